This is an optimization exercise on Yosys and OpenROAD, whose aim is a short achievable clock period and few clock cycles per item, not a production implementation. The RTL was checked by simulation tests, not by an equivalence proof against the original design. The runs stand in the order in which they began. Some may have run side by side, so a run need not build on the results above it, and the first need not be the original design. Some runs may be left out. An edit can pass the tests and still lose a function that they never use. Power figures rest on the tool's default switching activity, not on a simulated workload.

[run.sh]
#!/bin/bash
# synth_recipe.tcl (not shown) runs the flow's synth.tcl, then flattens the netlist and writes it again
# the make line also repeats each setting of config.mk as NAME=value (left out here)
make -C /OpenROAD-flow-scripts/flow DESIGN_CONFIG=/design/flow/config.mk WORK_HOME=/design/flow/orfs CLKGATE_MAP_FILE= SYNTH_SCRIPT=/design/flow/synth_recipe.tcl finish
[config.mk]
export PLATFORM = sky130hd
export DESIGN_NAME = rv_top
export DESIGN_NICKNAME = rv_top
export VERILOG_FILES = /design/flow/design.v
export SDC_FILE = /design/flow/constraint.sdc
export NUM_CORES = 4
export LEC_CHECK = 0
export ABC_CLOCK_PERIOD_IN_PS = 2500
export CAP_MARGIN = 20
export CORE_MARGIN = 2
export CORE_UTILIZATION = 40
export SETUP_SLACK_MARGIN = 5
export SLEW_MARGIN = 20
[constraint.sdc]
create_clock -name core_clock -period 8.5 [get_ports {clk}]
set_input_delay 1.7000 -clock core_clock [delete_from_list [all_inputs] [get_ports {clk}]]
set_output_delay 1.7000 -clock core_clock [all_outputs]
set_load 0.01 [all_outputs]
[design.v]
package rv_pkg;
  localparam logic [6:0] OP_REG    = 7'b0110011;
  localparam logic [6:0] OP_IMM    = 7'b0010011;
  localparam logic [6:0] OP_LOAD   = 7'b0000011;
  localparam logic [6:0] OP_STORE  = 7'b0100011;
  localparam logic [6:0] OP_BRANCH = 7'b1100011;
  localparam logic [6:0] OP_JAL    = 7'b1101111;
  typedef struct packed {
    logic [6:0] funct7;
    logic [4:0] rs2;
    logic [4:0] rs1;
    logic [2:0] funct3;
    logic [4:0] rd;
    logic [6:0] opcode;
  } rv_r_fmt_t;
  typedef struct packed {
    logic [11:0] imm12;
    logic [4:0]  rs1;
    logic [2:0]  funct3;
    logic [4:0]  rd;
    logic [6:0]  opcode;
  } rv_i_fmt_t;
  typedef struct packed {
    logic [6:0] imm_hi;
    logic [4:0] rs2;
    logic [4:0] rs1;
    logic [2:0] funct3;
    logic [4:0] imm_lo;
    logic [6:0] opcode;
  } rv_s_fmt_t;
  typedef struct packed {
    logic       imm12;
    logic [5:0] imm10_5;
    logic [4:0] rs2;
    logic [4:0] rs1;
    logic [2:0] funct3;
    logic [3:0] imm4_1;
    logic       imm11;
    logic [6:0] opcode;
  } rv_b_fmt_t;
  typedef union packed {
    rv_r_fmt_t r_fmt;
    rv_i_fmt_t i_fmt;
    rv_s_fmt_t s_fmt;
    rv_b_fmt_t b_fmt;
  } rv_inst_u;
  typedef enum logic [2:0] {
    ALU_ADD, ALU_SUB, ALU_AND, ALU_OR, ALU_XOR, ALU_SLT
  } rv_alu_op_e;
  typedef enum logic [1:0] {RES_ALU, RES_MEM, RES_PC4} rv_result_src_e;
  typedef enum logic [1:0] {IMM_I, IMM_S, IMM_B, IMM_J} rv_imm_sel_e;
  typedef enum logic [1:0] {FWD_REG, FWD_MEM, FWD_WB} rv_fwd_sel_e;
endpackage
module rv_regfile (
  input  logic        clk,
  input  logic        reset,
  input  logic [4:0]  rs1,
  input  logic [4:0]  rs2,
  input  logic [4:0]  rd,
  input  logic        we,
  input  logic [31:0] wd,
  output logic [31:0] rd1,
  output logic [31:0] rd2
);
  logic [31:0] regs [32];
  always_ff @(posedge clk) begin
    if (reset) begin
      for (int i = 0; i < 32; i++)
        regs[i] <= '0;
    end else if (we && rd != 5'd0) begin
      regs[rd] <= wd;
    end
  end
  assign rd1 = (rs1 == 5'd0) ? '0 : regs[rs1];
  assign rd2 = (rs2 == 5'd0) ? '0 : regs[rs2];
endmodule
module rv_add32 (
  input  logic [31:0] a,
  input  logic [31:0] b,
  input  logic        cin,
  output logic [31:0] s
);
  logic [31:0] p, g;
  logic [31:0] gl [6];
  logic [31:0] pl [6];
  assign p = a | b;
  assign g = a & b;
  always_comb begin
    gl[0] = g;
    pl[0] = p;
    gl[0][0] = g[0] | (p[0] & cin);
    for (int l = 0; l < 5; l++) begin
      for (int i = 0; i < 32; i++) begin
        if (i >= (1 << l)) begin
          gl[l+1][i] = gl[l][i] | (pl[l][i] & gl[l][i - (1 << l)]);
          pl[l+1][i] = pl[l][i] & pl[l][i - (1 << l)];
        end else begin
          gl[l+1][i] = gl[l][i];
          pl[l+1][i] = pl[l][i];
        end
      end
    end
  end
  assign s = a ^ (b ^ {gl[5][30:0], cin});
endmodule
import rv_pkg::*;
module rv_top (
  input  logic        clk,
  input  logic        reset,
  output logic [31:0] imem_addr,
  input  logic [31:0] imem_data,
  output logic [31:0] dmem_addr,
  output logic [31:0] write_data,
  input  logic [31:0] read_data,
  output logic        mem_req,
  output logic        mem_write
);
  localparam int BTB_IB = 5;               
  localparam int BTB_N  = 1 << BTB_IB;
  localparam int BTB_TB = 6;               
  localparam int BTB_AB = 13;              
  logic [31:0] pc;
  logic              btb_v   [BTB_N];
  logic [BTB_TB-1:0] btb_tag [BTB_N];
  logic [BTB_AB-1:1] btb_tgt [BTB_N];
  logic [1:0]        btb_ctr [BTB_N];
  logic              btb_p   [BTB_N];      
  logic              btb_lp  [BTB_N];      
  logic [3:0]        btb_trip[BTB_N];
  logic [3:0]        btb_cnt [BTB_N];
  logic [BTB_N-1:0]  f_oh;                  
  logic [BTB_TB-1:0] f_tag;
  logic              f_hit, f_pred_taken;
  logic [31:0]       f_pred_tgt, f_pc4;
  logic [BTB_AB-1:1] f_tgt_lo;
  assign imem_addr    = pc;
  assign f_tag        = pc[BTB_IB+BTB_TB+1:BTB_IB+2];
  logic [BTB_N-1:0] f_match, f_take;
  always_comb
    for (int i = 0; i < BTB_N; i++) begin
      f_match[i] = btb_v[i] && btb_tag[i] == f_tag;
      f_take[i]  = f_match[i] && btb_p[i];
    end
  assign f_hit        = |(f_oh & f_match);
  assign f_pred_taken = |(f_oh & f_take);
  always_comb begin
    f_tgt_lo = '0;
    for (int i = 0; i < BTB_N; i++)
      f_tgt_lo = f_tgt_lo | ({(BTB_AB-1){f_oh[i]}} & btb_tgt[i]);
  end
  assign f_pred_tgt   = {pc[31:BTB_AB], f_tgt_lo, 1'b0};
  assign f_pc4        = pc + 32'd4;
  logic        d_valid;
  logic [31:0] d_ir, d_pc, d_pred_tgt;
  logic        d_hit, d_pred_taken;
  logic [6:0]  d_opc;
  logic [2:0]  d_f3;
  logic [4:0]  d_rd, d_rs1, d_rs2;
  logic        d_is_r, d_is_addi, d_is_lw, d_is_sw, d_is_br, d_is_jal;
  logic        d_use1, d_use2, d_wr;
  logic [31:0] d_imm_i, d_imm_s, d_imm_b, d_imm_j;
  logic [31:0] d_tgt, d_pc4;
  logic [31:0] rf_rd1, rf_rd2, d_v1, d_v2, d_a, d_b;
  logic        d_fa, d_fb, d_fs;
  logic        load_use, d_redirect;
  logic        e_valid;
  logic [31:0] e_a, e_b, e_sd, e_pc, e_pc4, e_tgt, e_pred_tgt;
  logic        e_sub, e_and, e_or, e_xor, e_slt, e_add, e_logic;
  logic        e_wr, e_is_lw, e_is_sw, e_is_br, e_bne, e_is_jal;
  logic [4:0]  e_rd;
  logic        e_hit, e_pred_taken;
  logic        e_bwd, e_t4;
  logic [31:0] x_a, x_b, x_bi, x_sum, x_res;
  logic        x_slt, x_eq, x_taken, x_tgt_ok, e_mispredict;
  logic [31:0] m_res, m_wd;
  logic        m_wr, m_is_lw;
  logic [4:0]  m_rd;
  logic [31:0] pc_norm_t, pc_norm_n, pc_norm, e_red_eq, e_red_ne;
  logic        mis_t, mis_n, mis_eq, mis_ne, t_eq, t_ne;
  assign pc_norm_t = load_use ? pc : d_redirect ? d_tgt : f_pred_tgt;
  assign pc_norm_n = load_use ? pc : d_redirect ? d_tgt : f_pc4;
  assign pc_norm   = f_pred_taken ? pc_norm_t : pc_norm_n;
  assign mis_t = e_valid && !(e_pred_taken ? x_tgt_ok : (e_t4 && e_is_br));
  assign mis_n = e_valid && e_pred_taken;
  assign t_eq = e_is_jal || (e_is_br && !e_bne);
  assign t_ne = e_is_jal || (e_is_br && e_bne);
  assign mis_eq = t_eq ? mis_t : mis_n;
  assign mis_ne = t_ne ? mis_t : mis_n;
  assign e_red_eq = t_eq ? e_tgt : e_pc4;
  assign e_red_ne = t_ne ? e_tgt : e_pc4;
  logic [31:0] pc_if_eq, pc_if_ne;
  assign pc_if_eq = reset ? 32'h0000_0000 : mis_eq ? e_red_eq : pc_norm;
  assign pc_if_ne = reset ? 32'h0000_0000 : mis_ne ? e_red_ne : pc_norm;
  always_ff @(posedge clk)
    pc <= x_eq ? pc_if_eq : pc_if_ne;
  function automatic logic [BTB_N-1:0] oh(input logic [BTB_IB-1:0] i);
    oh = {{(BTB_N-1){1'b0}}, 1'b1} << i;
  endfunction
  logic [BTB_N-1:0] oh_norm_t, oh_norm_n, oh_norm, oh_if_eq, oh_if_ne, oh_inc;
  assign oh_inc    = {f_oh[BTB_N-2:0], f_oh[BTB_N-1]};
  assign oh_norm_t = load_use ? f_oh : d_redirect ? oh(d_tgt[BTB_IB+1:2]) :
                     oh(f_pred_tgt[BTB_IB+1:2]);
  assign oh_norm_n = load_use ? f_oh : d_redirect ? oh(d_tgt[BTB_IB+1:2]) : oh_inc;
  assign oh_norm   = f_pred_taken ? oh_norm_t : oh_norm_n;
  assign oh_if_eq  = reset ? oh(BTB_IB'(0)) :
                     mis_eq ? oh(e_red_eq[BTB_IB+1:2]) : oh_norm;
  assign oh_if_ne  = reset ? oh(BTB_IB'(0)) :
                     mis_ne ? oh(e_red_ne[BTB_IB+1:2]) : oh_norm;
  always_ff @(posedge clk)
    f_oh <= x_eq ? oh_if_eq : oh_if_ne;
  always_ff @(posedge clk) begin
    if (reset || e_mispredict || (d_redirect && !load_use))
      d_valid <= 1'b0;
    else if (!load_use)
      d_valid <= 1'b1;
  end
  always_ff @(posedge clk) begin
    if (!load_use) begin
      d_ir         <= imem_data;
      d_pc         <= pc;
      d_hit        <= f_hit;
      d_pred_taken <= f_pred_taken;
      d_pred_tgt   <= f_pred_tgt;
    end
  end
  assign d_opc = d_ir[6:0];
  assign d_f3  = d_ir[14:12];
  assign d_rd  = d_ir[11:7];
  assign d_rs1 = d_ir[19:15];
  assign d_rs2 = d_ir[24:20];
  assign d_is_r    = d_opc == OP_REG && (d_f3 == 3'b000 || d_f3 == 3'b010 ||
                     d_f3 == 3'b100 || d_f3 == 3'b110 || d_f3 == 3'b111);
  assign d_is_addi = d_opc == OP_IMM && d_f3 == 3'b000;
  assign d_is_lw   = d_opc == OP_LOAD && d_f3 == 3'b010;
  assign d_is_sw   = d_opc == OP_STORE && d_f3 == 3'b010;
  assign d_is_br   = d_opc == OP_BRANCH && d_f3[2:1] == 2'b00;
  assign d_is_jal  = d_opc == OP_JAL;
  assign d_use1 = d_is_r || d_is_addi || d_is_lw || d_is_sw || d_is_br;
  assign d_use2 = d_is_r || d_is_sw || d_is_br;
  assign d_wr   = (d_is_r || d_is_addi || d_is_lw || d_is_jal) && d_rd != 5'd0;
  assign d_imm_i = {{20{d_ir[31]}}, d_ir[31:20]};
  assign d_imm_s = {{20{d_ir[31]}}, d_ir[31:25], d_ir[11:7]};
  assign d_imm_b = {{20{d_ir[31]}}, d_ir[7], d_ir[30:25], d_ir[11:8], 1'b0};
  assign d_imm_j = {{12{d_ir[31]}}, d_ir[19:12], d_ir[20], d_ir[30:21], 1'b0};
  logic [31:0] d_tgt_b, d_tgt_j;
  rv_add32 u_tgt_b (.a(d_pc), .b(d_imm_b), .cin(1'b0), .s(d_tgt_b));
  rv_add32 u_tgt_j (.a(d_pc), .b(d_imm_j), .cin(1'b0), .s(d_tgt_j));
  assign d_tgt = d_ir[2] ? d_tgt_j : d_tgt_b;
  assign d_pc4 = d_pc + 32'd4;
  logic rf_clear;
  always_ff @(posedge clk)
    rf_clear <= reset;
  rv_regfile u_regfile (
    .clk(clk), .reset(rf_clear),
    .rs1(d_rs1), .rs2(d_rs2),
    .rd(m_rd), .we(m_wr), .wd(m_wd),
    .rd1(rf_rd1), .rd2(rf_rd2)
  );
  assign d_v1 = (m_wr && m_rd == d_rs1) ? m_wd : rf_rd1;
  assign d_v2 = (m_wr && m_rd == d_rs2) ? m_wd : rf_rd2;
  assign d_a = d_is_jal ? d_pc : d_v1;
  always_comb begin
    if (d_is_r || d_is_br)
      d_b = d_v2;
    else if (d_is_jal)
      d_b = 32'd4;
    else if (d_is_sw)
      d_b = d_imm_s;
    else
      d_b = d_imm_i;
  end
  assign d_fa = e_valid && e_wr && !e_is_lw && e_rd == d_rs1 && d_use1;
  assign d_fb = e_valid && e_wr && !e_is_lw && e_rd == d_rs2 && (d_is_r || d_is_br);
  assign d_fs = e_valid && e_wr && !e_is_lw && e_rd == d_rs2 && d_is_sw;
  assign load_use = d_valid && e_valid && e_is_lw && e_wr &&
                    ((d_use1 && e_rd == d_rs1) || (d_use2 && e_rd == d_rs2));
  assign d_redirect = d_valid && !d_pred_taken &&
                      (d_is_jal || (d_is_br && d_ir[31] && !d_hit));
  always_ff @(posedge clk) begin
    if (reset || e_mispredict || load_use || !d_valid)
      e_valid <= 1'b0;
    else
      e_valid <= 1'b1;
  end
  always_ff @(posedge clk) begin
    e_a          <= d_fa ? x_res : d_a;
    e_b          <= d_fb ? x_res : d_b;
    e_sd         <= d_fs ? x_res : d_v2;
    e_sub        <= d_is_r && d_f3 == 3'b000 && d_ir[30];
    e_and        <= d_is_r && d_f3 == 3'b111;
    e_or         <= d_is_r && d_f3 == 3'b110;
    e_xor        <= d_is_r && d_f3 == 3'b100;
    e_slt        <= d_is_r && d_f3 == 3'b010;
    e_add        <= !(d_is_r && d_f3 != 3'b000) && !(d_is_r && d_ir[30]);
    e_logic      <= d_is_r && d_f3[2];
    e_wr         <= d_wr;
    e_rd         <= d_rd;
    e_is_lw      <= d_is_lw;
    e_is_sw      <= d_is_sw;
    e_is_br      <= d_is_br;
    e_bne        <= d_f3[0];
    e_is_jal     <= d_is_jal;
    e_pc         <= d_pc;
    e_pc4        <= d_pc4;
    e_tgt        <= d_tgt;
    e_hit        <= d_hit;
    e_bwd        <= d_ir[31];
    e_t4         <= d_ir[31:25] == 7'd0 && d_ir[11:7] == 5'b00100;
    e_pred_taken <= d_pred_taken || d_redirect;
    e_pred_tgt   <= d_redirect ? d_tgt : d_pred_tgt;
  end
  assign x_a  = e_a;
  assign x_b  = e_b;
  logic [31:0] x_diff;
  assign x_bi = ~x_b;
  rv_add32 u_add (.a(x_a), .b(x_b),  .cin(1'b0), .s(x_sum));
  rv_add32 u_sub (.a(x_a), .b(x_bi), .cin(1'b1), .s(x_diff));
  assign x_slt = (x_a[31] ^ x_b[31]) ? x_a[31] : x_diff[31];
  logic [31:0] x_logic;
  always_comb begin
    if (e_and)
      x_logic = x_a & x_b;
    else if (e_or)
      x_logic = x_a | x_b;
    else
      x_logic = x_a ^ x_b;
  end
  assign x_res = ({32{e_add}} & x_sum) | ({32{e_sub}} & x_diff) |
                 ({32{e_logic}} & x_logic) | {31'd0, e_slt & x_slt};
  assign x_eq  = e_a == e_b;
  assign x_taken  = x_eq ? t_eq : t_ne;
  assign x_tgt_ok = e_pred_tgt == e_tgt;
  assign e_mispredict = x_eq ? mis_eq : mis_ne;
  logic              u_we, u_taken, u_hit, u_lp, u_bwd;
  logic [BTB_IB-1:0] u_idx;
  logic [BTB_TB-1:0] u_tag;
  logic [1:0]        u_ctr;
  logic [3:0]        u_trip, u_cnt;
  logic [BTB_AB-1:1] u_tgt;
  always_ff @(posedge clk) begin
    if (reset)
      u_we <= 1'b0;
    else
      u_we <= e_valid && (e_is_br || e_is_jal) &&
              (e_hit || x_taken || e_pred_taken);
  end
  always_ff @(posedge clk) begin
    u_taken <= x_taken;
    u_bwd   <= e_is_br && e_bwd;
    u_idx   <= e_pc[BTB_IB+1:2];
    u_tag   <= e_pc[BTB_IB+BTB_TB+1:BTB_IB+2];
    u_tgt   <= e_tgt[BTB_AB-1:1];
  end
  logic              w_we, w_taken, w_bwd;
  logic [BTB_IB-1:0] w_idx;
  logic [BTB_TB-1:0] w_tag;
  logic [BTB_AB-1:1] w_tgt;
  always_ff @(posedge clk) begin
    if (reset)
      w_we <= 1'b0;
    else
      w_we <= u_we;
  end
  always_ff @(posedge clk) begin
    w_taken <= u_taken;
    w_bwd   <= u_bwd;
    w_idx   <= u_idx;
    w_tag   <= u_tag;
    w_tgt   <= u_tgt;
    u_hit   <= btb_v[u_idx] && btb_tag[u_idx] == u_tag;
    u_lp    <= btb_lp[u_idx];
    u_ctr   <= btb_ctr[u_idx];
    u_trip  <= btb_trip[u_idx];
    u_cnt   <= btb_cnt[u_idx];
  end
  logic [1:0] u_ctr_new;
  logic       u_lp_new, u_p_new;
  logic [3:0] u_trip_new, u_cnt_new;
  always_comb begin
    if (!u_hit)
      u_ctr_new = w_taken ? 2'b11 : 2'b00;
    else if (w_taken)
      u_ctr_new = (u_ctr == 2'b11) ? 2'b11 : u_ctr + 2'b01;
    else
      u_ctr_new = (u_ctr == 2'b00) ? 2'b00 : u_ctr - 2'b01;
    u_lp_new   = u_hit && u_lp;
    u_trip_new = u_trip;
    u_cnt_new  = 4'd0;
    if (!u_hit && w_bwd && w_taken)
      u_cnt_new = 4'd1;
    if (u_hit && w_bwd) begin
      if (w_taken) begin
        u_cnt_new = u_cnt + 4'd1;
        if (u_cnt == 4'd15)
          u_lp_new = 1'b0;
      end else begin
        u_trip_new = u_cnt + 4'd1;
        u_lp_new   = u_cnt != 4'd15;
      end
    end
    if (u_lp_new)
      u_p_new = u_cnt_new + 4'd1 != u_trip_new;
    else
      u_p_new = u_ctr_new[1];
  end
  always_ff @(posedge clk) begin
    if (reset) begin
      for (int i = 0; i < BTB_N; i++)
        btb_v[i] <= 1'b0;
    end else if (w_we) begin
      btb_v[w_idx] <= 1'b1;
    end
  end
  always_ff @(posedge clk) begin
    if (w_we) begin
      btb_tag[w_idx]  <= w_tag;
      btb_ctr[w_idx]  <= u_ctr_new;
      btb_p[w_idx]    <= u_p_new;
      btb_lp[w_idx]   <= u_lp_new;
      btb_trip[w_idx] <= u_trip_new;
      btb_cnt[w_idx]  <= u_cnt_new;
      if (w_taken || !u_hit)
        btb_tgt[w_idx] <= w_tgt;
    end
  end
  always_ff @(posedge clk) begin
    if (reset) begin
      m_wr      <= 1'b0;
      m_is_lw   <= 1'b0;
      mem_req   <= 1'b0;
    end else begin
      m_wr      <= e_valid && e_wr;
      m_is_lw   <= e_valid && e_is_lw;
      mem_req   <= e_valid && (e_is_lw || e_is_sw);
    end
  end
  always_ff @(posedge clk) begin
    m_res     <= x_res;
    m_rd      <= e_rd;
    mem_write <= e_is_sw;
    if (e_is_sw)
      write_data <= e_sd;
  end
  assign dmem_addr = m_res;
  assign m_wd = m_is_lw ? read_data : m_res;
endmodule
==> impl_results.md, run 1 <==
* First-pass GRT wire length at 612000 um
* Antenna violations before repair at 28
* Syn Inst Count at 8558
* Seq pwr share at 0.465
* Nets at 9014
* Worst VDD drop at 153 uV
* Avg WL per Cell at 34.0 um
* DR iter-0 viols at 12300
* Clk slew on worst S/H paths at 70 ps
* Syn_area_per_cell at 13.9 sq um
* Hold path cells at 0
* TritonCTS Buffers at 281
* Die width at 550 um
* Outcome: timing/DRC/antenna clean
* Max-capacitance violation count at 0
* P per Cell Area at 220 nW/um^2
* Ys Warns at 5
* Vias per cell at 6.34
* Worst-margin pin slew at 1180 ps
* Synth Cell Area at 119000 sq um
* Reg2reg setup slack at 4880 ps
* Synth area leader: edfxtp_1
* Crit start category: flip-flop
* Buf/Inv on CP at 2
* RSZ-0062 raised after global routing: true
* Area Overhead vs Synth at 17.1%
* Via count at 82400
* Synth top area share at 0.527
* CP dominant cell by count: buf_4
* Path depth of the worst reg2reg path at 6
* Vias in the first global route at 80100
* Crit path from: m_rd[2]$_DFF_P_
* Routed WL at 442000 um
* Max clock buf depth at 4
* Hold_sp: u_tgt[5]$_DFF_P_
* CTS tree: done
* Unique masters post-synth at 97
* Slowest cell on crit path: nor3_1
* Critical Path Max Stage Delay at 850 ps
* Post-DP HPWL at 270000 um
* H-tree levels at 5
* Share of layout cells above drive strength 1 at 0.251
* Layout fillers at 25700
* Final Hold Fails at 0
* GPL Wtd Cong at 0.939
* Largest net degree at the start of global routing at 104
* Psw at 8.57 mW
* Root Driver: clkbuf_16
* Stages on worst setup path at 6
* Final setup TNS at 0 ps
* Ys flop type: edfxtp_1
* Fin crit period at 3620 ps
* EDFF count, synth at 2094
* TritonRoute pass-1 iters at 6
* Top cells by area, synth: edfxtp_1, mux4_2, dfxtp_1
* Clk sink count at 2531
* Leakage power at 49.3 nW
* Clk network pwr share at 0.394
* Fin. max-slew vios at 0
* Die area at 303000 sq um
* WP data arrival at 4040 ps
* Tot Pwr at 30.8 mW
* Core area at 297000 sq um
* Global-route usage over all layers at 0.285
* Hold Path Class: reg -> reg
* Seq/Total Area, Yosys at 0.601
* Switch share at 0.279
* #FFs+latches synth at 2531
* CP required at 8920 ps
* Commonest cells in the netlist: edfxtp_1, nor2_1, mux4_2, clkbuf_1, dfxtp_1
* Cell breakdown of the critical path: nor3_1, nor4b_4, buf_4, nand2_2, buf_4, nand2b_4
* Reg2Reg Launch Point: m_rd[2]$_DFF_P_
* Hold Buf Count CTS at 0
* Crit path max-delay family: simple AND/OR/NAND/NOR gates
* Worst-Skew Late Latency at 930 ps
* Antenna-violating nets left at 0
* Row count at 200
* Slew HR at 0.206
* Crit end category: flip-flop
* Reg2reg end: u_regfile.regs[20][7]$_SDFFCE_PN0P_
* Most frequent cell after synthesis: edfxtp_1
* Combinational share of power at 0.141
* Power Internal at 22.2 mW
* Top Ports at 164
* CP Class: reg -> reg
* Grt total ovfl at 0
* Setup violations, final at 0
* Clock skew at 50.3 ps
* IO Port Bufs at 163
* Setup crit end: u_regfile.regs[20][7]$_SDFFCE_PN0P_
* Final period utilization at 0.426
* Number of remaining DRC errors at 0
* Die height at 550 um
* Worst-path maximum fanout at 33
* Max Clk Rate at 276 MHz
* Effective utilization at floorplan at 0.402
* Ys async rst share at 0
[power by group through the flow]
stage	Clock [mW]	Combinational [mW]	Sequential, mW
5_1_grt	12.7	4.48	14.3
3_3_place_gp	0	3.85	14.5
2_1_floorplan	0	2.30	14.3
4_1_cts	12.2	4.09	14.3
3_5_place_dp	0	3.91	14.6
6_report	12.1	4.35	14.3
[cell type report]
type / instances / area [sq um] / area share
timing repair buffer: 626 / 6120 / 0.0438
tap: 3939 / 4930 / 0.0353
multi-input combinational: 5172 / 46900 / 0.336
sequential: 2531 / 71900 / 0.515
clock buffer: 352 / 7490 / 0.0537
clock inverter: 154 / 1470 / 0.0105
antenna: 18 / 45.0 / 0.000323
inverter: 205 / 781 / 0.00559
[worst min path at each step]
| stage | endpoint | slack, ps |
|---|---|---|
| 3_3_place_gp | u_idx[3]$_DFF_P_ | 310 |
| 5_1_grt | w_tgt[5]$_DFF_P_ | 320 |
| 6_report | w_tgt[5]$_DFF_P_ | 320 |
| 2_1_floorplan | u_idx[0]$_DFF_P_ | 310 |
| 3_5_place_dp | u_idx[1]$_DFF_P_ | 310 |
| 4_1_cts | u_idx[1]$_DFF_P_ | 320 |
[stage by stage]
step	hold WS, ps	instances	util	setup slack (ps)	cell area [sq um]
3_5_place_dp	312	12300	0.427	3360	127000
6_report	316	13000	0.471	4880	140000
3_3_place_gp	312	12300	0.426	3410	126000
4_1_cts	325	12900	0.465	4890	138000
5_1_grt	325	13000	0.470	4810	140000
2_1_floorplan	310	8589	-	5050	119000
[flip-flops by register name (all words and copies together), names as in the netlist, 32 cells and up, named ones only]
name,cells
btb_cnt,128
btb_ctr,64
btb_lp,32
btb_p,32
btb_tag,192
btb_tgt,384
btb_trip,128
btb_v,32
d_ir,32
d_pc,32
e_a,32
e_b,32
e_pred_tgt,32
e_sd,32
e_tgt,32
f_oh,32
m_res,32
pc,32
u_regfile.regs,1024
write_data,32
[metal layers]
| layer | routed length, um | track usage | part of all wire |
|---|---|---|---|
| met5 | 67 | 0 | 0.00015 |
| met4 | 24300 | 0.133 | 0.055 |
| met3 | 48600 | 0.0593 | 0.11 |
| met2 | 205000 | 0.449 | 0.46 |
| met1 | 164000 | 0.378 | 0.37 |
[cells by family (layout without fill, tap and decap cells)]
| kind of cell | after synthesis | count (layout) | share of synthesized area |
|---|---|---|---|
| flip-flops | 2531 | 2531 | 0.601 |
| XOR/XNOR | 435 | 435 | 0.0321 |
| AO/OA/AOI/OAI | 1143 | 1144 | 0.0641 |
| buffers and inverters | 891 | 1337 | 0.0299 |
| adder cells (fa/ha/maj) | 144 | 144 | 0.0150 |
| AND/OR/NAND/NOR | 2423 | 2427 | 0.0889 |
| multiplexers | 990 | 990 | 0.169 |
| other | 1 | 50 | 0.0000314 |
[repair_timing]
action | in CTS | in global routing
cloned | 16 | 8
resized for setup | 471 | 208
setup buffers | 102 | 69
setup endpoints to repair | 745 | 428
pin swaps | 41 | 76
[placed cells by master (no fill, tap or decap), drive strengths merged, types with 115 or more instances in the layout]
master / synthesis / final
edfxtp: 2094 / 2094
nor2: 1354 / 1356
mux4: 820 / 820
buf: 178 / 456
dfxtp: 437 / 437
nand2: 407 / 407
clkbuf: 508 / 358
a21oi: 259 / 259
o21ai: 239 / 240
xor2: 228 / 228
inv: 204 / 221
xnor2: 207 / 207
a22oi: 179 / 179
nand3: 163 / 164
mux2i: 152 / 152
ha: 129 / 129
clkinv: 1 / 115
Testbench counts, summed over its fixed seeds: cycles 65,448, instrs 60,986.
==> run 2, diff against run 1 <==
--- a/config.mk
+++ b/config.mk
@@ -10,3 +10,3 @@
 export CORE_MARGIN = 2
-export CORE_UTILIZATION = 40
+export CORE_UTILIZATION = 50
 export SETUP_SLACK_MARGIN = 5
==> run 2 against run 1 <==
Net effect:
- still clean
- combinational power is 2% lower
- clock skew rose by 19 ps
- first-iteration DRC count rose by 3.7%
- cell area decreased by 1.1%
- flip-flop and latch count is the same
- clock-buffer cell count is 17 higher
- global-route usage rose by 5.9 points
- non-clock buffer count decreased by 6
- clock power decreased by 3%
==> impl_results.md, run 2 <==
* Worst-path maximum fanout at 43
* Syn_area_per_cell at 13.9 sq um
* Stages on worst setup path at 8
* Buf/Inv on CP at 1
* Crit end category: flip-flop
* Hold_sp: e_pc[9]$_DFF_P_
* Ys async rst share at 0
* Fin. max-slew vios at 0
* Largest net degree at the start of global routing at 90
* WP data arrival at 4360 ps
* Ys flop type: edfxtp_1
* EDFF count, synth at 2094
* Power Internal at 22.0 mW
* Grt total ovfl at 0
* Post-synthesis adder-cell area fraction at 0.0150
* Worst-Skew Late Latency at 970 ps
* CP required at 9310 ps
* Die area at 242000 sq um
* Vias in the first global route at 79700
* Most frequent cell after synthesis: edfxtp_1
* DR iter-0 viols at 12700
* Hold Path Class: reg -> reg
* Setup violations, final at 0
* Hold path cells at 0
* Psw at 8.20 mW
* Synth top area share at 0.527
* Area post-placement at 126000 sq um
* Area Overhead vs Synth at 15.8%
* Global-route usage over all layers at 0.344
* Routed WL at 425000 um
* Nets at 9017
* Switch share at 0.271
* Mux cell area share after synthesis at 0.169
* Layout fillers at 18500
* Max-capacitance violation count at 0
* Crit start category: flip-flop
* RSZ-0062 raised after global routing: true
* Core area at 238000 sq um
* Clk network pwr share at 0.388
* Combinational share of power at 0.141
* Placed cells at 11500
* Crit path max-delay family: multiplexers
* Biggest regs: u_regfile.regs (1024), btb_tgt (384), btb_tag (192)
* Main combinational cell family by area after synthesis: multiplexers
* Worst VDD drop at 244 uV
* Clk slew on worst S/H paths at 60 ps
* Clock skew at 69.2 ps
* Avg WL per Cell at 34.8 um
* Reg with most FFs: u_regfile.regs
* H-tree levels at 5
* TritonCTS Buffers at 288
* CTS tree: done
* Row count at 179
* Compound-gate portion of the synthesized area at 0.0641
* Leakage power at 49.2 nW
* Cell breakdown of the critical path: buf_8, mux4_2, mux4_2, mux2i_2, o221ai_1, o21ai_0, nand2_1, o21a_1
* Synth Cell Area at 119000 sq um
* Post-DP HPWL at 252000 um
* Vias per cell at 6.74
* Unique masters post-synth at 97
* Share of layout cells above drive strength 1 at 0.244
* Syn Inst Count at 8558
* Final core occ at 0.581
* Effective utilization at floorplan at 0.502
* IO Port Bufs at 163
* Max Clk Rate at 281 MHz
* Commonest non-fill, non-tap cell in the layout: edfxtp_1
* Slew HR at 0.205
* Top Ports at 164
* #FFs+latches synth at 2531
* Max reg flops at 1024
* Outcome: timing/DRC/antenna clean
* TritonRoute pass-1 iters at 9
* Slowest cell on crit path: mux4_2
* Path depth of the worst reg2reg path at 8
* Antenna-violating nets left at 0
* Ys Warns at 5
* Hold Buf Count CTS at 0
* Top cells by area, synth: edfxtp_1, mux4_2, dfxtp_1
* Highest-count cells in the layout ignoring fill and taps: edfxtp_1, nor2_1, mux4_2
* Max clock buf depth at 4
* Final Hold Fails at 0
* P per Cell Area at 219 nW/um^2
* Seq pwr share at 0.471
* Number of remaining DRC errors at 0
* CP dominant cell by count: mux4_2
* Final setup TNS at 0 ps
* Die width at 492 um
* First-pass GRT wire length at 594000 um
* CP Class: reg -> reg
* Final cell count without fillers at 12200
* Final period utilization at 0.418
* Root Driver: clkbuf_16
* Clk sink count at 2531
* GPL Wtd Cong at 0.956
* Synth area leader: edfxtp_1
* Antenna violations before repair at 18
* Via count at 82200
* Seq/Total Area, Yosys at 0.601
* Commonest cells in the netlist: edfxtp_1, nor2_1, mux4_2, clkbuf_1, dfxtp_1
* XOR/XNOR share of the synthesized area at 0.0321
* Fin crit period at 3550 ps
* Critical Path Max Stage Delay at 630 ps
* Post-route cell area at 138000 sq um
* Worst-margin pin slew at 1190 ps
* Die height at 492 um
* Simple-Gate Fraction of Synth Area at 0.0889
==> run 2: cell count changes in the layout (fill, tap and decap cells not counted), moves of 8 or more <==
cell / change
buf_4: -25
dfxtp_1: +25
dfxtp_4: -13
diode_2: -13
dlygate4sd2_1: +13
dfxtp_2: -12
clkinv_2: +11
nor3_2: +11
nor3_4: -8
==> run 2: logic make-up after synthesis <==
family,after synthesis
flip-flops,2531
AND/OR/NAND/NOR,2423
AO/OA/AOI/OAI,1143
multiplexers,990
buffers and inverters,891
XOR/XNOR,435
adder cells (fa/ha/maj),144
other,1
==> run 2: layout make-up <==
| class | count | area, sq um | share of cell area |
|---|---|---|---|
| sequential | 2531 | 71800 | 0.520 |
| inverter | 205 | 776 | 0.00562 |
| multi-input combinational | 5174 | 46700 | 0.338 |
| clock buffer | 369 | 7780 | 0.0563 |
| antenna | 5 | 12.5 | 0.0000906 |
| timing repair buffer | 620 | 6180 | 0.0447 |
| tap | 3167 | 3960 | 0.0287 |
| clock inverter | 129 | 902 | 0.00653 |
==> run 2: path summary, 6_finish.rpt <==
kind	end	slack (ps)
max	e_a[31]$_DFF_P_	4950
min	u_tag[2]$_DFF_P_	320
max reg2reg	e_a[31]$_DFF_P_	4950
min reg2reg	u_tag[2]$_DFF_P_	320
==> run 2: stage by stage <==
stage	setup slack, ps	total power [mW]	hold WS, ps
floorplan	5050	16.6	310
global placement	3340	18.3	313
detailed placement	3220	18.4	312
CTS	4870	30.1	319
global route	4930	31.0	328
finish	4950	30.2	320
==> run 2: per-layer routing <==
metal / part of all wire / wire length (um) / up-vias / GRT usage
met4: 0.039 / 16700 / 8 / 0.116
met3: 0.13 / 57300 / 958 / 0.0979
li1: - / - / 33200 / -
met1: 0.38 / 163000 / 42300 / 0.492
met5: 0.000099 / 42 / - / 0
met2: 0.44 / 188000 / 5750 / 0.509
==> run 2: what timing repair did <==
| action | 4_1_cts | 5_1_grt |
|---|---|---|
| pin swaps | 34 | 62 |
| setup endpoints to repair | 675 | 450 |
| setup buffers | 102 | 53 |
| cloned | 22 | 9 |
| resized for setup | 377 | 207 |
==> run 2: power groups by stage <==
stage | clock network, mW | registers (mW) | logic (mW)
after floorplan | 0 | 14.3 | 2.30
after global placement | 0 | 14.5 | 3.82
after detailed placement | 0 | 14.5 | 3.86
after CTS | 11.8 | 14.2 | 4.03
after global routing | 12.3 | 14.3 | 4.42
final | 11.7 | 14.2 | 4.26
==> run 3, diff against run 2 <==
--- a/design.v
+++ b/design.v
@@ -277,3 +277,4 @@
   assign d_redirect = d_valid && !d_pred_taken &&
-                      (d_is_jal || (d_is_br && d_ir[31] && !d_hit));
+                      (d_is_jal || (d_is_br && !d_hit &&
+                       (d_ir[31] || (!d_ir[12] && d_rs1 == d_rs2))));
   always_ff @(posedge clk) begin
==> run 3 against run 2 <==
Net effect:
- fmax is 0.93% lower
- critical endpoint is now e_b[20]$_DFF_P_
- power grew 2.9%
- first-iteration DRC count rose by 1.2%
- largest power group unchanged
- routed wire length rose by 4.1%
==> impl_results.md, run 3 <==
* Clk sink count at 2531
* Reg area at 71800 sq um
* Place WS at 3580 ps
* Clock skew at 68.6 ps
* Setup violations, final at 0
* Top Ports at 164
* RSZ-0062 raised after global routing: true
* TritonCTS Buffers at 287
* Ys flop type: edfxtp_1
* Slew HR at 0.226
* Global-route usage over all layers at 0.359
* P per Cell Area at 224 nW/um^2
* XOR/XNOR share of the synthesized area at 0.0334
* EDFF count, synth at 2094
* Reg with most FFs: u_regfile.regs
* Worst-Skew Late Latency at 970 ps
* Final cell count without fillers at 12300
* Commonest cells in the netlist: edfxtp_1, nor2_1, mux4_2, clkbuf_1, dfxtp_1
* CTS tree: done
* Most frequent cell after synthesis: edfxtp_1
* Reg2reg end: e_b[20]$_DFF_P_
* Final period utilization at 0.422
* Compound-gate portion of the synthesized area at 0.0613
* Hold Path Class: reg -> reg
* Area of the multi-input gates at 47000 sq um
* CP Class: reg -> reg
* Slowest cell on crit path: dfxtp_4
* Post-DP HPWL at 270000 um
* Synth area leader: edfxtp_1
* Hold Buf Count CTS at 0
* Path depth of the worst reg2reg path at 7
* Fin. max-slew vios at 0
* Max clock buf depth at 4
* Via count at 82500
* Max Clk Rate at 279 MHz
* DR iter-0 viols at 12900
* Largest net degree at the start of global routing at 73
* IO Port Bufs at 163
* Crit start category: flip-flop
* CP required at 9320 ps
* WP data arrival at 4410 ps
* Worst VDD drop at 241 uV
* Layout fillers at 18500
* Die width at 492 um
* Commonest non-fill, non-tap cell in the layout: edfxtp_1
* Max reg flops at 1024
* #FFs+latches synth at 2531
* Antenna-violating nets left at 0
* Seq/Total Area, Yosys at 0.602
* Post-synthesis adder-cell area fraction at 0.0146
* Clk slew on worst S/H paths at 70 ps
* Final setup TNS at 0 ps
* Die area at 242000 sq um
* Crit path max-delay family: multiplexers
* Grt total ovfl at 0
* Reg2reg setup slack at 4910 ps
* Syn Inst Count at 8553
* Fin crit period at 3590 ps
* Worst-path maximum fanout at 44
* Routed WL at 442000 um
* Avg WL per Cell at 36.1 um
* Outcome: timing/DRC/antenna clean
* Number of remaining DRC errors at 0
* Row count at 179
* Mux cell area share after synthesis at 0.169
* Root Driver: clkbuf_16
* Biggest regs: u_regfile.regs (1024), btb_tgt (384), btb_tag (192)
* Stages on worst setup path at 7
* Highest-count cells in the layout ignoring fill and taps: edfxtp_1, nor2_1, mux4_2
* Nets at 9080
* Leakage power at 49.1 nW
* Effective utilization at floorplan at 0.501
* Final WS setup at 4910 ps
* Main combinational cell family by area after synthesis: multiplexers
* Cell breakdown of the critical path: buf_8, mux4_2, mux4_2, mux2i_2, o22ai_1, a21oi_1, a21oi_1
* Buf/Inv on CP at 1
* Ys Warns at 5
* Core area at 237000 sq um
* Unique masters post-synth at 86
* Worst-margin pin slew at 1160 ps
* Antenna violations before repair at 22
* Synth Cell Area at 119000 sq um
* Die height at 492 um
* TritonRoute pass-1 iters at 9
* Simple-Gate Fraction of Synth Area at 0.0897
* Syn_area_per_cell at 13.9 sq um
* Setup crit end: e_b[20]$_DFF_P_
* Area Overhead vs Synth at 17.1%
* Vias in the first global route at 79500
* GPL Wtd Cong at 0.943
* Final Hold Fails at 0
* H-tree levels at 5
* Crit end category: flip-flop
* Ys async rst share at 0
* Placed cells at 11500
* Share of layout cells above drive strength 1 at 0.259
* Vias per cell at 6.73
* Top cells by area, synth: edfxtp_1, mux4_2, dfxtp_1
* Synth top area share at 0.529
* First-pass GRT wire length at 609000 um
* Max-capacitance violation count at 0
* Critical Path Max Stage Delay at 710 ps
==> run 3: changes by cell type after synthesis, sizes merged, moves of 21 or more <==
cell | previous run | this run
nor2 | 1354 | 1407
clkbuf | 508 | 533
o21ai | 239 | 218
buf | 178 | 153
nand3 | 163 | 186
==> run 3: layout make-up <==
cell class | count | area share
diodes | 6 | 0.000108
clock buffers | 376 | 0.0560
clock inverters | 120 | 0.00820
inverters | 205 | 0.00560
multi-input cells | 5166 | 0.337
flip-flops and latches | 2531 | 0.516
well taps | 3167 | 0.0285
repair buffers | 692 | 0.0482
==> run 3: metal layers <==
metal | track usage | vias to the layer above | routed length [um]
met5 | 0 | - | 45
met3 | 0.0993 | 1110 | 57400
met4 | 0.183 | 6 | 27100
met2 | 0.533 | 5907 | 195000
li1 | - | 33200 | -
met1 | 0.486 | 42300 | 162000
==> run 3: worst min-delay path by stage <==
| stage | startpoint | to | slack (ps) | cells after the start |
|---|---|---|---|---|
| detailed placement | e_pc[5]$_DFF_P_ | u_idx[3]$_DFF_P_ | 310 | 0 |
| CTS | u_bwd$_DFF_P_ | w_bwd$_DFF_P_ | 320 | 0 |
| floorplan | e_pc[2]$_DFF_P_ | u_idx[0]$_DFF_P_ | 310 | 0 |
| finish | u_bwd$_DFF_P_ | w_bwd$_DFF_P_ | 310 | 0 |
| global route | u_bwd$_DFF_P_ | w_bwd$_DFF_P_ | 330 | 0 |
| global placement | e_pc[6]$_DFF_P_ | u_idx[4]$_DFF_P_ | 310 | 0 |
==> run 3: per-stage QoR <==
stage	power [mW]	cell area (sq um)	utilization	hold WS [ps]
after floorplan	16.7	119000	-	310
after global placement	18.7	125000	0.529	312
after detailed placement	18.8	126000	0.529	313
after CTS	30.9	138000	0.581	317
after global routing	31.8	139000	0.587	329
final	31.1	139000	0.587	314
==> run 3: logic make-up (layout without fill, tap and decap cells) <==
family | Yosys count | in the layout
compound gates | 1090 | 1092
xor+xnor | 454 | 454
fa+ha+maj | 139 | 139
buf+inv | 891 | 1393
flops | 2531 | 2531
mux | 983 | 983
other cells | 1 | 38
simple gates | 2464 | 2466
==> run 3: repair_timing <==
| item | CTS | global route |
|---|---|---|
| cloned | 17 | 3 |
| gates resized for setup | 534 | 207 |
| pin swaps | 69 | 75 |
| endpoints found under the setup margin | 359 | 133 |
| setup buffers | 149 | 64 |
==> run 3: where the power goes <==
group          leakage, nW  switching, mW  internal (mW)
clock network         4.37           5.06           7.03
logic                 20.5           3.12           1.65
registers             24.2          0.446           13.8
total                 49.1           8.62           22.5
Testbench counts for the RTL of run 3, summed over its fixed seeds: cycles 65,292, instrs 60,986.
==> run 4, diff against run 3 <==
--- a/config.mk
+++ b/config.mk
@@ -10,3 +10,3 @@
 export CORE_MARGIN = 2
-export CORE_UTILIZATION = 50
+export CORE_UTILIZATION = 62
 export SETUP_SLACK_MARGIN = 5
==> run 4 against run 3 <==
Net effect:
- core utilization is 13 points higher
- sequential share of layout area is 0.79 points higher
- sequential power is essentially flat
- cell area decreased by 1.5%
- cell count down 5.7%
- critical path type unchanged
- critical endpoint is now pc[31]$_DFF_P_
==> impl_results.md, run 4 <==
* Outcome: timing/DRC/antenna clean
* Post-DP HPWL at 257000 um
* Hold Buf Count CTS at 0
* Highest-count cells in the layout ignoring fill and taps: edfxtp_1, nor2_1, mux4_2
* GPL Wtd Cong at 0.978
* TritonCTS Buffers at 283
* Commonest cells in the netlist: edfxtp_1, nor2_1, mux4_2, clkbuf_1, dfxtp_1
* Setup violations, final at 0
* H-tree levels at 5
* Most frequent cell after synthesis: edfxtp_1
* Row count at 160
* Seq/Total Area, Yosys at 0.602
* Leakage power at 48.6 nW
* Worst-path maximum fanout at 9
* TritonRoute pass-1 iters at 7
* Ys flop type: edfxtp_1
* Share of layout cells above drive strength 1 at 0.246
* Worst VDD drop at 221 uV
* Top Ports at 164
* Via count at 84300
* Max clock buf depth at 4
* Buf/Inv on CP at 2
* Core area at 190000 sq um
* IO Port Bufs at 163
* Final core occ at 0.720
* Clk slew on worst S/H paths at 60 ps
* Tot Pwr at 30.6 mW
* Max-capacitance violation count at 0
* Die height at 442 um
* Avg WL per Cell at 37.6 um
* Layout fillers at 12400
* Top cells by area, synth: edfxtp_1, mux4_2, dfxtp_1
* Synth area leader: edfxtp_1
* Unique masters post-synth at 86
* CP Class: reg -> reg
* Max reg flops at 1024
* Place WS at 3810 ps
* Clk sink count at 2531
* Largest net degree at the start of global routing at 65
* Antenna violations before repair at 16
* Number of remaining DRC errors at 0
* Crit end category: flip-flop
* Routed WL at 434000 um
* Fin crit period at 3610 ps
* Final Hold Fails at 0
* Clock skew at 54.2 ps
* Final WS setup at 4890 ps
* Commonest non-fill, non-tap cell in the layout: edfxtp_1
* Worst-margin pin slew at 1260 ps
* Final setup TNS at 0 ps
* Area Overhead vs Synth at 15.3%
* RSZ-0062 raised after global routing: true
* EDFF count, synth at 2094
* Ys Warns at 5
* Vias in the first global route at 80500
* Synth top area share at 0.529
* Hold path cells at 0
* #FFs+latches synth at 2531
* Root Driver: clkbuf_16
* Syn Inst Count at 8553
* First-pass GRT wire length at 602000 um
* Hold Path Class: reg -> reg
* Reg2reg setup slack at 4890 ps
* Critical Path Max Stage Delay at 500 ps
* Final period utilization at 0.424
* Worst-Skew Late Latency at 960 ps
* Die area at 195000 sq um
* Effective utilization at floorplan at 0.625
* Ys async rst share at 0
* Crit start category: flip-flop
* Reg with most FFs: u_regfile.regs
* Global-route usage over all layers at 0.440
* Area of the multi-input gates at 46300 sq um
* Slowest cell on crit path: edfxtp_1
* CTS tree: done
* Vias per cell at 7.29
* Reg area at 71900 sq um
* Fin. max-slew vios at 0
* Stages on worst setup path at 13
* DR iter-0 viols at 14800
* Biggest regs: u_regfile.regs (1024), btb_tgt (384), btb_tag (192)
* P per Cell Area at 223 nW/um^2
* CP required at 9350 ps
* Grt total ovfl at 0
* WP data arrival at 4460 ps
* Nets at 9042
* Max Clk Rate at 277 MHz
* Antenna-violating nets left at 0
* Slew HR at 0.163
* Die width at 442 um
* Crit path max-delay family: compound AO/OA/AOI/OAI gates
* Syn_area_per_cell at 13.9 sq um
* Path depth of the worst reg2reg path at 13
* Synth Cell Area at 119000 sq um
* Cell breakdown of the critical path: buf_4, a21oi_1, a222oi_1, and3_1, a221o_1, o21a_4, maj3_2, o221a_4, o31ai_4, buf_6, mux2i_4, or4_1, nand3_1
==> run 4: cell count changes in the layout (fill, tap and decap cells not counted), moves of 9 or more <==
cell / delta
clkdlybuf4s15_2: +11
ha_1: +16
mux2i_2: -12
a21oi_1: +9
nor2_4: -12
mux2i_1: +19
buf_12: -9
dfxtp_2: -9
buf_4: -20
clkbuf_1: +11
ha_4: -10
clkinv_1: -11
==> run 4: where the power goes <==
part | leakage [nW] | internal (mW) | switching (mW) | total (mW)
clock | 4.19 | 6.81 | 4.94 | 11.8
combinational | 20.2 | 1.54 | 2.96 | 4.50
sequential | 24.2 | 13.9 | 0.523 | 14.4
==> run 4: kinds of logic (layout without fill, tap and decap cells) <==
kind of cell / after synthesis / after routing / share of synthesized area
buffers and inverters: 891 / 1344 / 0.0294
adder cells (fa/ha/maj): 139 / 139 / 0.0146
AO/OA/AOI/OAI: 1090 / 1093 / 0.0613
other: 1 / 38 / 0.0000315
XOR/XNOR: 454 / 454 / 0.0334
AND/OR/NAND/NOR: 2464 / 2465 / 0.0897
multiplexers: 983 / 983 / 0.169
flip-flops: 2531 / 2531 / 0.602
==> run 4: worst paths after layout <==
| check | startpoint | end |
|---|---|---|
| setup / recovery | d_pc[7]$_DFFE_PN_ | pc[31]$_DFF_P_ |
| setup reg to reg | d_pc[7]$_DFFE_PN_ | pc[31]$_DFF_P_ |
| hold / removal | u_tgt[10]$_DFF_P_ | w_tgt[10]$_DFF_P_ |
| hold reg to reg | u_tgt[10]$_DFF_P_ | w_tgt[10]$_DFF_P_ |
==> run 4: layout make-up <==
type                       count  area share
clock buffer                 381      0.0567
timing repair buffer         658      0.0472
tap                         2511      0.0229
inverter                     205     0.00565
clock inverter               100     0.00623
multi-input combinational   5166       0.337
sequential                  2531       0.524
antenna                        6    0.000109
==> run 4: worst reg2reg max path, delay by kind of cell (launching register included) <==
| kind | cells | cell delay, ps |
|---|---|---|
| compound gates | 6 | 1480 |
| fa+ha+maj | 1 | 330 |
| buf+inv | 2 | 410 |
| flops | 1 | 500 |
| mux | 1 | 110 |
| simple gates | 3 | 730 |
==> run 4: timing repair <==
item | CTS | global route
gates cloned | 22 | 4
setup buffers | 123 | 51
gates resized for setup | 441 | 171
endpoints found under the setup margin | 423 | 217
hold endpoints to repair | 0 | 0
pin swaps | 52 | 53
==> run 4: metrics by stage <==
step / instances / hold slack, ps / instance area, sq um
2_1_floorplan: 8584 / 310 / 119000
3_3_place_gp: 10900 / 313 / 124000
3_5_place_dp: 10900 / 312 / 125000
4_1_cts: 11500 / 320 / 136000
5_1_grt: 11600 / 327 / 137000
6_report: 11600 / 319 / 137000
==> run 4: layer usage <==
metal	vias up	wire length [um]	GRT usage	share of wire
met5	-	69	0	0.00016
met4	8	28400	0.229	0.065
met3	1373	73000	0.163	0.17
met2	7277	182000	0.614	0.42
met1	42400	151000	0.608	0.35
li1	33200	-	-	-
==> run 5, diff against run 4 <==
--- a/design.v
+++ b/design.v
@@ -54,23 +54,32 @@
 module rv_regfile (
-  input  logic        clk,
-  input  logic        reset,
-  input  logic [4:0]  rs1,
-  input  logic [4:0]  rs2,
-  input  logic [4:0]  rd,
-  input  logic        we,
-  input  logic [31:0] wd,
-  output logic [31:0] rd1,
-  output logic [31:0] rd2
+  input  logic                      clk,
+  input  logic                      reset,
+  input  logic [32-1:0]  rs1_oh,
+  input  logic [32-1:0]  rs2_oh,
+  input  logic [32-1:0]  we_oh,
+  input  logic [31:0]               wd,
+  output logic [31:0]               rd1,
+  output logic [31:0]               rd2
 );
-  logic [31:0] regs [32];
+  logic [31:0]              regs [32];
+  logic [32-1:0] valid;
   always_ff @(posedge clk) begin
-    if (reset) begin
-      for (int i = 0; i < 32; i++)
-        regs[i] <= '0;
-    end else if (we && rd != 5'd0) begin
-      regs[rd] <= wd;
+    for (int i = 1; i < 32; i++)
+      if (we_oh[i])
+        regs[i] <= wd;
+  end
+  always_ff @(posedge clk) begin
+    if (reset)
+      valid <= '0;
+    else
+      valid <= valid | {we_oh[32-1:1], 1'b0};
+  end
+  always_comb begin
+    rd1 = '0;
+    rd2 = '0;
+    for (int i = 1; i < 32; i++) begin
+      rd1 = rd1 | ({32{rs1_oh[i] & valid[i]}} & regs[i]);
+      rd2 = rd2 | ({32{rs2_oh[i] & valid[i]}} & regs[i]);
     end
   end
-  assign rd1 = (rs1 == 5'd0) ? '0 : regs[rs1];
-  assign rd2 = (rs2 == 5'd0) ? '0 : regs[rs2];
 endmodule
@@ -163,2 +172,6 @@
   logic [31:0] rf_rd1, rf_rd2, d_v1, d_v2, d_a, d_b;
+  logic [31:0] d_oh1, d_oh2;              
+  function automatic logic [31:0] dec32(input logic [4:0] r);
+    dec32 = 32'd1 << r;
+  endfunction
   logic        d_fa, d_fb, d_fs;
@@ -171,3 +184,3 @@
   logic        e_hit, e_pred_taken;
-  logic        e_bwd, e_t4;
+  logic        e_bwd, e_t4, e_dred;
   logic [31:0] x_a, x_b, x_bi, x_sum, x_res;
@@ -177,6 +190,7 @@
   logic [4:0]  m_rd;
+  logic [31:0] m_we_oh;                   
   logic [31:0] pc_norm_t, pc_norm_n, pc_norm, e_red_eq, e_red_ne;
   logic        mis_t, mis_n, mis_eq, mis_ne, t_eq, t_ne;
-  assign pc_norm_t = load_use ? pc : d_redirect ? d_tgt : f_pred_tgt;
-  assign pc_norm_n = load_use ? pc : d_redirect ? d_tgt : f_pc4;
+  assign pc_norm_t = load_use ? pc : f_pred_tgt;
+  assign pc_norm_n = load_use ? pc : f_pc4;
   assign pc_norm   = f_pred_taken ? pc_norm_t : pc_norm_n;
@@ -193,4 +207,7 @@
   assign pc_if_ne = reset ? 32'h0000_0000 : mis_ne ? e_red_ne : pc_norm;
+  logic sel_d;
+  assign sel_d = d_redirect && !load_use && !reset &&
+                 !(x_eq ? mis_eq : mis_ne);
   always_ff @(posedge clk)
-    pc <= x_eq ? pc_if_eq : pc_if_ne;
+    pc <= sel_d ? d_tgt : x_eq ? pc_if_eq : pc_if_ne;
   function automatic logic [BTB_N-1:0] oh(input logic [BTB_IB-1:0] i);
@@ -200,5 +217,4 @@
   assign oh_inc    = {f_oh[BTB_N-2:0], f_oh[BTB_N-1]};
-  assign oh_norm_t = load_use ? f_oh : d_redirect ? oh(d_tgt[BTB_IB+1:2]) :
-                     oh(f_pred_tgt[BTB_IB+1:2]);
-  assign oh_norm_n = load_use ? f_oh : d_redirect ? oh(d_tgt[BTB_IB+1:2]) : oh_inc;
+  assign oh_norm_t = load_use ? f_oh : oh(f_pred_tgt[BTB_IB+1:2]);
+  assign oh_norm_n = load_use ? f_oh : oh_inc;
   assign oh_norm   = f_pred_taken ? oh_norm_t : oh_norm_n;
@@ -209,3 +225,3 @@
   always_ff @(posedge clk)
-    f_oh <= x_eq ? oh_if_eq : oh_if_ne;
+    f_oh <= sel_d ? oh(d_tgt[BTB_IB+1:2]) : x_eq ? oh_if_eq : oh_if_ne;
   always_ff @(posedge clk) begin
@@ -223,2 +239,4 @@
       d_pred_tgt   <= f_pred_tgt;
+      d_oh1        <= dec32(imem_data[19:15]);
+      d_oh2        <= dec32(imem_data[24:20]);
     end
@@ -254,4 +272,3 @@
     .clk(clk), .reset(rf_clear),
-    .rs1(d_rs1), .rs2(d_rs2),
-    .rd(m_rd), .we(m_wr), .wd(m_wd),
+    .rs1_oh(d_oh1), .rs2_oh(d_oh2), .we_oh(m_we_oh), .wd(m_wd),
     .rd1(rf_rd1), .rd2(rf_rd2)
@@ -310,3 +327,4 @@
     e_pred_taken <= d_pred_taken || d_redirect;
-    e_pred_tgt   <= d_redirect ? d_tgt : d_pred_tgt;
+    e_pred_tgt   <= d_pred_tgt;
+    e_dred       <= d_redirect;
   end
@@ -332,3 +350,3 @@
   assign x_taken  = x_eq ? t_eq : t_ne;
-  assign x_tgt_ok = e_pred_tgt == e_tgt;
+  assign x_tgt_ok = e_dred || e_pred_tgt == e_tgt;
   assign e_mispredict = x_eq ? mis_eq : mis_ne;
@@ -429,2 +447,3 @@
       m_wr      <= 1'b0;
+      m_we_oh   <= '0;
       m_is_lw   <= 1'b0;
@@ -433,2 +452,3 @@
       m_wr      <= e_valid && e_wr;
+      m_we_oh   <= (e_valid && e_wr) ? dec32(e_rd) : 32'd0;
       m_is_lw   <= e_valid && e_is_lw;
--- a/config.mk
+++ b/config.mk
@@ -10,3 +10,3 @@
 export CORE_MARGIN = 2
-export CORE_UTILIZATION = 62
+export CORE_UTILIZATION = 50
 export SETUP_SLACK_MARGIN = 5
==> run 5 against run 4 <==
Net effect:
- still clean on timing, DRC and antenna
- sequential share of layout area is 4.1 points higher
- sequential power is essentially flat
- combinational power is 75% lower
- non-clock buffer count up 38
- synthesized cell count decreased by 7.1%
- register-to-register slack worse by 30 ps
- setup slack worse by 29 ps
- flip-flop and latch count is 82 higher
- die area up 16%
- power is 9.9% lower
- clock-buffer cell count up 27
- fmax decreased by 0.79%
- largest cell class unchanged
- largest power group unchanged
==> impl_results.md, run 5 <==
* Unique masters post-synth at 93
* Nets at 8561
* Most frequent cell after synthesis: edfxtp_1
* Simple-Gate Fraction of Synth Area at 0.0740
* Busiest grt layer: met2
* WP data arrival at 4420 ps
* Largest net degree at the start of global routing at 67
* Syn_area_per_cell at 14.0 sq um
* Ys async rst share at 0
* P per Cell Area at 211 nW/um^2
* TritonRoute pass-1 iters at 10
* GR Util met1 at 0.478
* Final setup TNS at 0 ps
* Slew HR at 0.157
* CTS tree: done
* H-tree levels at 5
* Root Driver: clkbuf_16
* Vias per cell at 7.20
* Synth Cell Area at 111000 sq um
* Setup violations, final at 0
* Max Clk Rate at 275 MHz
* Post-DP HPWL at 280000 um
* Clock skew at 63.2 ps
* Seq/Total Area, Yosys at 0.662
* Mux cell area share after synthesis at 0.0498
* Worst-path maximum fanout at 19
* Met3 Track Usage GR at 0.121
* Routed WL at 471000 um
* Highest-count cells in the layout ignoring fill and taps: edfxtp_1, buf_4, nor2_1
* Commonest cells in the netlist: edfxtp_1, dfxtp_1, nor2_1, clkbuf_1, a221oi_1
* Number of remaining DRC errors at 0
* Row count at 173
* RSZ-0062 raised after global routing: true
* Effective utilization at floorplan at 0.501
* IO Port Bufs at 163
* Final core occ at 0.590
* CP Class: reg -> reg
* Synth area leader: edfxtp_1
* Area Overhead vs Synth at 17.7%
* Commonest non-fill, non-tap cell in the layout: edfxtp_1
* Main combinational cell family by area after synthesis: compound AO/OA/AOI/OAI gates
* Die height at 475 um
* Hold Buf Count CTS at 0
* Final Hold Fails at 0
* Clk sink count at 2613
* XOR/XNOR share of the synthesized area at 0.0357
* Ys flop type: edfxtp_1
* Share of layout cells above drive strength 1 at 0.205
* Antenna-violating nets left at 0
* Die width at 475 um
* Reg with most FFs: u_regfile.regs
* TritonCTS Buffers at 292
* Global-route usage over all layers at 0.408
* Via count at 83300
* Crit start category: flip-flop
* Compound-gate portion of the synthesized area at 0.134
* Grt total ovfl at 0
* GPL Wtd Cong at 0.958
* Core area at 222000 sq um
* Ys Warns at 6
* Avg WL per Cell at 40.7 um
* DR iter-0 viols at 14400
* Outcome: timing/DRC/antenna clean
* Clk slew on worst S/H paths at 70 ps
* Die area at 226000 sq um
* Fin crit period at 3640 ps
* First-pass GRT wire length at 637000 um
* Worst-Skew Late Latency at 970 ps
* EDFF count, synth at 2124
* Antenna violations before repair at 24
* Met2 GRT Util at 0.636
* Hold Path Class: reg -> reg
* Syn Inst Count at 7945
* #FFs+latches synth at 2613
* Worst-margin pin slew at 1250 ps
* Max-capacitance violation count at 0
* Max clock buf depth at 4
* Vias in the first global route at 78800
* Max reg flops at 992
* Final period utilization at 0.428
* Biggest regs: u_regfile.regs (992), btb_tgt (384), btb_tag (192)
* Synth top area share at 0.574
* Fin. max-slew vios at 0
* Leakage power at 44.8 nW
* Top cells by area, synth: edfxtp_1, dfxtp_1, mux4_2
* Worst VDD drop at 216 uV
* CP required at 9290 ps
* Post-synthesis adder-cell area fraction at 0.0159
* Top Ports at 164
* Crit end category: flip-flop
==> run 5: changes by cell type in the layout (fill, tap and decap cells not counted), moves of 45 or more <==
cell	change
nor3_1	+51
buf_4	+52
mux4_2	-640
and2_2	+45
a222oi_1	+76
nand2_1	-81
a22oi_1	+170
nand4_1	+144
dfxtp_2	+46
nor2_1	-914
a221oi_1	+357
a22o_1	+362
==> run 5: power by group <==
group          total [mW]  internal, mW  leakage [nW]  switching, mW
combinational        1.14         0.425          16.6          0.713
clock                12.3          7.20          4.48           5.11
sequential           14.1          14.0          23.7          0.184
==> run 5: final timing paths <==
path / start / to / slack, ps / cells past startpoint
worst max-delay path: d_oh1[24]$_SDFFCE_PN0N_ / e_a[29]$_DFF_P_ / 4860 / 9
worst min-delay path: u_tgt[9]$_DFF_P_ / w_tgt[9]$_DFF_P_ / 320 / 0
worst max register to register: d_oh1[24]$_SDFFCE_PN0N_ / e_a[29]$_DFF_P_ / 4860 / 9
worst min register to register: u_tgt[9]$_DFF_P_ / w_tgt[9]$_DFF_P_ / 320 / 0
==> run 5: cells by family after synthesis <==
logic type,Yosys count
AO/OA/AOI/OAI,1959
XOR/XNOR,452
adder cells (fa/ha/maj),142
buffers and inverters,796
flip-flops,2613
multiplexers,324
AND/OR/NAND/NOR,1659
==> run 5: layer usage <==
layer,part of all wire,vias to the layer above
li1,-,32400
met1,0.33,41300
met2,0.45,7182
met3,0.12,2345
met4,0.098,24
met5,0.00059,-
==> run 5: final cells by class <==
cell class	count	area, sq um
Fill cell	17300	90900
Clock buffer	408	8280
Multi-Input combinational cell	4539	36800
Timing Repair Buffer	696	6400
Inverter	222	852
Antenna cell	21	52.6
Sequential cell	2613	73900
Clock inverter	97	862
Tap cell	2975	3720
==> run 5: through the flow <==
step                      area, sq um  total power [mW]  hold slack [ps]  instances  worst slack (ps)
after floorplan                111000              14.9              310       7945              5050
after global placement         117000              15.4              311      10800              2630
after detailed placement       117000              15.4              312      10800              3260
after CTS                      129000              27.6              322      11400              4940
after global routing           131000              28.2              328      11600              4850
final                          131000              27.6              317      11600              4860
==> run 5: timing repair <==
action | CTS | global route
pin swaps | 44 | 102
resized for setup | 468 | 241
setup buffers | 115 | 116
setup endpoints to repair | 406 | 199
gates cloned | 15 | 1
==> run 5: critical path, cell delays in order, from the launching register on <==
cell and delay, ps:
edfxtp_1 340, and2_2 540, buf_4 480, a22o_1 260, a221oi_1 300, nand4_1 140, nor3_1 500, a211oi_1 170
a21oi_1 550, mux2i_1 160
Testbench counts for the RTL of run 5, summed over its fixed seeds: cycles 65,292, instrs 60,986.
==> run 6, diff against run 5 <==
==> design.v: back to that of run 3 <==
--- a/config.mk
+++ b/config.mk
@@ -10,3 +10,3 @@
 export CORE_MARGIN = 2
-export CORE_UTILIZATION = 50
+export CORE_UTILIZATION = 45
 export SETUP_SLACK_MARGIN = 5
==> run 6 against run 5 <==
Net effect:
- synthesized cell count increased by 7.7%
- setup slack improved by 51 ps
- sequential share of layout area decreased by 5.0 points
- combinational power increased to 4.0 times the previous value
- synthesized area increased by 7.0%
- register-to-register slack improved by 50 ps
- non-clock buffer count decreased by 11
- fmax increased by 1.4%
==> impl_results.md, run 6 <==
* Synth area leader: edfxtp_1
* TritonRoute pass-1 iters at 8
* Buf/Inv on CP at 3
* Ys async rst share at 0
* Busiest grt layer: met2
* Die width at 518 um
* Commonest non-fill, non-tap cell in the layout: edfxtp_1
* RSZ-0062 raised after global routing: true
* Final Hold Fails at 0
* P per Cell Area at 223 nW/um^2
* Antenna violations before repair at 40
* Number of remaining DRC errors at 0
* CP required at 9190 ps
* Global-route usage over all layers at 0.320
* Fin. max-slew vios at 0
* GR Util met1 at 0.454
* CP Class: reg -> reg
* Syn_area_per_cell at 13.9 sq um
* Highest-count cells in the layout ignoring fill and taps: edfxtp_1, nor2_1, mux4_2
* Top Ports at 164
* Met2 GRT Util at 0.460
* Tot Pwr at 31.2 mW
* Post-DP HPWL at 267000 um
* Vias in the first global route at 80000
* Biggest regs: u_regfile.regs (1024), btb_tgt (384), btb_tag (192)
* Row count at 188
* Final period utilization at 0.422
* Combinational share of power at 0.146
* Routed WL at 441000 um
* Crit path from: d_ir[22]$_DFFE_PN_
* Psw at 8.68 mW
* Max Clk Rate at 279 MHz
* Max clock buf depth at 4
* Commonest cells in the netlist: edfxtp_1, nor2_1, mux4_2, clkbuf_1, dfxtp_1
* Fin crit period at 3580 ps
* Crit start category: flip-flop
* Setup violations, final at 0
* Die height at 518 um
* Seq/Total Area, Yosys at 0.602
* #FFs+latches synth at 2531
* DR iter-0 viols at 13300
* Seq pwr share at 0.459
* Grt total ovfl at 0
* Synth top area share at 0.529
* EDFF count, synth at 2094
* Effective utilization at floorplan at 0.453
* Area Overhead vs Synth at 17.4%
* H-tree levels at 5
* Most frequent cell after synthesis: edfxtp_1
* Hold Buf Count CTS at 0
* Power Internal at 22.5 mW
* Worst VDD drop at 248 uV
* Via count at 82400
* Core area at 263000 sq um
* Die area at 268000 sq um
* Clk slew on worst S/H paths at 60 ps
* Worst-margin pin slew at 1170 ps
* Worst-path maximum fanout at 32
* TritonCTS Buffers at 285
* Final cell count without fillers at 12600
* Final setup TNS at 0 ps
* WP data arrival at 4280 ps
* Worst-Skew Late Latency at 900 ps
* First-pass GRT wire length at 610000 um
* Top cells by area, synth: edfxtp_1, mux4_2, dfxtp_1
* CP dominant cell by count: buf_4
* Nets at 9068
* Avg WL per Cell at 34.9 um
* Ys Warns at 5
* Clock skew at 70.0 ps
* Clk sink count at 2531
* Root Driver: clkbuf_16
* Crit path max-delay family: compound AO/OA/AOI/OAI gates
* Switch share at 0.278
* Syn Inst Count at 8553
* Unique masters post-synth at 86
* Largest net degree at the start of global routing at 87
* GPL Wtd Cong at 0.952
* Synth Cell Area at 119000 sq um
* Share of layout cells above drive strength 1 at 0.252
* Hold_sp: e_pc[2]$_DFF_P_
* Max reg flops at 1024
* Crit end category: flip-flop
* Met3 Track Usage GR at 0.0938
* Clk network pwr share at 0.396
* Hold Path Class: reg -> reg
* Leakage power at 49.1 nW
* Critical Path Max Stage Delay at 790 ps
* CTS tree: done
* Slowest cell on crit path: o22ai_1
* Ys flop type: edfxtp_1
* IO Port Bufs at 163
* Antenna-violating nets left at 0
* Reg with most FFs: u_regfile.regs
* Outcome: timing/DRC/antenna clean
* Slew HR at 0.216
* Cell breakdown of the critical path: buf_4, buf_4, xor2_1, nor4_1, nand3_2, buf_4, o22ai_1, nor2_1, a21oi_1
* Placed cells at 11900
* Vias per cell at 6.53
* Reg2Reg Launch Point: d_ir[22]$_DFFE_PN_
* Max-capacitance violation count at 0
-- run 6: cell types whose count changed after synthesis, moves of 50 or more --
| cell | change |
|---|---|
| nor2_1 | +923 |
| mux4_2 | +640 |
| a221oi_1 | -362 |
| a22o_1 | -362 |
| a22oi_1 | -172 |
| nand4_1 | -144 |
| nand2_1 | +107 |
| a222oi_1 | -76 |
| clkbuf_1 | +75 |
| nor3_1 | -64 |
| and2_1 | -56 |
| dfxtp_1 | -52 |
| buf_1 | +50 |
-- run 6: path summary, 6_finish.rpt --
kind | end | cells past startpoint | slack [ps]
worst max-delay path | e_sd[6]$_DFF_P_ | 9 | 4920
worst min-delay path | u_idx[0]$_DFF_P_ | 0 | 330
worst max register to register | e_sd[6]$_DFF_P_ | 9 | 4920
worst min register to register | u_idx[0]$_DFF_P_ | 0 | 330
-- run 6: routing by layer --
layer	vias to the layer above	part of all wire
li1	33200	-
met2	5845	0.43
met4	10	0.049
met3	904	0.14
met5	-	0.00012
met1	42400	0.38
-- run 6: layout make-up --
class	instances	area (sq um)
Tap cell	3515	4400
Multi-Input combinational cell	5163	46600
Clock buffer	361	7870
Timing Repair Buffer	685	6770
Fill cell	21700	123000
Inverter	205	777
Clock inverter	146	1320
Antenna cell	18	45.0
Sequential cell	2531	71800
-- run 6: cell families after synthesis --
family / share of synthesized area
compound gates: 0.0613
xor+xnor: 0.0334
fa+ha+maj: 0.0146
buf+inv: 0.0294
flops: 0.602
mux: 0.169
other cells: 0.0000315
simple gates: 0.0897
-- run 6: per-stage QoR --
| step | util | hold slack (ps) | instance area (sq um) | setup slack [ps] |
|---|---|---|---|---|
| global placement | 0.479 | 311 | 126000 | 3750 |
| floorplan | - | 310 | 119000 | 5010 |
| CTS | 0.525 | 324 | 138000 | 4920 |
| finish | 0.532 | 325 | 140000 | 4920 |
| detailed placement | 0.479 | 312 | 126000 | 3720 |
| global route | 0.532 | 330 | 140000 | 4840 |
-- run 6: timing repair --
item                       4_1_cts  5_1_grt
setup buffers                  126       78
pin swaps                       56       72
setup endpoints to repair      538      212
resized for setup              385      184
cloned                          17        3
-- run 6: power groups by stage --
stage | combinational, mW | clock [mW] | sequential (mW)
5_1_grt | 4.68 | 12.9 | 14.3
3_3_place_gp | 4.07 | 0 | 14.6
4_1_cts | 4.28 | 12.4 | 14.3
3_5_place_dp | 4.09 | 0 | 14.6
2_1_floorplan | 2.37 | 0 | 14.3
6_report | 4.54 | 12.3 | 14.3
Testbench counts for the RTL of run 6, summed over its fixed seeds: cycles 65,292, instrs 60,986.
==> run 7, diff against run 6 <==
--- a/design.v
+++ b/design.v
@@ -171,3 +171,3 @@
   logic        e_hit, e_pred_taken;
-  logic        e_bwd, e_t4;
+  logic        e_bwd, e_t4, e_dred;
   logic [31:0] x_a, x_b, x_bi, x_sum, x_res;
@@ -179,4 +179,4 @@
   logic        mis_t, mis_n, mis_eq, mis_ne, t_eq, t_ne;
-  assign pc_norm_t = load_use ? pc : d_redirect ? d_tgt : f_pred_tgt;
-  assign pc_norm_n = load_use ? pc : d_redirect ? d_tgt : f_pc4;
+  assign pc_norm_t = load_use ? pc : f_pred_tgt;
+  assign pc_norm_n = load_use ? pc : f_pc4;
   assign pc_norm   = f_pred_taken ? pc_norm_t : pc_norm_n;
@@ -193,4 +193,7 @@
   assign pc_if_ne = reset ? 32'h0000_0000 : mis_ne ? e_red_ne : pc_norm;
+  logic sel_d;
+  assign sel_d = d_redirect && !load_use && !reset &&
+                 !(x_eq ? mis_eq : mis_ne);
   always_ff @(posedge clk)
-    pc <= x_eq ? pc_if_eq : pc_if_ne;
+    pc <= sel_d ? d_tgt : x_eq ? pc_if_eq : pc_if_ne;
   function automatic logic [BTB_N-1:0] oh(input logic [BTB_IB-1:0] i);
@@ -200,5 +203,4 @@
   assign oh_inc    = {f_oh[BTB_N-2:0], f_oh[BTB_N-1]};
-  assign oh_norm_t = load_use ? f_oh : d_redirect ? oh(d_tgt[BTB_IB+1:2]) :
-                     oh(f_pred_tgt[BTB_IB+1:2]);
-  assign oh_norm_n = load_use ? f_oh : d_redirect ? oh(d_tgt[BTB_IB+1:2]) : oh_inc;
+  assign oh_norm_t = load_use ? f_oh : oh(f_pred_tgt[BTB_IB+1:2]);
+  assign oh_norm_n = load_use ? f_oh : oh_inc;
   assign oh_norm   = f_pred_taken ? oh_norm_t : oh_norm_n;
@@ -209,3 +211,3 @@
   always_ff @(posedge clk)
-    f_oh <= x_eq ? oh_if_eq : oh_if_ne;
+    f_oh <= sel_d ? oh(d_tgt[BTB_IB+1:2]) : x_eq ? oh_if_eq : oh_if_ne;
   always_ff @(posedge clk) begin
@@ -310,3 +312,4 @@
     e_pred_taken <= d_pred_taken || d_redirect;
-    e_pred_tgt   <= d_redirect ? d_tgt : d_pred_tgt;
+    e_pred_tgt   <= d_pred_tgt;
+    e_dred       <= d_redirect;
   end
@@ -332,3 +335,3 @@
   assign x_taken  = x_eq ? t_eq : t_ne;
-  assign x_tgt_ok = e_pred_tgt == e_tgt;
+  assign x_tgt_ok = e_dred || e_pred_tgt == e_tgt;
   assign e_mispredict = x_eq ? mis_eq : mis_ne;
--- a/config.mk
+++ b/config.mk
@@ -10,3 +10,3 @@
 export CORE_MARGIN = 2
-export CORE_UTILIZATION = 45
+export CORE_UTILIZATION = 50
 export SETUP_SLACK_MARGIN = 5
==> run 7 against run 6 <==
Net effect:
- clock power about the same
- register-to-register slack got worse by 97 ps
- highest routed layer unchanged
- fmax fell by 2.6%
- synthesized area is 0.62% lower
- setup slack got worse by 97 ps
- critical path depth increased by 3
- still clean
- flip-flop and latch count unchanged
- clock-buffer cell count increased by 19
- die area down 10%
- critical endpoint is now pc[29]$_DFF_P_
==> impl_results.md, run 7 <==
* Vias in the first global route at 77600
* IO Port Bufs at 163
* Worst VDD drop at 176 uV
* CP dominant cell by count: maj3_2
* Highest-count cells in the layout ignoring fill and taps: edfxtp_1, nor2_1, mux4_2
* Area Overhead vs Synth at 17.3%
* Via count at 80900
* Effective utilization at floorplan at 0.502
* Critical Path Max Stage Delay at 530 ps
* Max clock buf depth at 4
* Hold Path Class: reg -> reg
* Reg with most FFs: u_regfile.regs
* First-pass GRT wire length at 593000 um
* Worst-Skew Late Latency at 970 ps
* CTS tree: done
* Path depth of the worst reg2reg path at 12
* Cell breakdown of the critical path: a221oi_4, a21oi_2, a311oi_2, o21ai_1, maj3_2, maj3_2, or3_4, or2_0, a31o_2, mux2i_1, xor2_1, o2bb2ai_1
* Grt total ovfl at 0
* Antenna-violating nets left at 0
* Avg WL per Cell at 35.8 um
* P per Cell Area at 224 nW/um^2
* Commonest non-fill, non-tap cell in the layout: edfxtp_1
* Biggest regs: u_regfile.regs (1024), btb_tgt (384), btb_tag (192)
* Commonest cells in the netlist: edfxtp_1, nor2_1, mux4_2, clkbuf_1, dfxtp_1
* Die height at 490 um
* Core area at 235000 sq um
* Final period utilization at 0.433
* Seq/Total Area, Yosys at 0.606
* Vias per cell at 6.73
* Layout fillers at 18300
* Die area at 240000 sq um
* CP Class: reg -> reg
* Die width at 490 um
* Worst-path maximum fanout at 4
* CP required at 9340 ps
* DR iter-0 viols at 13300
* RSZ-0062 raised after global routing: true
* Setup violations, final at 0
* Clk sink count at 2531
* Synth area leader: edfxtp_1
* Largest net degree at the start of global routing at 81
* Leakage power at 48.8 nW
* Post-DP HPWL at 251000 um
* Ys flop type: edfxtp_1
* Reg area at 71800 sq um
* Clock skew at 74.7 ps
* Reg2reg setup slack at 4820 ps
* Max Clk Rate at 272 MHz
* Row count at 178
* Fin crit period at 3680 ps
* Number of remaining DRC errors at 0
* Final setup TNS at 0 ps
* Clk slew on worst S/H paths at 60 ps
* Synth Cell Area at 118000 sq um
* WHS at 308 ps
* Global-route usage over all layers at 0.349
* TritonRoute pass-1 iters at 8
* Nets at 8855
* Slew HR at 0.185
* H-tree levels at 5
* Area of the multi-input gates at 46200 sq um
* Most frequent cell after synthesis: edfxtp_1
* Antenna violations before repair at 31
* Ys async rst share at 0
* Crit start category: flip-flop
* Top cells by area, synth: edfxtp_1, mux4_2, dfxtp_1
* Max reg flops at 1024
* TritonCTS Buffers at 288
* Reg2reg end: pc[29]$_DFF_P_
* Syn Inst Count at 8350
* Crit end category: flip-flop
* Slowest cell on crit path: edfxtp_1
* Hold Path Sink: u_tag[5]$_DFF_P_
* Reg2Reg Launch Point: d_ir[10]$_DFFE_PN_
* Fin. max-slew vios at 0
* Routed WL at 430000 um
* Synth top area share at 0.532
* Hold_sp: e_pc[12]$_DFF_P_
* Outcome: timing/DRC/antenna clean
* WP data arrival at 4520 ps
* EDFF count, synth at 2094
* #FFs+latches synth at 2531
* Hold path cells at 0
* Syn_area_per_cell at 14.2 sq um
* Share of layout cells above drive strength 1 at 0.259
* Ys Warns at 5
* Unique masters post-synth at 97
* GPL Wtd Cong at 0.948
* Worst-margin pin slew at 1220 ps
* Max-capacitance violation count at 0
* Final Hold Fails at 0
* Root Driver: clkbuf_16
* Top Ports at 164
## run 7: changes by cell type in the layout (fill, tap and decap cells not counted), sizes merged, moves of 30 or more
cell | previous run | this run
clkdlybuf4s50 | 96 | 64
dlygate4sd2 | 46 | 77
o22ai | 37 | 67
a222oi | 12 | 43
nand2 | 395 | 331
nor2 | 1407 | 1358
clkbuf | 365 | 395
buf | 511 | 475
nand3 | 186 | 124
## run 7: metal layers
layer / wire [um] / vias up / global-route usage
met5: 163 / - / 0
met4: 20800 / 24 / 0.141
met3: 60000 / 960 / 0.102
met2: 183000 / 5881 / 0.498
met1: 166000 / 41500 / 0.504
li1: - / 32500 / -
## run 7: worst max-delay path, delay by kind of cell (launching register included)
family          cells  cell delay, ps
simple gates        2             590
xor+xnor            1             300
compound gates      6            1310
mux                 1             180
flops               1             530
fa+ha+maj           2             680
## run 7: final cells by class
class                           count  share of cell area
Antenna cell                       12            0.000217
Clock buffer                      380              0.0579
Clock inverter                    116             0.00773
Inverter                          204             0.00578
Multi-Input combinational cell   4977               0.334
Sequential cell                  2531               0.518
Tap cell                         3150              0.0284
Timing Repair Buffer              654              0.0479
Timing Repair inverter              2            0.000126
## run 7: power by group
group / internal (mW) / switching (mW)
registers: 13.8 / 0.444
logic: 1.55 / 2.98
clock network: 7.17 / 5.05
total: 22.5 / 8.48
## run 7: through the flow
stage                     worst slack, ps   util  instances  power [mW]  instance area (sq um)
after global routing                 4730  0.589      12000        31.7                 139000
final                                4820  0.589      12000        31.0                 139000
after global placement               3350  0.529      11300        18.5                 124000
after detailed placement             3320  0.529      11300        18.6                 124000
after CTS                            4880  0.580      11900        30.8                 136000
after floorplan                      5040      -       8381        16.6                 118000
## run 7: worst max path at each step
stage	from	to	slack [ps]
finish	d_ir[10]$_DFFE_PN_	pc[29]$_DFF_P_	4820
global route	d_ir[10]$_DFFE_PN_	pc[29]$_DFF_P_	4730
CTS	e_b[2]$_DFF_P_	e_a[24]$_DFF_P_	4880
detailed placement	d_ir[12]$_DFFE_PN_	pc[6]$_DFF_P_	3320
global placement	d_ir[12]$_DFFE_PN_	pc[6]$_DFF_P_	3350
floorplan	u_idx[0]$_DFF_P_	u_cnt[0]$_DFF_P_	5040
## run 7: repair_timing
| item | CTS | global route |
|---|---|---|
| gates resized for setup | 419 | 276 |
| gates cloned | 23 | 14 |
| pin swaps | 44 | 118 |
| hold buffers | 0 | 0 |
| hold endpoints to repair | 0 | 0 |
| setup buffers | 123 | 89 |
| endpoints found under the setup margin | 353 | 198 |
## run 7: cells by family after synthesis
family / after synthesis / synth area share
DFF: 2531 / 0.606
and+or+nand+nor: 2292 / 0.0844
AOI/OAI and AO/OA: 1051 / 0.0598
muxes: 1006 / 0.172
buffers and inverters: 876 / 0.0290
xor gates and xnor gates: 451 / 0.0334
adders and majority gates: 142 / 0.0150
other: 1 / 0.0000317
Testbench counts for the RTL of run 7, summed over its fixed seeds: cycles 65,292, instrs 60,986.
==> run 8, diff against run 7 <==
--- a/config.mk
+++ b/config.mk
@@ -11,2 +11,3 @@
 export CORE_UTILIZATION = 50
+export PLACE_DENSITY = 0.7
 export SETUP_SLACK_MARGIN = 5
==> run 8 against run 7 <==
Net effect:
- global-route usage fell by 0.82 points
- clock power hardly changed
- via count is 1.4% higher
- still clean
- flip-flop and latch count unchanged
- synthesized area unchanged
- largest cell class unchanged
- sequential share of layout area rose by 0.22 points
- register-to-register slack improved by 40 ps
- clock-buffer cell count increased by 2
- critical endpoint is now pc[30]$_DFF_P_
- routed wire length is 2.4% lower
- worst hold slack lost 13 ps
- setup slack better by 38 ps
- first-iteration DRC count grew 8.1%
==> impl_results.md, run 8 <==
* Syn_area_per_cell at 14.2 sq um
* Die area at 240000 sq um
* Worst VDD drop at 158 uV
* Fin crit period at 3640 ps
* Final cell count without fillers at 12000
* Most frequent cell after synthesis: edfxtp_1
* Hold Path Class: reg -> reg
* Ys async rst share at 0
* Max reg flops at 1024
* RSZ-0062 raised after global routing: true
* Row count at 178
* Antenna-violating nets left at 0
* Seq/Total Area, Yosys at 0.606
* Fin. max-slew vios at 0
* Syn Inst Count at 8350
* Grt total ovfl at 0
* TritonCTS Buffers at 287
* Hold Buf Count CTS at 0
* P per Cell Area at 226 nW/um^2
* Highest-count cells in the layout ignoring fill and taps: edfxtp_1, nor2_1, mux4_2
* Largest net degree at the start of global routing at 72
* Slew HR at 0.177
* Vias per cell at 6.83
* Area Overhead vs Synth at 16.8%
* Number of remaining DRC errors at 0
* Clock skew at 79.1 ps
* Die width at 490 um
* Global-route usage over all layers at 0.341
* Root Driver: clkbuf_16
* CP required at 9370 ps
* Commonest non-fill, non-tap cell in the layout: edfxtp_1
* Placed cells at 11300
* Top Ports at 164
* WHS at 294 ps
* Biggest regs: u_regfile.regs (1024), btb_tgt (384), btb_tag (192)
* DR iter-0 viols at 14400
* First-pass GRT wire length at 586000 um
* Final period utilization at 0.429
* Effective utilization at floorplan at 0.502
* Worst-path maximum fanout at 5
* Synth top area share at 0.532
* IO Port Bufs at 163
* Leakage power at 48.5 nW
* Outcome: timing/DRC/antenna clean
* Vias in the first global route at 79600
* Worst-Skew Late Latency at 990 ps
* Crit start category: flip-flop
* Antenna violations before repair at 39
* Nets at 8831
* Routed WL at 420000 um
* Setup violations, final at 0
* Final setup TNS at 0 ps
* Layout fillers at 17800
* Max clock buf depth at 4
* Post-DP HPWL at 246000 um
* Core area at 235000 sq um
* Unique masters post-synth at 97
* EDFF count, synth at 2094
* Clk slew on worst S/H paths at 60 ps
* Commonest cells in the netlist: edfxtp_1, nor2_1, mux4_2, clkbuf_1, dfxtp_1
* Tot Pwr at 31.1 mW
* Avg WL per Cell at 34.9 um
* Reg2Reg Launch Point: d_ir[10]$_DFFE_PN_
* Crit end category: flip-flop
* WP data arrival at 4520 ps
* Final Hold Fails at 0
* Synth Cell Area at 118000 sq um
* TritonRoute pass-1 iters at 7
* GPL Wtd Cong at 0.965
* Share of layout cells above drive strength 1 at 0.254
* Top cells by area, synth: edfxtp_1, mux4_2, dfxtp_1
* Via count at 82100
* #FFs+latches synth at 2531
* Hold_sp: u_tgt[6]$_DFF_P_
* CTS tree: done
* Clk sink count at 2531
* Ys Warns at 5
* H-tree levels at 5
* Synth area leader: edfxtp_1
* Max-capacitance violation count at 0
* Reg with most FFs: u_regfile.regs
* Die height at 490 um
* Worst-margin pin slew at 1230 ps
* Max Clk Rate at 274 MHz
* Crit path from: d_ir[10]$_DFFE_PN_
* CP Class: reg -> reg
* Ys flop type: edfxtp_1
-- run 8: final timing paths --
path	endpoint	cells past startpoint	slack, ps
worst max-delay path	pc[30]$_DFF_P_	13	4860
worst max register to register	pc[30]$_DFF_P_	13	4860
worst min-delay path	w_tgt[6]$_DFF_P_	0	290
worst min register to register	w_tgt[6]$_DFF_P_	0	290
-- run 8: routing by layer --
metal  share of wire  GRT usage  wire [um]
met4           0.074      0.208      31000
met2            0.43      0.486     179000
met5         0.00099     0.0131        416
met3            0.15      0.117      64300
met1            0.34      0.450     145000
-- run 8: what timing repair did --
| item | in CTS | in global routing |
|---|---|---|
| resized for setup | 390 | 246 |
| pin swaps | 43 | 92 |
| cloned | 22 | 8 |
| setup endpoints to repair | 446 | 195 |
| setup buffers | 101 | 90 |
-- run 8: area by class of cell --
cell class / count / area [sq um] / share of cell area
clock buffer: 382 / 7880 / 0.0571
clock inverter: 120 / 1240 / 0.00901
timing repair inverter: 1 / 11.3 / 0.0000816
timing repair buffer: 628 / 6250 / 0.0453
antenna: 24 / 60.1 / 0.000435
multi-input combinational: 4981 / 46000 / 0.333
tap: 3150 / 3940 / 0.0286
inverter: 204 / 798 / 0.00578
sequential: 2531 / 71800 / 0.521
-- run 8: cell families (layout without fill, tap and decap cells) --
family / Yosys count / after routing / share of synthesized area
and+or+nand+nor: 2292 / 2293 / 0.0844
muxes: 1006 / 1008 / 0.172
buffers and inverters: 876 / 1335 / 0.0290
adders and majority gates: 142 / 142 / 0.0150
other: 1 / 56 / 0.0000317
xor gates and xnor gates: 451 / 451 / 0.0334
DFF: 2531 / 2531 / 0.606
AOI/OAI and AO/OA: 1051 / 1055 / 0.0598
-- run 8: metrics by stage --
| step | utilization | area, sq um | setup slack, ps |
|---|---|---|---|
| 6_report | 0.587 | 138000 | 4860 |
| 3_5_place_dp | 0.529 | 124000 | 3770 |
| 5_1_grt | 0.587 | 138000 | 4760 |
| 2_1_floorplan | - | 118000 | 5040 |
| 4_1_cts | 0.578 | 136000 | 4940 |
| 3_3_place_gp | 0.529 | 124000 | 3810 |
-- run 8: power breakdown --
| part | switching (mW) | internal (mW) |
|---|---|---|
| logic | 3.00 | 1.53 |
| registers | 0.507 | 13.8 |
| clock network | 5.07 | 7.21 |
-- run 8: critical path: stages (launching register included) --
cell and delay (ps):
edfxtp_1 510, a221oi_4 400, a21oi_2 60, a311oi_2 330, o21ai_1 130, maj3_2 340
maj3_2 370, or3_4 400, buf_6 130, a2111oi_4 270, a21oi_4 90, mux2i_1 190
xor2_1 220, o2bb2ai_1 140
==> run 9, diff against run 8 <==
--- a/design.v
+++ b/design.v
@@ -160,3 +160,3 @@
   logic        d_use1, d_use2, d_wr;
-  logic [31:0] d_imm_i, d_imm_s, d_imm_b, d_imm_j;
+  logic [31:0] d_imm_i, d_imm_s, d_off;
   logic [31:0] d_tgt, d_pc4;
@@ -171,3 +171,3 @@
   logic        e_hit, e_pred_taken;
-  logic        e_bwd, e_t4, e_dred;
+  logic        e_bwd, e_t4;
   logic [31:0] x_a, x_b, x_bi, x_sum, x_res;
@@ -179,4 +179,4 @@
   logic        mis_t, mis_n, mis_eq, mis_ne, t_eq, t_ne;
-  assign pc_norm_t = load_use ? pc : f_pred_tgt;
-  assign pc_norm_n = load_use ? pc : f_pc4;
+  assign pc_norm_t = load_use ? pc : d_redirect ? d_tgt : f_pred_tgt;
+  assign pc_norm_n = load_use ? pc : d_redirect ? d_tgt : f_pc4;
   assign pc_norm   = f_pred_taken ? pc_norm_t : pc_norm_n;
@@ -193,7 +193,4 @@
   assign pc_if_ne = reset ? 32'h0000_0000 : mis_ne ? e_red_ne : pc_norm;
-  logic sel_d;
-  assign sel_d = d_redirect && !load_use && !reset &&
-                 !(x_eq ? mis_eq : mis_ne);
   always_ff @(posedge clk)
-    pc <= sel_d ? d_tgt : x_eq ? pc_if_eq : pc_if_ne;
+    pc <= x_eq ? pc_if_eq : pc_if_ne;
   function automatic logic [BTB_N-1:0] oh(input logic [BTB_IB-1:0] i);
@@ -203,4 +200,5 @@
   assign oh_inc    = {f_oh[BTB_N-2:0], f_oh[BTB_N-1]};
-  assign oh_norm_t = load_use ? f_oh : oh(f_pred_tgt[BTB_IB+1:2]);
-  assign oh_norm_n = load_use ? f_oh : oh_inc;
+  assign oh_norm_t = load_use ? f_oh : d_redirect ? oh(d_tgt[BTB_IB+1:2]) :
+                     oh(f_pred_tgt[BTB_IB+1:2]);
+  assign oh_norm_n = load_use ? f_oh : d_redirect ? oh(d_tgt[BTB_IB+1:2]) : oh_inc;
   assign oh_norm   = f_pred_taken ? oh_norm_t : oh_norm_n;
@@ -211,3 +209,3 @@
   always_ff @(posedge clk)
-    f_oh <= sel_d ? oh(d_tgt[BTB_IB+1:2]) : x_eq ? oh_if_eq : oh_if_ne;
+    f_oh <= x_eq ? oh_if_eq : oh_if_ne;
   always_ff @(posedge clk) begin
@@ -225,2 +223,7 @@
       d_pred_tgt   <= f_pred_tgt;
+      d_off        <= imem_data[2] ?
+                      {{12{imem_data[31]}}, imem_data[19:12], imem_data[20],
+                       imem_data[30:21], 1'b0} :
+                      {{20{imem_data[31]}}, imem_data[7], imem_data[30:25],
+                       imem_data[11:8], 1'b0};
     end
@@ -244,8 +247,3 @@
   assign d_imm_s = {{20{d_ir[31]}}, d_ir[31:25], d_ir[11:7]};
-  assign d_imm_b = {{20{d_ir[31]}}, d_ir[7], d_ir[30:25], d_ir[11:8], 1'b0};
-  assign d_imm_j = {{12{d_ir[31]}}, d_ir[19:12], d_ir[20], d_ir[30:21], 1'b0};
-  logic [31:0] d_tgt_b, d_tgt_j;
-  rv_add32 u_tgt_b (.a(d_pc), .b(d_imm_b), .cin(1'b0), .s(d_tgt_b));
-  rv_add32 u_tgt_j (.a(d_pc), .b(d_imm_j), .cin(1'b0), .s(d_tgt_j));
-  assign d_tgt = d_ir[2] ? d_tgt_j : d_tgt_b;
+  rv_add32 u_dtgt (.a(d_pc), .b(d_off), .cin(1'b0), .s(d_tgt));
   assign d_pc4 = d_pc + 32'd4;
@@ -312,4 +310,3 @@
     e_pred_taken <= d_pred_taken || d_redirect;
-    e_pred_tgt   <= d_pred_tgt;
-    e_dred       <= d_redirect;
+    e_pred_tgt   <= d_redirect ? d_tgt : d_pred_tgt;
   end
@@ -335,3 +332,3 @@
   assign x_taken  = x_eq ? t_eq : t_ne;
-  assign x_tgt_ok = e_dred || e_pred_tgt == e_tgt;
+  assign x_tgt_ok = e_pred_tgt == e_tgt;
   assign e_mispredict = x_eq ? mis_eq : mis_ne;
--- a/config.mk
+++ b/config.mk
@@ -11,3 +11,2 @@
 export CORE_UTILIZATION = 50
-export PLACE_DENSITY = 0.7
 export SETUP_SLACK_MARGIN = 5
==> run 9 against run 8 <==
Net effect:
- still clean on timing, DRC and antenna
- worst hold slack improved by 32 ps
- global-route usage is 0.55 points lower
- clock skew rose by 14 ps
- non-clock buffer count down 47
- clock power is essentially flat
- cell area hardly changed
- combinational power decreased by 3%
- synthesized area up 0.77%
- fmax grew 1.5%
- largest cell class unchanged
==> impl_results.md, run 9 <==
* Outcome: timing/DRC/antenna clean
* Max reg flops at 1024
* Post-DP HPWL at 245000 um
* #FFs+latches synth at 2544
* Crit path max-delay family: compound AO/OA/AOI/OAI gates
* Max-capacitance violation count at 0
* P per Cell Area at 224 nW/um^2
* Crit end category: flip-flop
* Final setup TNS at 0 ps
* Global-route usage over all layers at 0.336
* First-pass GRT wire length at 579000 um
* Top cells by area, synth: edfxtp_1, mux4_2, dfxtp_1
* Slowest cell on crit path: edfxtp_1
* Switch share at 0.270
* CP required at 9320 ps
* Final period utilization at 0.422
* Max Clk Rate at 279 MHz
* Max clock buf depth at 4
* Busiest grt layer: met2
* Seq/Total Area, Yosys at 0.605
* Hold Path Class: reg -> reg
* Die area at 242000 sq um
* Biggest regs: u_regfile.regs (1024), btb_tgt (384), btb_tag (192)
* Effective utilization at floorplan at 0.502
* Synth area leader: edfxtp_1
* Worst VDD drop at 242 uV
* Buf/Inv on CP at 1
* Combinational share of power at 0.142
* Highest-count cells in the layout ignoring fill and taps: edfxtp_1, nor2_1, mux4_2
* Number of remaining DRC errors at 0
* Ys async rst share at 0
* Commonest non-fill, non-tap cell in the layout: edfxtp_1
* Met3 Track Usage GR at 0.101
* Power Internal at 22.6 mW
* Ys flop type: edfxtp_1
* Root Driver: clkbuf_16
* Fin. max-slew vios at 0
* RSZ-0062 raised after global routing: true
* Largest net degree at the start of global routing at 73
* Syn_area_per_cell at 14.2 sq um
* Seq pwr share at 0.463
* Slew HR at 0.220
* Psw at 8.37 mW
* IO Port Bufs at 163
* Die height at 492 um
* Die width at 492 um
* Cell breakdown of the critical path: ha_2, fa_2, maj3_2, o211ai_1, a31oi_2, a211o_4, a21oi_4, nand4b_1, buf_4, o22ai_4, xor2_2, a2111oi_2, nor4_1
* Share of layout cells above drive strength 1 at 0.241
* Vias per cell at 6.69
* Clk sink count at 2544
* Grt total ovfl at 0
* WHS at 326 ps
* TritonRoute pass-1 iters at 8
* Avg WL per Cell at 34.5 um
* Final WS setup at 4910 ps
* Setup violations, final at 0
* CP Class: reg -> reg
* Top Ports at 164
* Final Hold Fails at 0
* Commonest cells in the netlist: edfxtp_1, nor2_1, mux4_2, clkbuf_1, dfxtp_1
* WP data arrival at 4400 ps
* Final cell count without fillers at 12000
* TritonCTS Buffers at 290
* Crit start category: flip-flop
* Antenna violations before repair at 14
* Final core occ at 0.582
* Synth Cell Area at 119000 sq um
* Worst-Skew Late Latency at 970 ps
* EDFF count, synth at 2107
* Nets at 8838
* Vias in the first global route at 77800
* Clock skew at 92.8 ps
* Clk network pwr share at 0.395
* Syn Inst Count at 8401
* H-tree levels at 5
* Core area at 237000 sq um
* Unique masters post-synth at 99
* Worst-margin pin slew at 1170 ps
* Reg with most FFs: u_regfile.regs
* Most frequent cell after synthesis: edfxtp_1
* Placed cells at 11300
* Routed WL at 414000 um
* Post-route cell area at 138000 sq um
* Row count at 179
* Place WS at 3690 ps
* Met2 GRT Util at 0.500
* Antenna-violating nets left at 0
* Via count at 80400
* GR Util met1 at 0.471
* Worst-path maximum fanout at 4
* Fin crit period at 3590 ps
* Tot Pwr at 30.9 mW
* DR iter-0 viols at 12300
* Area post-placement at 125000 sq um
* Synth top area share at 0.531
* Leakage power at 48.2 nW
* Critical Path Max Stage Delay at 490 ps
* CTS tree: done
* Area Overhead vs Synth at 16.0%
* GPL Wtd Cong at 0.939
* Ys Warns at 5
* Clk slew on worst S/H paths at 60 ps
## run 9: routing by layer
| metal | vias up | share of wire | routed length (um) |
|---|---|---|---|
| met1 | 41400 | 0.38 | 159000 |
| met5 | - | 0.00027 | 110 |
| met4 | 10 | 0.038 | 15700 |
| met3 | 896 | 0.13 | 54400 |
| li1 | 32600 | - | - |
| met2 | 5450 | 0.45 | 185000 |
## run 9: path summary, 6_finish.rpt
kind / startpoint / endpoint / slack [ps] / cells past startpoint
worst max register to register: d_pc[1]$_DFFE_PN_ / pc[29]$_DFF_P_ / 4910 / 13
worst min register to register: u_tgt[7]$_DFF_P_ / w_tgt[7]$_DFF_P_ / 330 / 0
worst min-delay path: u_tgt[7]$_DFF_P_ / w_tgt[7]$_DFF_P_ / 330 / 0
worst max-delay path: d_pc[1]$_DFFE_PN_ / pc[29]$_DFF_P_ / 4910 / 13
## run 9: timing repair
item                                    in CTS  in global routing
endpoints found under the setup margin     693                218
setup buffers                               71                 73
hold buffers                                 0                  0
pin swaps                                   37                 49
hold endpoints to repair                     0                  0
cloned                                      17                  7
resized for setup                          330                184
## run 9: kinds of logic (layout without fill, tap and decap cells)
group | Yosys count | after routing | share of synthesized area
flops | 2544 | 2544 | 0.605
buf+inv | 861 | 1265 | 0.0295
simple gates | 2356 | 2357 | 0.0854
other cells | 1 | 37 | 0.0000315
compound gates | 1032 | 1037 | 0.0604
mux | 1028 | 1028 | 0.173
xor+xnor | 440 | 440 | 0.0324
fa+ha+maj | 139 | 139 | 0.0147
## run 9: layout make-up
cell class,count,area (sq um)
flip-flops and latches,2544,72200
multi-input cells,5033,46400
repair buffers,581,5830
inverters,189,717
fillers,18500,99300
diodes,5,12.5
clock buffers,368,7810
clock inverters,127,1240
well taps,3167,3960
## run 9: power groups by stage
stage                     Clock (mW)  Sequential, mW  Combinational, mW
after floorplan                    0            14.4               2.35
after global placement             0            14.6               3.91
after detailed placement           0            14.6               3.94
after CTS                       12.3            14.3               4.12
after global routing            12.8            14.4               4.55
final                           12.2            14.3               4.39
Testbench counts for the RTL of run 9, summed over its fixed seeds: cycles 65,292, instrs 60,986.

## what the ideal ports hide
The flow's constraints put no driver on any port. The routed layouts listed below were extracted and timed again, unchanged, in two steps.
Step 1: set_driving_cell puts a clkbuf_16 on clk and a buf_2 on each other input, an assumption about the parent block.
Step 2 times the ports against the registers' clock, not the clock port: input delays grow and output delays shrink by t, the midpoint of the rising clock arrivals with the driver on.
a / b / c = no drivers / after step 1 / after step 2; a / b = the first two.
run	shift t [ns]	setup WS [ns]	worst setup path after step 2	worst slew at a driven data input, ns
run 1	1.004	4.882 / 4.882 / 4.435	input to register	0.19
run 2	1.026	4.946 / 4.946 / 4.535	input to register	0.08
run 3	1.035	4.913 / 4.913 / 4.376	input to register	0.07
run 4	1.027	4.893 / 4.893 / 4.339	input to register	0.15
run 5	1.027	4.864 / 4.864 / 4.033	input to register	0.08
run 6	0.951	4.916 / 4.876 / 4.311	input to register	0.21
run 7	1.016	4.819 / 4.819 / 4.303	input to register	0.20
run 8	1.044	4.857 / 4.857 / 4.040	input to register	0.28
run 9	1.016	4.911 / 4.911 / 4.396	input to register	0.07
After both steps setup and hold are still met in every run listed. The setup slack of run 5, which loses most, moves by 0.000 ns with the drivers and by -0.831 ns with both steps.
